Context: an optimization exercise on an open-source flow, tuned for small area. The choices shown serve that exercise and are no tape-out recipe. Function was checked by simulation only, so behaviour that the tests miss may differ from the original. The runs stand in the order in which they began. Some may have run side by side, so a run need not build on the results above it, and the first need not be the original design. Some runs may be left out. An edit can pass the tests and still lose a function that they never use. No driver is modelled on the clock port, so clocking that relies on it looks cheaper here than on a real chip. Power is estimated from default activity; no workload was simulated.

==> design/flow/design.v <==
module regfile_mp #(
    parameter int DATA_W  = 32,
    parameter int ADDR_W  = 5,
    parameter int NRD     = 2,
    parameter int NWR     = 2,
    parameter int ZERO_R0 = 1,
    parameter int DBG_IDX = 3
) (
    input  logic                  clk,
    input  logic                  rst_n,
    input  logic                  stall,
    input  logic [NRD*ADDR_W-1:0] raddr,
    output logic [NRD*DATA_W-1:0] rdata,
    input  logic [NWR-1:0]        wen,
    input  logic [NWR*ADDR_W-1:0] waddr,
    input  logic [NWR*DATA_W-1:0] wdata,
    output logic [DATA_W-1:0]     dbg_val,
    output logic                  wr_conflict
);
    localparam int                DEPTH    = 2 ** ADDR_W;
    localparam bit                HAS_ZERO = (ZERO_R0 != 0);
    localparam logic [ADDR_W-1:0] DBG_A    = ADDR_W'(DBG_IDX);
    generate
        if (NRD < 1 || NRD > 4) begin : g_bad_nrd
            $error("regfile_mp: NRD must be in 1..4");
        end
        if (NWR < 1 || NWR > 4) begin : g_bad_nwr
            $error("regfile_mp: NWR must be in 1..4");
        end
        if (DBG_IDX < 0 || DBG_IDX >= DEPTH) begin : g_bad_dbg
            $error("regfile_mp: DBG_IDX must address an existing register");
        end
    endgenerate
    logic [ADDR_W-1:0] wa [NWR];
    logic [DATA_W-1:0] wd [NWR];
    logic [ADDR_W-1:0] ra [NRD];
    genvar g;
    generate
        for (g = 0; g < NWR; g++) begin : g_wunpack
            assign wa[g] = waddr[g*ADDR_W +: ADDR_W];
            assign wd[g] = wdata[g*DATA_W +: DATA_W];
        end
        for (g = 0; g < NRD; g++) begin : g_runpack
            assign ra[g] = raddr[g*ADDR_W +: ADDR_W];
        end
    endgenerate
    logic [NWR-1:0] wvalid;
    always_comb begin
        wvalid = '0;
        for (int j = 0; j < NWR; j++) begin
            wvalid[j] = wen[j] && !(HAS_ZERO && (wa[j] == '0));
        end
    end
    logic [NWR-1:0] wwin;
    logic           conflict_d;
    always_comb begin
        wwin       = '0;
        conflict_d = 1'b0;
        for (int j = 0; j < NWR; j++) begin
            wwin[j] = wvalid[j];
            for (int k = 0; k < j; k++) begin
                if (wvalid[k] && (wa[k] == wa[j])) begin
                    wwin[j] = 1'b0;
                end
            end
            if (wvalid[j] && !wwin[j]) begin
                conflict_d = 1'b1;
            end
        end
    end
    logic [DATA_W-1:0] mem_q [DEPTH];
    logic [DATA_W-1:0] mem_d [DEPTH];
    always_comb begin
        for (int a = 0; a < DEPTH; a++) begin
            mem_d[a] = mem_q[a];
        end
        for (int j = 0; j < NWR; j++) begin
            if (wwin[j]) begin
                mem_d[wa[j]] = wd[j];
            end
        end
    end
    logic [DATA_W-1:0] rd_val [NRD];
    logic [DATA_W-1:0] rd_d   [NRD];
    logic [DATA_W-1:0] rd_q   [NRD];
    always_comb begin
        for (int i = 0; i < NRD; i++) begin
            rd_val[i] = mem_q[ra[i]];
            if (HAS_ZERO && (ra[i] == '0)) begin
                rd_val[i] = '0;
            end
            rd_d[i] = stall ? rd_q[i] : rd_val[i];
        end
    end
    logic conflict_q;
    always_ff @(posedge clk or negedge rst_n) begin
        if (!rst_n) begin
            for (int a = 0; a < DEPTH; a++) begin
                mem_q[a] <= '0;
            end
            for (int i = 0; i < NRD; i++) begin
                rd_q[i] <= '0;
            end
            conflict_q <= 1'b0;
        end else begin
            for (int a = 0; a < DEPTH; a++) begin
                mem_q[a] <= mem_d[a];
            end
            for (int i = 0; i < NRD; i++) begin
                rd_q[i] <= rd_d[i];
            end
            conflict_q <= conflict_d;
        end
    end
    generate
        for (g = 0; g < NRD; g++) begin : g_rpack
            assign rdata[g*DATA_W +: DATA_W] = rd_q[g];
        end
    endgenerate
    assign dbg_val     = (HAS_ZERO && (DBG_IDX == 0)) ? '0 : mem_q[DBG_A];
    assign wr_conflict = conflict_q;
endmodule
==> design/flow/run.sh <==
#!/bin/bash
# synth_recipe.tcl (not shown) runs the flow's synth.tcl, then flattens the netlist and writes it again
# the make line also repeats each setting of config.mk as NAME=value (left out here)
make -C /OpenROAD-flow-scripts/flow DESIGN_CONFIG=/design/flow/config.mk WORK_HOME=/design/flow/orfs CLKGATE_MAP_FILE= SYNTH_SCRIPT=/design/flow/synth_recipe.tcl finish
==> design/flow/config.mk <==
export PLATFORM = sky130hd
export DESIGN_NAME = regfile_mp
export DESIGN_NICKNAME = regfile_mp
export VERILOG_FILES = /design/flow/design.v
export SDC_FILE = /design/flow/constraint.sdc
export NUM_CORES = 8
export LEC_CHECK = 0
export CAP_MARGIN = 20
export CORE_MARGIN = 2
export CORE_UTILIZATION = 40
export SLEW_MARGIN = 20
==> design/flow/constraint.sdc <==
create_clock -name core_clock -period 5.0 [get_ports {clk}]
set_input_delay 1.0000 -clock core_clock [delete_from_list [all_inputs] [get_ports {clk}]]
set_output_delay 1.0000 -clock core_clock [all_outputs]
set_load 0.01 [all_outputs]
==> out/metrics.yaml, run 1 <==
status:
  status: "finished clean"
setup_path:
  critPathRequiredTime_ns: 5.67
  setup.worst_path.class: "input pin to register"
  critPathLaunch: "raddr[5]"
  regToRegStartpoint: "mem_q[6][4]"
  crit_family: "simple AND/OR/NAND/NOR gates"
  cp-endpoint: "rd_q[1][24]"
  path_depth: 8
  r2r_slack_ns: 2.51
  cp.buffers_inverters: 2
  cp-start-kind: "input pin"
  r2r_cells: 6
  crit_chain: "buf_2 -> and3b_2 -> and3_1 -> a2111oi_0 -> nand3_1 -> nor4_1 -> buf_4 -> o21ai_1"
  crit_arrival_ns: 4.39
  worstSetupEndpointType: "register"
  r2r-end: "rd_q[1][4]"
  cp_slowest_cell: "and3b_2"
  slowest_delay_ns: 0.71
  crit_path_max_fanout: 24
placement:
  place.detailed.hpwl_um: 283000
  io_buffers: 185
  place.gp.congestion: 1.07
worst_hold_path:
  worstHoldPathType: "input pin to asynchronous set/reset pin"
yosys:
  ys_types: 79
  ys_ff_latch: 1057
  syn_nets: 7060
  syn_avg_cell_area_um2: 8.87
  synthCells: 6971
  syn_area_um2: 61800
  synthArstFlopShare_pct: 100
  yosys_warnings: 9
  synthFlopType: "dfrtp_1"
  synth_seq_area_share_pct: 42.8
  synth_edf_count: 0
finish:
  final.fill_count: 14800
  final_common_cell: "dfrtp_1"
  fin_nets: 7056
  area_delta_synth_final_pct: 17.9
  final_cell_mix: "dfrtp_1, a21oi_1, nor2_1, a22oi_1, mux2i_1"
  drive_gt1_share_pct: 12.5
  layout.area.seq_um2: 26500
  multi_input_area_um2: 32700
global_route:
  track_usage_pct: 55.5
  grt_pass1_wl_um: 589000
  grt-ovfl-total: 0
  antenna_found_initial: 71
  grt_pass1_vias: 63000
  grt_start_max_net_pins: 107
clock_network:
  cts_tree: "done"
  ctsRootBufferMaster: "clkbuf_16"
  htree_levels: 4
  cts_num_sinks: 1057
  cts_setup_buffers: 0
  clockBufferDepth: 3
  clock_latency_ns: 0.81
  cts_buffers: 131
  clk_pin_slew_worst_paths_ns: 0.07
  cts_resized: 0
  cts_hold_buf: 0
floorplan:
  rows: 144
  die_height_um: 397
  die_x_um: 397
  initial_core_util_pct: 40.2
  core-area_um2: 154000
  ios: 186
  die_area_um2: 158000
timing:
  setup_viol: 0
  slew_headroom_pct: 6.95
  rsz0062_at_grt: "false"
  tightest_slew_ns: 1.40
  fmax_ghz: 0.269
  fin_crit_sh_pct: 74.4
  period_minus_slack_ns: 3.72
  hold_viol: 0
  slew_viol_final: 0
  holdWs_ns: 0.243
  finClkSkew_ns: 0.0297
  fin_tns_setup_ns: 0
routing:
  drc_errors: 0
  vias: 70800
  drt_first_pass_iters: 10
  wire_per_inst_um: 48.8
  drt_iter0_markers: 14100
  ant_nets: 0
  routed_wl_um: 450000
  vias_per_cell: 7.68
pwr:
  powerDensity_nw_per_um2: 416
  peakVddDrop_mv: 0.329
  leakage_nw: 35.4
run:
  maxCapViolations: 0
-- final cells by class --
class / count / share of cell area [%]
Tap cell: 2044 / 3.51
Inverter: 16 / 0.0824
Clock buffer: 171 / 5.02
Sequential cell: 1057 / 36.3
Timing Repair Buffer: 643 / 8.77
Antenna cell: 103 / 0.354
Multi-Input combinational cell: 5118 / 44.9
Clock inverter: 61 / 1.10
-- state kept, by name, summed over array words and instances, names as in the netlist --
name / count
rd_q: 64
mem_q: 992
conflict_q: 1
-- per-stage QoR --
stage / worst slack [ns] / cells / area [um^2] / utilization [%] / power, mW
floorplan: 2.36 / 6971 / 61800 / - / 16.1
global placement: 0.572 / 8871 / 68000 / 44.2 / 19.5
detailed placement: 0.807 / 8875 / 68100 / 44.3 / 19.6
CTS: 1.62 / 9107 / 72600 / 47.2 / 29.8
global route: 1.34 / 9128 / 72700 / 47.2 / 31.0
finish: 1.28 / 9213 / 72900 / 47.4 / 30.3
-- cells by family (layout without fill, tap and decap cells) --
| family | count (synthesis) | count (layout) | synth area share [%] |
|---|---|---|---|
| buffers and inverters | 796 | 891 | 5.80 |
| multiplexers | 694 | 694 | 11.2 |
| other | 0 | 103 | 0 |
| AND/OR/NAND/NOR | 2072 | 2072 | 16.0 |
| flip-flops | 1057 | 1057 | 42.8 |
| XOR/XNOR | 5 | 5 | 0.0708 |
| AO/OA/AOI/OAI | 2347 | 2347 | 24.1 |
-- metal layers --
metal | share of wire [%] | track usage (%) | vias up
met5 | 0.11 | 0.212 | -
met4 | 10 | 43.8 | 38
met3 | 16 | 27.2 | 2512
met2 | 38 | 73.1 | 7898
met1 | 36 | 68.2 | 34400
li1 | - | - | 25900
-- worst min path at each step --
stage	startpoint	end	slack, ns
finish	rst_n	mem_q[14][0]	0.24
global route	rst_n	mem_q[10][0]	0.30
CTS	rst_n	mem_q[14][0]	0.32
detailed placement	rd_q[1][11]	rd_q[1][11]	0.48
global placement	rd_q[1][12]	rd_q[1][12]	0.47
floorplan	rd_q[1][30]	rd_q[1][30]	0.52
-- where the power goes --
| group | switching [mW] | leakage (nW) | internal, mW |
|---|---|---|---|
| combinational | 3.37 | 20.5 | 2.67 |
| sequential | 3.02 | 12.7 | 10.9 |
| clock | 4.35 | 2.18 | 5.96 |
| total | 10.7 | 35.4 | 19.6 |
-- worst reg2reg max path, delay by kind of cell, from the launching register on --
kind	cells	cell delay, ns
AND/OR/NAND/NOR	3	1.07
buffers and inverters	1	0.23
AO/OA/AOI/OAI	2	0.65
flip-flops	1	0.44
-- cells in the mapped netlist, drive strengths merged, types with 3 or more instances --
cell     instances  area, um^2
clkbuf         398        1500
mux2i          691        6920
a32oi           13         114
nand3          154         861
a2111oi         93         871
o211ai           9        67.6
and3           288        1800
nor2          1113        4290
and3b           10        87.6
nand3b          14         125
a211oi          10        75.1
o31ai            5        37.5
nor4            53         332
a22o             8        70.1
dfrtp         1057       26500
a21oi         1042        5220
a221oi          24         210
nand2b          12        75.1
nor2b            9        56.3
or2              9        56.3
a2bb2oi          3        26.3
a31oi           12        75.1
or3              3        23.8
a22oi          962        7220
and2            20         128
or3b             8        70.1
nand2          199         785
nor3            25         136
inv             16        60.1
o21bai           7        52.6
o2bb2ai          3        26.3
nand4          123         769
nor3b           13        97.6
xor2             5        43.8
nand4b          13         114
mux2             3        33.8
o22ai            4        25.0
o21ai          133         666
a31o             3        26.3
buf            382        2020
==> inputs of run 2 (changes only) <==
==> design/flow/design.v (replaced) <==
module regfile_mp #(
    parameter int DATA_W  = 32,
    parameter int ADDR_W  = 5,
    parameter int NRD     = 2,
    parameter int NWR     = 2,
    parameter int ZERO_R0 = 1,
    parameter int DBG_IDX = 3
) (
    input  logic                  clk,
    input  logic                  rst_n,
    input  logic                  stall,
    input  logic [NRD*ADDR_W-1:0] raddr,
    output logic [NRD*DATA_W-1:0] rdata,
    input  logic [NWR-1:0]        wen,
    input  logic [NWR*ADDR_W-1:0] waddr,
    input  logic [NWR*DATA_W-1:0] wdata,
    output logic [DATA_W-1:0]     dbg_val,
    output logic                  wr_conflict
);
    localparam int DEPTH = 32;
    localparam int DBG   = 3;
    logic [4:0]  wa0, wa1, ra0, ra1;
    logic [31:0] wd0, wd1;
    assign wa0 = waddr[4:0];
    assign wa1 = waddr[9:5];
    assign ra0 = raddr[4:0];
    assign ra1 = raddr[9:5];
    assign wd0 = wdata[31:0];
    assign wd1 = wdata[63:32];
    logic [DEPTH-1:0] s0, s1, hd, we;
    genvar g;
    generate
        for (g = 0; g < DEPTH; g++) begin : g_dec
            if (g == 0) begin : g_zero
                assign s0[g] = 1'b0;
                assign s1[g] = 1'b0;
            end else begin : g_nz
                assign s0[g] = wen[0] && (wa0 == 5'(g));
                assign s1[g] = wen[1] && (wa1 == 5'(g)) && !s0[g];
            end
            assign we[g] = s0[g] | s1[g];
            assign hd[g] = !we[g];
        end
    endgenerate
    logic conflict_d;
    assign conflict_d = wen[0] && wen[1] && (wa0 != 5'd0) && (wa0 == wa1);
    wire [31:0]      m   [DEPTH];
    wire [DEPTH-1:0] pol;
    wire [DEPTH-1:0] vld;
    generate
        for (g = 0; g < DEPTH; g++) begin : g_reg
            if (g == 0) begin : g_zero
                assign m[g]   = '0;
                assign pol[g] = 1'b0;
                assign vld[g] = 1'b0;
            end else if (g == DBG) begin : g_dbg
                logic [31:0] q;
                always_ff @(posedge clk or negedge rst_n) begin
                    if (!rst_n) q <= '0;
                    else        q <= ({32{s0[g]}} & wd0) | ({32{s1[g]}} & wd1) | ({32{hd[g]}} & q);
                end
                assign m[g]   = q;
                assign pol[g] = 1'b0;
                assign vld[g] = 1'b1;
            end else begin : g_plain
                logic [31:0] q;
                logic        p, v;
                always_ff @(posedge clk) begin
                    q <= ~(({32{s0[g]}} & wd0) | ({32{s1[g]}} & wd1) | ({32{hd[g]}} & q));
                    p <= we[g] | ~p;
                end
                always_ff @(posedge clk or negedge rst_n) begin
                    if (!rst_n) v <= 1'b0;
                    else        v <= v | we[g];
                end
                assign m[g]   = q;
                assign pol[g] = p;
                assign vld[g] = v;
            end
        end
    endgenerate
    logic [31:0] rd_q [2];
    logic [31:0] rd_d [2];
    logic [4:0]  ra   [2];
    assign ra[0] = ra0;
    assign ra[1] = ra1;
    always_comb begin
        for (int i = 0; i < 2; i++) begin
            logic [31:0] acc;
            logic        pe;
            acc = {32{stall}} & rd_q[i];
            pe  = 1'b0;
            for (int a = 1; a < DEPTH; a++) begin
                if (!stall && vld[a] && (ra[i] == 5'(a))) begin
                    acc = acc | m[a];
                    pe  = pe | pol[a];
                end
            end
            rd_d[i] = acc ^ {32{pe}};
        end
    end
    logic conflict_q;
    always_ff @(posedge clk or negedge rst_n) begin
        if (!rst_n) begin
            rd_q[0]    <= '0;
            rd_q[1]    <= '0;
            conflict_q <= 1'b0;
        end else begin
            rd_q[0]    <= rd_d[0];
            rd_q[1]    <= rd_d[1];
            conflict_q <= conflict_d;
        end
    end
    assign rdata       = {rd_q[1], rd_q[0]};
    assign dbg_val     = m[DBG];
    assign wr_conflict = conflict_q;
endmodule
==> design/flow/flow/run.sh (new file) <==
#!/bin/bash
# Layout flow: the standard synthesis, then the combinational logic is replaced by a
# hand-mapped netlist (flow/gen_netlist.py) that keeps the standard synthesis's flip-flops
# (same instance names and cell types) and has its own buffer on every port; then the standard flow's
# standard layout from that netlist, with a lighter clock tree.
set -euo pipefail
R=orfs/results/sky130hd/regfile_mp/base
bash standard.sh synth > synth_standard.log 2>&1
cp $R/1_2_yosys.v std_1_2_yosys.v
python3 flow/gen_netlist.py gen_netlist.v std_1_2_yosys.v > gen_netlist.log 2>&1
cp gen_netlist.v $R/1_2_yosys.v
rm -f $R/1_synth.odb $R/1_synth.sdc
bash standard.sh finish DONT_BUFFER_PORTS=1 \
  "CTS_ARGS=-sink_clustering_enable -repair_clock_nets -dont_use_dummy_load -buf_list sky130_fd_sc_hd__clkbuf_8 -sink_clustering_size 16 -sink_clustering_max_diameter 80" \
  > layout_standard.log 2>&1
==> design/flow/flow/gen_netlist.py (new file) <==
#!/usr/bin/env python3
"""Write a hand-mapped sky130hd netlist for regfile_mp (the v1 RTL encoding).

usage: gen_netlist.py OUT.v [STD_NETLIST.v]
If STD_NETLIST.v (the standard synthesis netlist) is given, check that it has
exactly the same flip-flops (instance names and cell types) as the generated one.
"""
import re, sys

P = 'sky130_fd_sc_hd__'
cells = []      # (type, name, {pin: net})
wires = set()
DBG = 3
SZ = {}         # optional drive overrides by role

def esc(n):
    return n if re.fullmatch(r'[A-Za-z_][A-Za-z0-9_]*', n) else '\\' + n + ' '

def netref(n):
    return n if re.fullmatch(r'[a-z_]+\[\d+\]', n) else esc(n)

def cell(t, name, **pins):
    for v in pins.values():
        if not re.match(r'(clk|rst_n|stall|raddr|wen|waddr|wdata|rdata|dbg_val|wr_conflict)\b', v):
            wires.add(v)
    cells.append((t, name, pins))

def size(role, default):
    return SZ.get(role, default)

ff = {}  # instance name -> type

def flop(t, name, d, q, reset=None):
    pins = dict(CLK='clk', D=d, Q=q)
    if reset:
        pins['RESET_B'] = reset
    cell(t, name, **pins)
    ff[name] = P + t

def gen():
    # ---- port buffers: every input (but clk) and every output gets its own buffer ----
    IN = {}
    def ibuf(port, t='buf_1'):
        n = 'i_' + re.sub(r'[^A-Za-z0-9]', '_', port).strip('_')
        cell(t, 'ib_' + n[2:], A=port, X=n)
        IN[port] = n
        return n
    for k in range(64):
        ibuf(f'wdata[{k}]', size('wdbuf', 'buf_2'))
    for k in range(10):
        ibuf(f'waddr[{k}]'); ibuf(f'raddr[{k}]')
    ibuf('wen[0]'); ibuf('wen[1]')
    ibuf('stall', size('stbuf', 'buf_4'))
    ibuf('rst_n', size('rstbuf', 'buf_4'))
    RST = IN['rst_n']
    OUT = {}
    def obuf(port):
        n = 'o_' + re.sub(r'[^A-Za-z0-9]', '_', port).strip('_')
        cell(size('obuf', 'buf_1'), 'ob_' + n[2:], A=n, X=port)
        OUT[port] = n
        return n

    wd = [[IN[f'wdata[{32*j+b}]'] for b in range(32)] for j in range(2)]
    wa = [[IN[f'waddr[{5*j+k}]'] for k in range(5)] for j in range(2)]
    ra = [[IN[f'raddr[{5*j+k}]'] for k in range(5)] for j in range(2)]
    stall = IN['stall']
    # complemented address bits
    for nm, grp in (('wa', wa), ('ra', ra)):
        for j in range(2):
            for k in range(5):
                cell('inv_1', f'u_{nm}{j}_n{k}', A=grp[j][k], Y=f'{nm}{j}_n{k}')
    for j in range(2):
        cell('inv_1', f'u_nwen{j}', A=IN[f'wen[{j}]'], Y=f'nwen{j}')

    def nlit(nm, j, k, v, grp):
        # the complement of the literal (bit k == v)
        return f'{nm}{j}_n{k}' if v else grp[j][k]

    # predecode, active-high: low lines (bits 1:0), high lines (bits 4:2, gated)
    def predecode(nm, grp, j, ngate):
        for k in range(4):
            cell('nor2_1', f'u_{nm}{j}_pl{k}', A=nlit(nm, j, 0, k & 1, grp), B=nlit(nm, j, 1, (k >> 1) & 1, grp),
                 Y=f'{nm}{j}_l{k}')
        for m in range(8):
            cell('nor4_1', f'u_{nm}{j}_ph{m}', A=ngate, B=nlit(nm, j, 2, m & 1, grp), C=nlit(nm, j, 3, (m >> 1) & 1, grp),
                 D=nlit(nm, j, 4, (m >> 2) & 1, grp), Y=f'{nm}{j}_h{m}')
    predecode('wa', wa, 0, 'nwen0')
    predecode('wa', wa, 1, 'nwen1')
    predecode('ra', ra, 0, stall)
    predecode('ra', ra, 1, stall)

    # ---- write selects per register (strong inverting drivers for the 32-bit fanout) ----
    DRV = size('drv', 'inv_2')
    for a in range(1, 32):
        l, h = a & 3, a >> 2
        cell('nand2_1', f'u_nd0_{a}', A=f'wa0_l{l}', B=f'wa0_h{h}', Y=f'nd0_{a}')      # ~dec0
        cell('nand2_1', f'u_nd1_{a}', A=f'wa1_l{l}', B=f'wa1_h{h}', Y=f'nd1_{a}')      # ~dec1
        cell(DRV, f'u_s0_{a}', A=f'nd0_{a}', Y=f's0_{a}')
        cell('nand2b_1', f'u_ns1_{a}', A_N=f'nd1_{a}', B=f'nd0_{a}', Y=f'ns1_{a}')   # ~(dec1 & ~dec0)
        cell(DRV, f'u_s1_{a}', A=f'ns1_{a}', Y=f's1_{a}')
        cell('nand2_1', f'u_we_{a}', A=f'nd0_{a}', B=f'nd1_{a}', Y=f'we_{a}')         # dec0 | dec1
        cell(DRV, f'u_h_{a}', A=f'we_{a}', Y=f'h_{a}')

    # ---- storage ----
    for a in range(1, 32):
        for b in range(32):
            if a == DBG:
                q = obuf(f'dbg_val[{b}]')
                cell('a222oi_1', f'u_w_{a}_{b}', A1=f's0_{a}', A2=wd[0][b], B1=f's1_{a}', B2=wd[1][b],
                     C1=f'h_{a}', C2=q, Y=f'wn_{a}_{b}')
                cell('inv_1', f'u_wi_{a}_{b}', A=f'wn_{a}_{b}', Y=f'wd_{a}_{b}')
                flop('dfrtp_1', f'g_reg[{a}].genblk1.g_dbg.q[{b}]$_DFF_PN0_', f'wd_{a}_{b}', q, reset=RST)
            else:
                q = f'q_{a}_{b}'
                cell('a222oi_1', f'u_w_{a}_{b}', A1=f's0_{a}', A2=wd[0][b], B1=f's1_{a}', B2=wd[1][b],
                     C1=f'h_{a}', C2=q, Y=f'wd_{a}_{b}')
                flop('dfxtp_1', f'g_reg[{a}].genblk1.g_plain.q[{b}]$_DFF_P_', f'wd_{a}_{b}', q)
        if a != DBG:
            cell('nand2_1', f'u_pn_{a}', A=f'h_{a}', B=f'p_{a}', Y=f'pd_{a}')
            flop('dfxtp_1', f'g_reg[{a}].genblk1.g_plain.p$_DFF_P_', f'pd_{a}', f'p_{a}')
            cell('nand2b_1', f'u_vn_{a}', A_N=f'v_{a}', B=f'h_{a}', Y=f'vd_{a}')
            flop('dfrtp_1', f'g_reg[{a}].genblk1.g_plain.v$_DFF_PN0_', f'vd_{a}', f'v_{a}', reset=RST)

    # ---- read ports ----
    for i in range(2):
        sel = {}
        for a in range(1, 32):
            l, h = a & 3, a >> 2
            if a == DBG:
                cell('nand2_1', f'u_nrs{i}_{a}', A=f'ra{i}_l{l}', B=f'ra{i}_h{h}', Y=f'nrs{i}_{a}')
            else:
                cell('nand3_1', f'u_nrs{i}_{a}', A=f'ra{i}_l{l}', B=f'ra{i}_h{h}', C=f'v_{a}', Y=f'nrs{i}_{a}')
            cell(DRV, f'u_rs{i}_{a}', A=f'nrs{i}_{a}', Y=f'rs{i}_{a}')
            sel[a] = f'rs{i}_{a}'
        # polarity of the selected register: OR of sel & p over a != 3 (30 terms)
        pa = [a for a in range(1, 32) if a != DBG]
        outs = []
        for g in range(10):
            t = pa[3 * g:3 * g + 3]
            cell('a222oi_1', f'u_pe{i}_{g}', A1=sel[t[0]], A2=f'p_{t[0]}', B1=sel[t[1]], B2=f'p_{t[1]}',
                 C1=sel[t[2]], C2=f'p_{t[2]}', Y=f'pe{i}_n{g}')
            outs.append(f'pe{i}_n{g}')
        cell('nand4_1', f'u_pe{i}_x0', A=outs[0], B=outs[1], C=outs[2], D=outs[3], Y=f'pe{i}_o0')
        cell('nand4_1', f'u_pe{i}_x1', A=outs[4], B=outs[5], C=outs[6], D=outs[7], Y=f'pe{i}_o1')
        cell('nand2_1', f'u_pe{i}_x2', A=outs[8], B=outs[9], Y=f'pe{i}_o2')
        cell('nor3_1', f'u_pe{i}_y', A=f'pe{i}_o0', B=f'pe{i}_o1', C=f'pe{i}_o2', Y=f'pe{i}_n')
        cell(size('pedrv', 'inv_2'), f'u_pe{i}_z', A=f'pe{i}_n', Y=f'pe{i}')
        for b in range(32):
            rq = obuf(f'rdata[{32*i+b}]')
            terms = [(sel[a], (OUT[f'dbg_val[{b}]'] if a == DBG else f'q_{a}_{b}')) for a in range(1, 32)]
            terms.append((stall, rq))
            outs = []
            for g in range(11):
                t = terms[3 * g:3 * g + 3]
                nm = f'u_r{i}_{b}_{g}'
                if len(t) == 3:
                    cell('a222oi_1', nm, A1=t[0][0], A2=t[0][1], B1=t[1][0], B2=t[1][1], C1=t[2][0], C2=t[2][1],
                         Y=f'r{i}_{b}_n{g}')
                else:
                    cell('a22oi_1', nm, A1=t[0][0], A2=t[0][1], B1=t[1][0], B2=t[1][1], Y=f'r{i}_{b}_n{g}')
                outs.append(f'r{i}_{b}_n{g}')
            cell('nand4_1', f'u_r{i}_{b}_x0', A=outs[0], B=outs[1], C=outs[2], D=outs[3], Y=f'r{i}_{b}_o0')
            cell('nand4_1', f'u_r{i}_{b}_x1', A=outs[4], B=outs[5], C=outs[6], D=outs[7], Y=f'r{i}_{b}_o1')
            cell('nand3_1', f'u_r{i}_{b}_x2', A=outs[8], B=outs[9], C=outs[10], Y=f'r{i}_{b}_o2')
            cell('nor3_1', f'u_r{i}_{b}_y', A=f'r{i}_{b}_o0', B=f'r{i}_{b}_o1', C=f'r{i}_{b}_o2', Y=f'r{i}_{b}_t')
            # rd_d = OR ^ pe = xnor(~OR, pe)
            cell('xnor2_1', f'u_r{i}_{b}_z', A=f'r{i}_{b}_t', B=f'pe{i}', Y=f'rd{i}_{b}')
            flop('dfrtp_1', f'rd_q[{i}][{b}]$_DFF_PN0_', f'rd{i}_{b}', rq, reset=RST)

    # ---- write conflict: wen0 & wen1 & wa0 != 0 & wa0 == wa1 ----
    for k in range(5):
        cell('xnor2_1', f'u_cf_e{k}', A=wa[0][k], B=wa[1][k], Y=f'cf_e{k}')
    cell('nor4_1', 'u_cf_z', A=wa[0][0], B=wa[0][1], C=wa[0][2], D=wa[0][3], Y='cf_z')   # low 4 bits all zero
    cell('inv_1', 'u_cf_zi', A='cf_z', Y='cf_z_n')
    cell('nor2_1', 'u_cf_en', A='nwen0', B='nwen1', Y='cf_en')
    cell('o21ai_1', 'u_cf_a', A1='cf_z_n', A2=wa[0][4], B1='cf_en', Y='cf_na')           # ~(nz & en)
    cell('nand4_1', 'u_cf_b', A='cf_e0', B='cf_e1', C='cf_e2', D='cf_e3', Y='cf_nb')
    cell('nor3b_1', 'u_cf_c', A='cf_na', B='cf_nb', C_N='cf_e4', Y='cf_d')
    flop('dfrtp_1', 'conflict_q$_DFF_PN0_', 'cf_d', obuf('wr_conflict'), reset=RST)

def write(out):
    L = []
    L.append('module regfile_mp(clk, rst_n, stall, raddr, rdata, wen, waddr, wdata, dbg_val, wr_conflict);')
    L.append('  input clk; input rst_n; input stall; input [9:0] raddr; output [63:0] rdata; input [1:0] wen;')
    L.append('  input [9:0] waddr; input [63:0] wdata; output [31:0] dbg_val; output wr_conflict;')
    for w in sorted(wires):
        L.append(f'  wire {esc(w)};')
    for t, name, pins in cells:
        pp = ', '.join(f'.{p}({netref(n)})' for p, n in pins.items())
        L.append(f'  {P}{t} {esc(name)} ({pp});')
    L.append('endmodule')
    open(out, 'w').write('\n'.join(L) + '\n')

def check(std):
    txt = open(std).read()
    got = {}
    for m in re.finditer(r'^\s*(sky130_fd_sc_hd__\w+)\s+(\\\S+|\w+)\s*\(', txt, re.M):
        t, n = m.group(1), m.group(2)
        if re.search(r'__(df|edf|sdf|dl|sedf)', t):
            got[n.lstrip('\\')] = t
    if got != ff:
        miss = set(ff) ^ set(got)
        diff = [n for n in set(ff) & set(got) if ff[n] != got[n]]
        sys.exit(f'flip-flop mismatch with standard synthesis: {sorted(miss)[:10]} {diff[:10]}')
    print(f'{len(ff)} flip-flops match the standard synthesis')

if __name__ == '__main__':
    gen()
    write(sys.argv[1])
    if len(sys.argv) > 2:
        check(sys.argv[2])
    area = {}
    print(f'{len(cells)} cells')
==> design/flow/standard.sh (new file) <==
#!/bin/bash
# synth_recipe.tcl (not shown) runs the flow's synth.tcl, then flattens the netlist and writes it again
# the make line also repeats each setting of config.mk as NAME=value (left out here)
make -C /OpenROAD-flow-scripts/flow DESIGN_CONFIG=/design/flow/config.mk WORK_HOME=/design/flow/orfs CLKGATE_MAP_FILE= SYNTH_SCRIPT=/design/flow/synth_recipe.tcl "${@:-finish}"
--- a/design/flow/config.mk
+++ b/design/flow/config.mk
@@ -6,6 +6,10 @@
 export NUM_CORES = 8
 export LEC_CHECK = 0
 export CAP_MARGIN = 20
+export CELL_PAD_IN_SITES_DETAIL_PLACEMENT = 1
+export CELL_PAD_IN_SITES_GLOBAL_PLACEMENT = 2
 export CORE_MARGIN = 2
-export CORE_UTILIZATION = 40
+export CORE_UTILIZATION = 35
+export GPL_TIMING_DRIVEN = 0
+export PLACE_DENSITY = 0.6
 export SLEW_MARGIN = 20
removed: design/flow/run.sh
==> run 2 against run 1 <==
Clock skew increased by 0.033 ns. Synthesized cell count decreased by 45%. Count of clock-buffer cells in the layout decreased by 88. Largest power group unchanged. Highest routed layer unchanged. Register-to-register slack got worse by 1.1 ns. Power decreased by 24%. Worst hold slack got worse by 0.033 ns. Still clean. First-iteration DRC count increased by 12%. Sequential share of layout area increased by 11 points.
==> out/metrics.yaml, run 2 <==
setup_path:
  crit_arrival_ns: 5.23
  worstSetupEndpointType: "register"
  r2r_slack_ns: 1.39
  slowest_delay_ns: 0.85
  critPathRequiredTime_ns: 5.63
  setup.worst_path.class: "input pin to register"
  crit_chain: "buf_4 -> nor4_1 -> nand3_1 -> clkinv_2 -> a222oi_1 -> nand4_1 -> nor3_1 -> inv_4 -> xnor2_1"
  cp-start-kind: "input pin"
  crit_family: "buffers and inverters"
  r2r_cells: 7
  cp_slowest_cell: "clkinv_2"
  path_depth: 9
  crit_path_max_fanout: 80
  cp.buffers_inverters: 3
finish:
  reg_top3: "g.genblk1.g_plain.q: 960 flops, rd_q: 64 flops, g.genblk1.g_dbg.q: 32 flops"
  final_core_util_pct: 38.1
  final_area_um2: 48700
  final_cell_mix: "a222oi_1, dfxtp_1, inv_2, nand4_1"
  fin_nets: 4049
  fin_cells: 5622
  area_delta_synth_final_pct: 7.95
  final_common_cell: "a222oi_1"
  drive_gt1_share_pct: 8.44
  largest_reg_flops: 960
  top_register: "g.genblk1.g_plain.q"
global_route:
  grt_pass1_vias: 50200
  track_usage_pct: 40.9
  grt_pass1_wl_um: 387000
  grt-ovfl-total: 0
  antenna_found_initial: 5
  grt_start_max_net_pins: 81
timing:
  tightest_slew_ns: 1.28
  fin_tns_setup_ns: 0
  setup_slack_ns: 0.397
  rsz0062_at_grt: "false"
  fin_crit_sh_pct: 92.1
  setup_viol: 0
  slew_headroom_pct: 14.3
  finClkSkew_ns: 0.0628
  fmax_ghz: 0.217
  period_minus_slack_ns: 4.60
  slew_viol_final: 0
  hold_viol: 0
  holdWs_ns: 0.210
pwr:
  leakage_nw: 19.6
  power_mw: 23.2
  powerDensity_nw_per_um2: 476
  peakVddDrop_mv: 0.213
floorplan:
  initial_core_util_pct: 35.3
  ios: 186
  die_x_um: 363
  die_height_um: 363
  core-area_um2: 128000
  rows: 131
  die_area_um2: 132000
worst_hold_path:
  worstHoldPathType: "input pin to asynchronous set/reset pin"
status:
  status: "finished clean"
clock_network:
  ctsRootBufferMaster: "clkbuf_8"
  cts_hold_buf: 0
  htree_levels: 3
  cts_num_sinks: 1117
  cts_buffers: 83
  clockBufferDepth: 3
  cts_setup_buffers: 0
  cts_tree: "done"
  cts_resized: 0
  clk_pin_slew_worst_paths_ns: 0.12
  clock_latency_ns: 0.84
placement:
  place.gp.congestion: 0.858
  place.detailed.hpwl_um: 152000
  pre_cts_slack_ns: -0.0417
  place_area_um2: 47300
  place_inst: 5528
  io_buffers: 0
yosys:
  yosys_warnings: 4
  syn_area_um2: 45100
  synthCells: 3862
  syn_nets: 3951
  syn_avg_cell_area_um2: 11.7
routing:
  ant_nets: 0
  drt_iter0_markers: 15800
  vias: 50000
  vias_per_cell: 8.89
  routed_wl_um: 285000
  drt_first_pass_iters: 13
  wire_per_inst_um: 50.7
  drc_errors: 0
run:
  maxCapViolations: 0
==> run 2: cell count changes in the layout (fill, tap and decap cells not counted), sizes merged, moves of 277 or more <==
| cell | previous run | this run |
|---|---|---|
| buf | 475 | 198 |
| and3 | 288 | 0 |
| a222oi | 2 | 1652 |
| a22oi | 962 | 64 |
| dfrtp | 1057 | 127 |
| mux2i | 691 | 0 |
| nor2 | 1113 | 17 |
| a21oi | 1042 | 0 |
| dfxtp | 0 | 990 |
==> run 2: layout make-up <==
type | count | area [um^2]
Fill cell | 13600 | 79000
Sequential cell | 1117 | 23000
Multi-Input combinational cell | 2348 | 20600
Tap cell | 1662 | 2080
Clock buffer | 83 | 1140
Inverter | 212 | 817
Buffer | 185 | 790
Timing Repair Buffer | 13 | 253
Antenna cell | 2 | 5.00
==> run 2: power breakdown <==
part / total [mW] / leakage [nW] / switching [mW] / internal [mW]
Sequential: 14.4 / 9.91 / 2.61 / 11.8
Clock: 4.68 / 0.597 / 3.19 / 1.49
Combinational: 4.09 / 9.07 / 2.29 / 1.80
==> run 2: final timing paths <==
| check | from | endpoint |
|---|---|---|
| setup / recovery | stall | rd_q[1][17] |
| setup reg to reg | g_reg[2].genblk1.g_plain.v | rd_q[1][17] |
| hold / removal | rst_n | g_reg[3].genblk1.g_dbg.q[12] |
| max in group asynchronous | rst_n | rd_q[1][0] |
| hold reg to reg | g_reg[29].genblk1.g_plain.p | g_reg[29].genblk1.g_plain.p |
| min in group core_clock | g_reg[29].genblk1.g_plain.p | g_reg[29].genblk1.g_plain.p |
==> run 2: metal layers <==
metal | global-route usage, % | part of all wire (%) | wire length, um
met1 | 52.1 | 37 | 105000
met2 | 59.5 | 42 | 121000
met3 | 12.3 | 14 | 41100
met4 | 27.3 | 6.6 | 18800
met5 | 0.508 | 0.044 | 126
==> inputs of run 3 (changes only) <==
==> design/flow/flow/run.sh (replaced) <==
#!/bin/bash
# Layout flow: the standard synthesis, then the combinational logic is replaced by a
# hand-mapped netlist (flow/gen_netlist.py) that keeps the standard synthesis's flip-flops
# (same instance names and cell types) and has its own buffer on every port; then the standard flow's
# standard layout from that netlist, with a lighter clock tree (no dummy loads, smaller
# buffers; flow/clk_leaf_fix.tcl upsizes the leaf buffers with the slowest clock-pin slews).
set -euo pipefail
R=orfs/results/sky130hd/regfile_mp/base
bash standard.sh synth > synth_standard.log 2>&1
cp $R/1_2_yosys.v std_1_2_yosys.v
python3 flow/gen_netlist.py gen_netlist.v std_1_2_yosys.v > gen_netlist.log 2>&1
cp gen_netlist.v $R/1_2_yosys.v
rm -f $R/1_synth.odb $R/1_synth.sdc
bash standard.sh finish DONT_BUFFER_PORTS=1 POST_CTS_TCL=$PWD/flow/clk_leaf_fix.tcl \
  "CTS_ARGS=-sink_clustering_enable -repair_clock_nets -dont_use_dummy_load -buf_list sky130_fd_sc_hd__clkbuf_8 -sink_clustering_size 16 -sink_clustering_max_diameter 80" \
  > layout_standard.log 2>&1
==> design/flow/flow/clk_leaf_fix.tcl (new file) <==
set thr 0.110
set big [lindex [get_lib_cells */sky130_fd_sc_hd__clkbuf_16] 0]
estimate_parasitics -placement
set n 0
foreach inst [get_cells clkbuf_leaf_*] {
  set out [get_pins -of_objects $inst -filter "direction==output"]
  set worst 0
  foreach p [get_pins -of_objects [get_nets -of_objects $out] -filter "direction==input"] {
    set s [get_property $p slew_max]
    if {$s > $worst} { set worst $s }
  }
  if {$worst > $thr && [get_property $inst ref_name] ne "sky130_fd_sc_hd__clkbuf_16"} {
    puts "clk_leaf_fix: upsize [get_full_name $inst] ([get_property $inst ref_name], slew $worst)"
    replace_cell $inst $big
    incr n
  }
}
puts "clk_leaf_fix: upsized $n leaf buffers"
if {$n > 0} {
  detailed_placement
  estimate_parasitics -placement
}
--- a/design/flow/flow/gen_netlist.py
+++ b/design/flow/flow/gen_netlist.py
@@ -96,7 +96,7 @@
         cell('nand2_1', f'u_nd0_{a}', A=f'wa0_l{l}', B=f'wa0_h{h}', Y=f'nd0_{a}')      # ~dec0
         cell('nand2_1', f'u_nd1_{a}', A=f'wa1_l{l}', B=f'wa1_h{h}', Y=f'nd1_{a}')      # ~dec1
         cell(DRV, f'u_s0_{a}', A=f'nd0_{a}', Y=f's0_{a}')
-        cell('nand2b_1', f'u_ns1_{a}', A_N=f'nd1_{a}', B=f'nd0_{a}', Y=f'ns1_{a}')   # ~(dec1 & ~dec0)
+        cell('nand3_1', f'u_ns1_{a}', A=f'wa1_l{l}', B=f'wa1_h{h}', C=f'nd0_{a}', Y=f'ns1_{a}')  # ~(dec1 & ~dec0)
         cell(DRV, f'u_s1_{a}', A=f'ns1_{a}', Y=f's1_{a}')
         cell('nand2_1', f'u_we_{a}', A=f'nd0_{a}', B=f'nd1_{a}', Y=f'we_{a}')         # dec0 | dec1
         cell(DRV, f'u_h_{a}', A=f'we_{a}', Y=f'h_{a}')
--- a/design/flow/config.mk
+++ b/design/flow/config.mk
@@ -5,11 +5,11 @@
 export SDC_FILE = /design/flow/constraint.sdc
 export NUM_CORES = 8
 export LEC_CHECK = 0
-export CAP_MARGIN = 20
+export CAP_MARGIN = 15
 export CELL_PAD_IN_SITES_DETAIL_PLACEMENT = 1
 export CELL_PAD_IN_SITES_GLOBAL_PLACEMENT = 2
 export CORE_MARGIN = 2
 export CORE_UTILIZATION = 35
 export GPL_TIMING_DRIVEN = 0
 export PLACE_DENSITY = 0.6
-export SLEW_MARGIN = 20
+export SLEW_MARGIN = 10
==> run 3 against run 2 <==
Routed wire length grew 2.4%. Register-to-register slack got worse by 0.02 ns. Via count increased by 0.93%. Die area is essentially flat. Largest cell class unchanged. Worst hold slack worse by 0.12 ns. Core utilization up 0.21 points. Fmax is 3.0% lower. First-iteration DRC count increased by 3.0%.
==> out/metrics.yaml, run 3 <==
placement:
  place_inst: 5534
  io_buffers: 0
  place.detailed.hpwl_um: 154000
  place.gp.congestion: 0.862
setup_path:
  r2r-end: "rd_q[1][2]"
  crit_family: "buffers and inverters"
  critPathRequiredTime_ns: 5.70
  cp_slowest_cell: "clkinv_2"
  crit_chain: "buf_4 -> nor4_1 -> nand3_1 -> clkinv_2 -> a222oi_1 -> nand2_1 -> nor3_1 -> inv_4 -> buf_12 -> xnor2_1"
  setup.worst_path.class: "input pin to register"
  cp-endpoint: "rd_q[1][2]"
  r2r_cells: 8
  crit_path_max_fanout: 80
  worstSetupEndpointType: "register"
  regToRegStartpoint: "g_reg[29].genblk1.g_plain.v"
  crit_arrival_ns: 5.45
  slowest_delay_ns: 0.99
  r2r_slack_ns: 1.37
  path_depth: 10
  cp.buffers_inverters: 4
  critPathLaunch: "stall"
  cp-start-kind: "input pin"
clock_network:
  clock_latency_ns: 0.87
  cts_num_sinks: 1117
  cts_tree: "done"
  clk_pin_slew_worst_paths_ns: 0.10
finish:
  drive_gt1_share_pct: 8.56
  area_delta_synth_final_pct: 8.64
  largest_reg_flops: 960
  fin_cells: 5639
  fin_nets: 4064
  final_core_util_pct: 38.4
  final_common_cell: "a222oi_1"
  final.fill_count: 13600
  reg_top3: "g.genblk1.g_plain.q: 960 flops, rd_q: 64 flops, g.genblk1.g_dbg.q: 32 flops"
  final_cell_mix: "a222oi_1, dfxtp_1, nand3_1, inv_2, nand4_1"
  top_register: "g.genblk1.g_plain.q"
yosys:
  yosys_warnings: 4
  synthCells: 3862
  syn_area_um2: 45100
  syn_nets: 3951
  syn_avg_cell_area_um2: 11.7
floorplan:
  initial_core_util_pct: 35.3
  core-area_um2: 128000
  ios: 186
  die_height_um: 363
  die_x_um: 363
  die_area_um2: 132000
  rows: 131
timing:
  rsz0062_at_grt: "false"
  setup_viol: 0
  slew_headroom_pct: 4.29
  tightest_slew_ns: 1.44
  holdWs_ns: 0.0853
  hold_viol: 0
  fmax_ghz: 0.211
  period_minus_slack_ns: 4.75
  finClkSkew_ns: 0.0729
  fin_crit_sh_pct: 95.0
  slew_viol_final: 0
routing:
  wl_met1_um: 106000
  routed_wl_um: 292000
  ant_nets: 0
  route.met2.wl_um: 123000
  vias: 50500
  drc_errors: 0
  drt_iter0_markers: 16200
  wire_per_inst_um: 51.8
  maxUsedRoutingLayer: "met5"
  drt_first_pass_iters: 14
  met3WireLength_um: 43700
  vias_per_cell: 8.95
pwr:
  clkPwrFrac_pct: 21.0
  peakVddDrop_mv: 0.200
  seq_power_share_pct: 61.2
  switchingPower_mw: 8.04
  powerDensity_nw_per_um2: 476
  p_int_mw: 15.3
  power_frac_comb_pct: 17.8
  power_mw: 23.3
  leakage_nw: 19.7
  switching_share_pct: 34.5
global_route:
  antenna_found_initial: 7
  grt_pass1_vias: 50800
  track_usage_pct: 42.1
  grt-ovfl-total: 0
  grt_pass1_wl_um: 395000
  grt_start_max_net_pins: 82
run:
  maxCapViolations: 0
status:
  status: "finished clean"
worst_hold_path:
  worstHoldPathType: "input pin to asynchronous set/reset pin"
run 3: routing by layer:
metal | GRT usage, % | vias up
met1 | 52.8 | 25800
met4 | 28.2 | 4
met5 | 0 | -
li1 | - | 18800
met3 | 14.3 | 940
met2 | 61.1 | 4954
run 3: per-stage QoR:
| stage | TNS [ns] | area (um^2) | worst slack, ns |
|---|---|---|---|
| after floorplan | 0 | 45100 | 1.65 |
| after global placement | -28.45 | 47200 | -0.697 |
| after detailed placement | -0.543 | 47400 | -0.154 |
| after global routing | 0 | 49000 | 0.248 |
| final | 0 | 49000 | 0.252 |
run 3: worst reg2reg max path: cells and delay by family, from the launching register on:
| kind | cells | cell delay [ns] |
|---|---|---|
| AO/OA/AOI/OAI | 1 | 0.71 |
| buffers and inverters | 3 | 1.49 |
| flip-flops | 1 | 0.41 |
| AND/OR/NAND/NOR | 3 | 0.51 |
| XOR/XNOR | 1 | 0.38 |
run 3: worst min path at each step:
stage | from | endpoint
finish | rst_n | g_reg[3].genblk1.g_dbg.q[27]
global route | rst_n | rd_q[1][13]
detailed placement | g_reg[25].genblk1.g_plain.p | g_reg[25].genblk1.g_plain.p
global placement | g_reg[10].genblk1.g_plain.p | g_reg[10].genblk1.g_plain.p
floorplan | g_reg[10].genblk1.g_plain.p | g_reg[10].genblk1.g_plain.p
run 3: area by class of cell:
cell class                 count  area [um^2]  area share [%]
sequential                  1117        23000            47.0
timing repair buffer          27          499            1.02
inverter                     212          807            1.65
buffer                       185          790            1.61
tap                         1662         2080            4.25
clock buffer                  84         1260            2.57
antenna                        4         10.0          0.0204
multi-input combinational   2348        20500            41.9
run 3: power groups by stage:
stage	logic [mW]	clock network, mW	registers, mW
3_3_place_gp	3.77	0	14.0
2_1_floorplan	2.93	0	13.5
5_1_grt	4.41	5.23	14.6
6_report	4.15	4.89	14.3
3_5_place_dp	4.01	0	14.3
==> inputs of run 4 (changes only) <==
--- a/design/flow/flow/run.sh
+++ b/design/flow/flow/run.sh
@@ -3,7 +3,8 @@
 # hand-mapped netlist (flow/gen_netlist.py) that keeps the standard synthesis's flip-flops
 # (same instance names and cell types) and has its own buffer on every port; then the standard flow's
 # standard layout from that netlist, with a lighter clock tree (no dummy loads, smaller
-# buffers; flow/clk_leaf_fix.tcl upsizes the leaf buffers with the slowest clock-pin slews).
+# buffers; flow/clk_leaf_fix.tcl upsizes the leaf buffers with the slowest clock-pin slews;
+# flow/small_bufs.tcl keeps repair_design to small buffers).
 set -euo pipefail
 R=orfs/results/sky130hd/regfile_mp/base
 bash standard.sh synth > synth_standard.log 2>&1
@@ -12,5 +13,6 @@
 cp gen_netlist.v $R/1_2_yosys.v
 rm -f $R/1_synth.odb $R/1_synth.sdc
 bash standard.sh finish DONT_BUFFER_PORTS=1 POST_CTS_TCL=$PWD/flow/clk_leaf_fix.tcl \
+  PRE_RESIZE_TCL=$PWD/flow/small_bufs.tcl PRE_GLOBAL_ROUTE_TCL=$PWD/flow/small_bufs.tcl \
   "CTS_ARGS=-sink_clustering_enable -repair_clock_nets -dont_use_dummy_load -buf_list sky130_fd_sc_hd__clkbuf_8 -sink_clustering_size 16 -sink_clustering_max_diameter 80" \
   > layout_standard.log 2>&1
==> design/flow/flow/small_bufs.tcl (new file) <==
# PRE_RESIZE / PRE_GLOBAL_ROUTE hook: let repair_design buffer long nets with
# small buffers only (buf_1..buf_4), which are enough for every net here.
set_dont_use [get_lib_cells {*/sky130_fd_sc_hd__buf_6 */sky130_fd_sc_hd__buf_8 */sky130_fd_sc_hd__buf_12 */sky130_fd_sc_hd__buf_16 */sky130_fd_sc_hd__bufbuf_8 */sky130_fd_sc_hd__bufbuf_16}]
puts "small_bufs: large buffers set dont_use for repair"
--- a/design/flow/config.mk
+++ b/design/flow/config.mk
@@ -5,11 +5,11 @@
 export SDC_FILE = /design/flow/constraint.sdc
 export NUM_CORES = 8
 export LEC_CHECK = 0
-export CAP_MARGIN = 15
+export CAP_MARGIN = 20
 export CELL_PAD_IN_SITES_DETAIL_PLACEMENT = 1
 export CELL_PAD_IN_SITES_GLOBAL_PLACEMENT = 2
 export CORE_MARGIN = 2
 export CORE_UTILIZATION = 35
 export GPL_TIMING_DRIVEN = 0
 export PLACE_DENSITY = 0.6
-export SLEW_MARGIN = 10
+export SLEW_MARGIN = 20
==> run 4 against run 3 <==
The layout now fails its checks (setup timing). Clock power about the same. Area after synthesis unchanged. Global-route usage down 0.23 points. Critical endpoint unchanged.
==> out/metrics.yaml, run 4 <==
floorplan:
  die_area_um2: 132000
  initial_core_util_pct: 35.3
  die_height_um: 363
  core-area_um2: 128000
  die_x_um: 363
  rows: 131
  ios: 186
run:
  maxCapViolations: 0
finish:
  area_delta_synth_final_pct: 8.18
  top_register: "g.genblk1.g_plain.q"
  fin_cells: 5630
  final_common_cell: "a222oi_1"
  final_cell_mix: "a222oi_1, dfxtp_1, nand3_1, nand4_1"
  largest_reg_flops: 960
  final_area_um2: 48800
  final.fill_count: 13600
  drive_gt1_share_pct: 8.48
  fin_nets: 4055
  reg_top3: "g.genblk1.g_plain.q: 960 flops, rd_q: 64 flops, g.genblk1.g_dbg.q: 32 flops"
timing:
  slew_headroom_pct: 11.1
  fmax_ghz: 0.198
  setup_slack_ns: -0.0446
  setup_viol: 1
  tightest_slew_ns: 1.33
  fin_crit_sh_pct: 101
  rsz0062_at_grt: "false"
  hold_viol: 0
  slew_viol_final: 0
  period_minus_slack_ns: 5.04
  finClkSkew_ns: 0.0620
status:
  status: "failed layout checks"
  violations: "setup timing"
yosys:
  syn_area_um2: 45100
  synthCells: 3862
  syn_nets: 3951
  syn_avg_cell_area_um2: 11.7
  yosys_warnings: 4
global_route:
  grt-ovfl-total: 0
  antenna_found_initial: 11
  grt_start_max_net_pins: 81
  grt_pass1_vias: 50800
  track_usage_pct: 41.9
  grt_pass1_wl_um: 394000
routing:
  ant_nets: 0
  drt_first_pass_iters: 17
  wire_per_inst_um: 51.7
  drt_iter0_markers: 16200
  vias_per_cell: 8.93
  drc_errors: 0
  routed_wl_um: 291000
  vias: 50300
setup_path:
  worstSetupEndpointType: "register"
  crit_arrival_ns: 5.75
  setup.worst_path.class: "input pin to register"
  r2r_slack_ns: 1.05
  cp-start-kind: "input pin"
  critPathRequiredTime_ns: 5.70
  crit_path_max_fanout: 80
placement:
  io_buffers: 0
  place.detailed.hpwl_um: 155000
  place_inst: 5537
  place_area_um2: 47300
  place.gp.congestion: 0.862
pwr:
  leakage_nw: 19.6
  powerDensity_nw_per_um2: 477
  power_mw: 23.3
  peakVddDrop_mv: 0.232
clock_network:
  cts_num_sinks: 1117
  clk_pin_slew_worst_paths_ns: 0.11
  clock_latency_ns: 0.83
  cts_tree: "done"
worst_hold_path:
  worstHoldPathType: "input pin to asynchronous set/reset pin"
[run 4: changes by cell type in the layout (fill, tap and decap cells not counted), sizes merged]
cell           change
clkinv            +15
inv               -15
buf               -11
clkbuf             +3
clkdlybuf4s18      -1
[run 4: critical path: stages]
cell and delay (ns):
buf_4 0.83, nor4_1 0.31, nand3_1 0.20, clkinv_2 0.85
a222oi_1 0.59, nand4_1 0.41, nor3_1 0.43, inv_4 0.25
buf_4 0.37, xnor2_1 0.36
[run 4: worst paths after layout]
kind	to	from	depth (start not counted)
worst max-delay path	rd_q[1][2]	stall	10
worst min-delay path	g_reg[3].genblk1.g_dbg.q[26]	rst_n	1
worst max register to register	rd_q[1][2]	g_reg[13].genblk1.g_plain.v	8
worst min register to register	g_reg[25].genblk1.g_plain.p	g_reg[25].genblk1.g_plain.p	1
max in group asynchronous	rd_q[1][8]	rst_n	3
min in group core_clock	g_reg[25].genblk1.g_plain.p	g_reg[25].genblk1.g_plain.p	1
[run 4: power by group]
group	switching, mW	internal (mW)	leakage, nW	total [mW]
clock network	3.21	1.68	0.657	4.89
registers	2.47	11.8	9.91	14.3
logic	2.32	1.80	9.02	4.12
total	8.00	15.3	19.6	23.3
[run 4: layer usage]
| metal | wire length [um] | track usage (%) |
|---|---|---|
| met1 | 106000 | 52.8 |
| met2 | 122000 | 60.0 |
| met3 | 42400 | 13.4 |
| met4 | 21000 | 30.3 |
| met5 | 0 | 0 |
[run 4: metrics by stage]
stage	utilization, %	hold slack [ns]	worst slack, ns	TNS (ns)
floorplan	-	0.378	1.65	0
global placement	36.9	0.385	-0.697	-28.45
detailed placement	37.1	0.392	-0.372	-8.01
global route	38.2	0.0717	0.0977	0
finish	38.2	0.0889	-0.0446	-0.0446
[run 4: cell type report]
| class | count | area (um^2) | share of cell area, % |
|---|---|---|---|
| inverter | 212 | 883 | 1.81 |
| buffer | 185 | 782 | 1.60 |
| sequential | 1117 | 23000 | 47.2 |
| antenna | 4 | 10.0 | 0.0205 |
| timing repair buffer | 17 | 186 | 0.382 |
| tap | 1662 | 2080 | 4.26 |
| clock buffer | 85 | 1270 | 2.61 |
| multi-input combinational | 2348 | 20600 | 42.2 |
==> inputs of run 5 (changes only) <==
--- a/design/flow/design.v
+++ b/design/flow/design.v
@@ -64,17 +64,17 @@
                 assign vld[g] = 1'b1;
             end else begin : g_plain
                 logic [31:0] q;
-                logic        p, v;
+                logic        pn, v;
                 always_ff @(posedge clk) begin
-                    q <= ~(({32{s0[g]}} & wd0) | ({32{s1[g]}} & wd1) | ({32{hd[g]}} & q));
-                    p <= we[g] | ~p;
+                    q  <= ~(({32{s0[g]}} & wd0) | ({32{s1[g]}} & wd1) | ({32{hd[g]}} & q));
+                    pn <= ~(we[g] | pn);
                 end
                 always_ff @(posedge clk or negedge rst_n) begin
                     if (!rst_n) v <= 1'b0;
                     else        v <= v | we[g];
                 end
                 assign m[g]   = q;
-                assign pol[g] = p;
+                assign pol[g] = ~pn;
                 assign vld[g] = v;
             end
         end
==> design/flow/flow/run.sh (replaced) <==
#!/bin/bash
# Layout flow: the standard synthesis, then the combinational logic is replaced by a
# hand-mapped netlist (flow/gen_netlist.py) that keeps the standard synthesis's flip-flops
# (same instance names and cell types) and has its own buffer on every port; then the standard flow's
# standard layout from that netlist, with a lighter clock tree (no dummy loads, smaller
# buffers; flow/clk_leaf_fix.tcl upsizes the leaf buffers with the slowest clock-pin slews).
set -euo pipefail
R=orfs/results/sky130hd/regfile_mp/base
bash standard.sh synth > synth_standard.log 2>&1
cp $R/1_2_yosys.v std_1_2_yosys.v
python3 flow/gen_netlist.py gen_netlist.v std_1_2_yosys.v > gen_netlist.log 2>&1
cp gen_netlist.v $R/1_2_yosys.v
rm -f $R/1_synth.odb $R/1_synth.sdc
bash standard.sh finish DONT_BUFFER_PORTS=1 POST_CTS_TCL=$PWD/flow/clk_leaf_fix.tcl \
  "CTS_ARGS=-sink_clustering_enable -repair_clock_nets -dont_use_dummy_load -buf_list sky130_fd_sc_hd__clkbuf_8 -sink_clustering_size 16 -sink_clustering_max_diameter 80" \
  > layout_standard.log 2>&1
--- a/design/flow/flow/gen_netlist.py
+++ b/design/flow/flow/gen_netlist.py
@@ -50,7 +50,7 @@
     for k in range(10):
         ibuf(f'waddr[{k}]'); ibuf(f'raddr[{k}]')
     ibuf('wen[0]'); ibuf('wen[1]')
-    ibuf('stall', size('stbuf', 'buf_4'))
+    ibuf('stall', size('stbuf', 'buf_2'))
     ibuf('rst_n', size('rstbuf', 'buf_4'))
     RST = IN['rst_n']
     OUT = {}
@@ -64,6 +64,7 @@
     wa = [[IN[f'waddr[{5*j+k}]'] for k in range(5)] for j in range(2)]
     ra = [[IN[f'raddr[{5*j+k}]'] for k in range(5)] for j in range(2)]
     stall = IN['stall']
+    cell('buf_4', 'u_stall_hold', A=stall, X='stall_hold')
     # complemented address bits
     for nm, grp in (('wa', wa), ('ra', ra)):
         for j in range(2):
@@ -116,8 +117,8 @@
                      C1=f'h_{a}', C2=q, Y=f'wd_{a}_{b}')
                 flop('dfxtp_1', f'g_reg[{a}].genblk1.g_plain.q[{b}]$_DFF_P_', f'wd_{a}_{b}', q)
         if a != DBG:
-            cell('nand2_1', f'u_pn_{a}', A=f'h_{a}', B=f'p_{a}', Y=f'pd_{a}')
-            flop('dfxtp_1', f'g_reg[{a}].genblk1.g_plain.p$_DFF_P_', f'pd_{a}', f'p_{a}')
+            cell('nor2_1', f'u_pn_{a}', A=f'we_{a}', B=f'pn_{a}', Y=f'pd_{a}')
+            flop('dfxtp_1', f'g_reg[{a}].genblk1.g_plain.pn$_DFF_P_', f'pd_{a}', f'pn_{a}')
             cell('nand2b_1', f'u_vn_{a}', A_N=f'v_{a}', B=f'h_{a}', Y=f'vd_{a}')
             flop('dfrtp_1', f'g_reg[{a}].genblk1.g_plain.v$_DFF_PN0_', f'vd_{a}', f'v_{a}', reset=RST)
 
@@ -132,23 +133,29 @@
                 cell('nand3_1', f'u_nrs{i}_{a}', A=f'ra{i}_l{l}', B=f'ra{i}_h{h}', C=f'v_{a}', Y=f'nrs{i}_{a}')
             cell(DRV, f'u_rs{i}_{a}', A=f'nrs{i}_{a}', Y=f'rs{i}_{a}')
             sel[a] = f'rs{i}_{a}'
-        # polarity of the selected register: OR of sel & p over a != 3 (30 terms)
+        # polarity of the selected register, from the lightly loaded active-low selects:
+        # pe = OR over a != 3 of (~nrs[a] & ~pn[a]); o22ai gives the OR of two such terms.
         pa = [a for a in range(1, 32) if a != DBG]
-        outs = []
-        for g in range(10):
-            t = pa[3 * g:3 * g + 3]
-            cell('a222oi_1', f'u_pe{i}_{g}', A1=sel[t[0]], A2=f'p_{t[0]}', B1=sel[t[1]], B2=f'p_{t[1]}',
-                 C1=sel[t[2]], C2=f'p_{t[2]}', Y=f'pe{i}_n{g}')
-            outs.append(f'pe{i}_n{g}')
-        cell('nand4_1', f'u_pe{i}_x0', A=outs[0], B=outs[1], C=outs[2], D=outs[3], Y=f'pe{i}_o0')
-        cell('nand4_1', f'u_pe{i}_x1', A=outs[4], B=outs[5], C=outs[6], D=outs[7], Y=f'pe{i}_o1')
-        cell('nand2_1', f'u_pe{i}_x2', A=outs[8], B=outs[9], Y=f'pe{i}_o2')
-        cell('nor3_1', f'u_pe{i}_y', A=f'pe{i}_o0', B=f'pe{i}_o1', C=f'pe{i}_o2', Y=f'pe{i}_n')
-        cell(size('pedrv', 'inv_2'), f'u_pe{i}_z', A=f'pe{i}_n', Y=f'pe{i}')
+        ys = []
+        for g in range(15):
+            t = pa[2 * g:2 * g + 2]
+            cell('o22ai_1', f'u_pe{i}_{g}', A1=f'nrs{i}_{t[0]}', A2=f'pn_{t[0]}', B1=f'nrs{i}_{t[1]}', B2=f'pn_{t[1]}',
+                 Y=f'pe{i}_y{g}')
+            ys.append(f'pe{i}_y{g}')
+        zs = []
+        for g in range(4):
+            t = ys[4 * g:4 * g + 4]
+            if len(t) == 4:
+                cell('nor4_1', f'u_pe{i}_z{g}', A=t[0], B=t[1], C=t[2], D=t[3], Y=f'pe{i}_z{g}')
+            else:
+                cell('nor3_1', f'u_pe{i}_z{g}', A=t[0], B=t[1], C=t[2], Y=f'pe{i}_z{g}')
+            zs.append(f'pe{i}_z{g}')
+        cell('nand4_1', f'u_pe{i}_o', A=zs[0], B=zs[1], C=zs[2], D=zs[3], Y=f'pe{i}_o')
+        cell(size('pedrv', 'buf_4'), f'u_pe{i}_b', A=f'pe{i}_o', X=f'pe{i}')
         for b in range(32):
             rq = obuf(f'rdata[{32*i+b}]')
             terms = [(sel[a], (OUT[f'dbg_val[{b}]'] if a == DBG else f'q_{a}_{b}')) for a in range(1, 32)]
-            terms.append((stall, rq))
+            terms.append(('stall_hold', rq))
             outs = []
             for g in range(11):
                 t = terms[3 * g:3 * g + 3]
removed: design/flow/flow/small_bufs.tcl
==> run 5 against run 4 <==
Now clean on timing, DRC and antenna. Via count grew 0.95%. Synthesized cell count increased by 0.34%. Sequential power is essentially flat. Core utilization about the same. Global-route usage grew 1.1 points. Worst setup slack improved by 0.94 ns. Clock power down 1%.
==> out/metrics.yaml, run 5 <==
routing:
  vias: 50700
  ant_nets: 0
  drt_iter0_markers: 17100
  drc_errors: 0
  routed_wl_um: 299000
  drt_first_pass_iters: 13
  vias_per_cell: 9.00
  wire_per_inst_um: 53.1
setup_path:
  setup.worst_path.class: "input pin to register"
  cp-start-kind: "input pin"
  worstSetupEndpointType: "register"
  critPathRequiredTime_ns: 5.70
  crit_arrival_ns: 4.80
  cp_slowest_cell: "nor4_1"
  crit_path_max_fanout: 32
  crit_chain: "buf_1 -> inv_1 -> nor4_1 -> nand3_1 -> inv_2 -> a222oi_1 -> nand4_1 -> nor3_1 -> xnor2_1"
  cp.buffers_inverters: 3
  regToRegStartpoint: "g_reg[1].genblk1.g_plain.v"
  critPathLaunch: "raddr[2]"
  slowest_delay_ns: 0.98
  crit_family: "simple AND/OR/NAND/NOR gates"
finish:
  final_area_um2: 48800
  largest_reg_flops: 960
  fin_nets: 4062
  drive_gt1_share_pct: 8.54
  reg_top3: "g.genblk1.g_plain.q: 960 flops, rd_q: 64 flops, g.genblk1.g_dbg.q: 32 flops"
  top_register: "g.genblk1.g_plain.q"
  final_core_util_pct: 38.2
  final_cell_mix: "a222oi_1, dfxtp_1, nand3_1, inv_2, nand4_1"
  area_delta_synth_final_pct: 8.11
  final.fill_count: 13700
  final_common_cell: "a222oi_1"
floorplan:
  core-area_um2: 128000
  rows: 131
  die_height_um: 363
  ios: 186
  die_x_um: 363
  initial_core_util_pct: 35.3
  die_area_um2: 132000
global_route:
  grt_pass1_vias: 51100
  antenna_found_initial: 16
  grt_start_max_net_pins: 70
  track_usage_pct: 43.0
  grt_pass1_wl_um: 402000
  grt-ovfl-total: 0
clock_network:
  cts_tree: "done"
  clk_pin_slew_worst_paths_ns: 0.11
  cts_num_sinks: 1117
  clock_latency_ns: 0.87
timing:
  rsz0062_at_grt: "false"
  fin_tns_setup_ns: 0
  fmax_ghz: 0.244
  slew_viol_final: 0
  finClkSkew_ns: 0.0791
  fin_crit_sh_pct: 82.0
  holdWs_ns: 0.0751
  slew_headroom_pct: 11.7
  setup_viol: 0
  period_minus_slack_ns: 4.10
  tightest_slew_ns: 1.32
  hold_viol: 0
pwr:
  power_mw: 23.4
  leakage_nw: 19.6
  powerDensity_nw_per_um2: 479
  peakVddDrop_mv: 0.219
yosys:
  syn_avg_cell_area_um2: 11.6
  yosys_warnings: 4
  synthCells: 3875
  syn_nets: 3964
  syn_area_um2: 45100
run:
  maxCapViolations: 0
placement:
  place.gp.congestion: 0.864
  io_buffers: 0
  place_area_um2: 47400
  place.detailed.hpwl_um: 165000
worst_hold_path:
  worstHoldPathType: "input pin to asynchronous set/reset pin"
status:
  status: "finished clean"
## run 5: changes by cell type in the layout (fill, tap and decap cells not counted), sizes merged
cell and delta:
inv +5, nand4 -2, nand2 -32, clkbuf -7, clkinv -7, a222oi -20, diode +2, buf +4
nor4 +6, nor2 +30, o22ai +30
## run 5: cell type report
type                            count  area, um^2  share of cell area, %
Sequential cell                  1117       23000                   47.2
Multi-Input combinational cell   2360       20600                   42.3
Tap cell                         1662        2080                   4.27
Clock buffer                       82        1240                   2.55
Buffer                            188         810                   1.66
Inverter                          210         805                   1.65
Timing Repair Buffer               14         200                  0.411
Antenna cell                        6        15.0                 0.0308
## run 5: report_power, final
group	switching [mW]	total, mW	internal [mW]
logic	2.43	4.25	1.82
registers	2.49	14.3	11.8
clock network	3.20	4.84	1.64
## run 5: final timing paths
check / endpoint / slack (ns) / cells past startpoint
worst max-delay path: rd_q[0][2] / 0.90 / 9
worst min-delay path: g_reg[3].genblk1.g_dbg.q[23] / 0.08 / 1
worst max register to register: rd_q[0][2] / 1.45 / 6
worst min register to register: g_reg[16].genblk1.g_plain.pn / 0.44 / 1
max in group asynchronous: g_reg[7].genblk1.g_plain.v / 3.96 / 2
min in group core_clock: g_reg[16].genblk1.g_plain.pn / 0.44 / 1
## run 5: layer usage
metal  share of wire [%]  vias up  track usage (%)
met3                  15     1120             15.8
li1                    -    18800                -
met5               0.055        -            0.218
met2                  42     5043             62.7
met4                 7.8       12             30.2
met1                  36    25700             52.2
## run 5: through the flow
| stage | setup slack (ns) | cells |
|---|---|---|
| after floorplan | 2.18 | 3875 |
| after global routing | 0.910 | 5636 |
| after detailed placement | 0.400 | 5548 |
| after global placement | 0.506 | 5537 |
| final | 0.899 | 5639 |
==> inputs of run 6 (changes only) <==
--- a/design/flow/flow/run.sh
+++ b/design/flow/flow/run.sh
@@ -3,7 +3,8 @@
 # hand-mapped netlist (flow/gen_netlist.py) that keeps the standard synthesis's flip-flops
 # (same instance names and cell types) and has its own buffer on every port; then the standard flow's
 # standard layout from that netlist, with a lighter clock tree (no dummy loads, smaller
-# buffers; flow/clk_leaf_fix.tcl upsizes the leaf buffers with the slowest clock-pin slews).
+# buffers; flow/clk_leaf_fix.tcl upsizes the leaf buffers with the slowest clock-pin slews;
+# flow/small_bufs.tcl keeps repair_design to small buffers).
 set -euo pipefail
 R=orfs/results/sky130hd/regfile_mp/base
 bash standard.sh synth > synth_standard.log 2>&1
@@ -12,5 +13,6 @@
 cp gen_netlist.v $R/1_2_yosys.v
 rm -f $R/1_synth.odb $R/1_synth.sdc
 bash standard.sh finish DONT_BUFFER_PORTS=1 POST_CTS_TCL=$PWD/flow/clk_leaf_fix.tcl \
+  PRE_RESIZE_TCL=$PWD/flow/small_bufs.tcl PRE_GLOBAL_ROUTE_TCL=$PWD/flow/small_bufs.tcl \
   "CTS_ARGS=-sink_clustering_enable -repair_clock_nets -dont_use_dummy_load -buf_list sky130_fd_sc_hd__clkbuf_8 -sink_clustering_size 16 -sink_clustering_max_diameter 80" \
   > layout_standard.log 2>&1
==> design/flow/flow/small_bufs.tcl (new file) <==
# PRE_RESIZE / PRE_GLOBAL_ROUTE hook: let repair_design buffer long nets with
# small buffers only (buf_1..buf_4), which are enough for every net here.
set_dont_use [get_lib_cells {*/sky130_fd_sc_hd__buf_6 */sky130_fd_sc_hd__buf_8 */sky130_fd_sc_hd__buf_12 */sky130_fd_sc_hd__buf_16 */sky130_fd_sc_hd__bufbuf_8 */sky130_fd_sc_hd__bufbuf_16}]
puts "small_bufs: large buffers set dont_use for repair"
==> run 6 against run 5 <==
Worst setup slack gained 0.073 ns. Via count about the same. Final cell count grew 0.18%. Largest cell class unchanged. Largest power group unchanged. Highest routed layer unchanged.
==> out/metrics.yaml, run 6 <==
status:
  status: "finished clean"
global_route:
  grt_pass1_wl_um: 402000
  grt_start_max_net_pins: 65
  track_usage_pct: 43.0
  grt_pass1_vias: 51300
  antenna_found_initial: 11
  grt-ovfl-total: 0
pwr:
  powerDensity_nw_per_um2: 480
  peakVddDrop_mv: 0.227
  leakage_nw: 19.6
timing:
  slew_viol_final: 0
  fin_crit_sh_pct: 80.6
  period_minus_slack_ns: 4.03
  fin_tns_setup_ns: 0
  fmax_ghz: 0.248
  finClkSkew_ns: 0.115
  rsz0062_at_grt: "false"
  tightest_slew_ns: 1.29
  hold_viol: 0
  slew_headroom_pct: 13.9
  setup_viol: 0
finish:
  layout.area.seq_um2: 23000
  fin_nets: 4066
  final_common_cell: "a222oi_1"
  top_register: "g.genblk1.g_plain.q"
  final_cell_mix: "a222oi_1, dfxtp_1, nand3_1, inv_2, nand4_1"
  multi_input_area_um2: 20600
  fin_cells: 5649
  final.fill_count: 13700
  largest_reg_flops: 960
  area_delta_synth_final_pct: 8.05
  drive_gt1_share_pct: 8.63
  reg_top3: "g.genblk1.g_plain.q: 960 flops, rd_q: 64 flops, g.genblk1.g_dbg.q: 32 flops"
yosys:
  syn_avg_cell_area_um2: 11.6
  syn_area_um2: 45100
  synthCells: 3875
  syn_nets: 3964
  yosys_warnings: 4
routing:
  drc_errors: 0
  wire_per_inst_um: 53.0
  routed_wl_um: 300000
  ant_nets: 0
  drt_first_pass_iters: 17
  drt_iter0_markers: 16400
  vias: 50700
  vias_per_cell: 8.98
floorplan:
  initial_core_util_pct: 35.3
  die_area_um2: 132000
  rows: 131
  core-area_um2: 128000
  ios: 186
  die_height_um: 363
  die_x_um: 363
setup_path:
  setup.worst_path.class: "input pin to register"
  cp-start-kind: "input pin"
  worstSetupEndpointType: "register"
  crit_arrival_ns: 4.72
  crit_path_max_fanout: 32
  critPathRequiredTime_ns: 5.69
  r2r_slack_ns: 1.56
placement:
  place.detailed.hpwl_um: 165000
  place.gp.congestion: 0.864
  io_buffers: 0
  place_inst: 5550
run:
  maxCapViolations: 0
clock_network:
  clk_pin_slew_worst_paths_ns: 0.10
  clock_latency_ns: 0.89
  cts_tree: "done"
  cts_num_sinks: 1117
worst_hold_path:
  worstHoldPathType: "input pin to asynchronous set/reset pin"
## run 6: worst paths after layout
check                      depth (start not counted)                          from                      endpoint
setup / recovery                                   9                      raddr[7]                    rd_q[1][5]
hold / removal                                     1                         rst_n   g_reg[3].genblk1.g_dbg.q[0]
setup reg to reg                                   6    g_reg[1].genblk1.g_plain.v                   rd_q[0][23]
hold reg to reg                                    1  g_reg[16].genblk1.g_plain.pn  g_reg[16].genblk1.g_plain.pn
max in group asynchronous                          3                         rst_n                    rd_q[1][5]
min in group core_clock                            1  g_reg[16].genblk1.g_plain.pn  g_reg[16].genblk1.g_plain.pn
## run 6: area by class of cell
cell class / instances / share of cell area (%)
flip-flops and latches: 1117 / 47.2
multi-input cells: 2360 / 42.3
well taps: 1662 / 4.27
clock buffers: 84 / 2.58
plain buffers: 188 / 1.65
inverters: 210 / 1.64
repair buffers: 16 / 0.324
diodes: 12 / 0.0616
## run 6: stage by stage
stage	setup WS, ns	power (mW)	instance area (um^2)	hold slack [ns]	util, %
final	0.972	23.4	48700	0.0859	38.2
after global routing	0.976	24.2	48700	0.0667	38.1
after detailed placement	0.455	18.4	47300	0.418	37.1
after global placement	0.506	17.8	47200	0.411	36.9
after floorplan	2.18	16.5	45100	0.398	-
## run 6: where the power goes
part | switching, mW | internal, mW | leakage, nW
clock | 3.20 | 1.66 | 0.650
sequential | 2.50 | 11.8 | 9.91
combinational | 2.43 | 1.81 | 9.00
## run 6: metal layers
layer | global-route usage (%) | up-vias | routed length [um]
li1 | - | 18900 | -
met1 | 53.0 | 25800 | 108000
met2 | 63.1 | 4924 | 126000
met3 | 14.4 | 1111 | 43000
met4 | 29.8 | 2 | 21900
met5 | 0.145 | - | 13
## run 6: critical path, stage by stage
cell and delay (ns):
buf_1 0.19, inv_1 0.13, nor4_1 0.98, nand3_1 0.27, inv_2 0.91, a222oi_1 0.33
nand4_1 0.55, nor3_1 0.16, xnor2_1 0.16
==> inputs of run 7 (changes only) <==
--- a/design/flow/config.mk
+++ b/design/flow/config.mk
@@ -9,7 +9,7 @@
 export CELL_PAD_IN_SITES_DETAIL_PLACEMENT = 1
 export CELL_PAD_IN_SITES_GLOBAL_PLACEMENT = 2
 export CORE_MARGIN = 2
-export CORE_UTILIZATION = 35
+export CORE_UTILIZATION = 40
 export GPL_TIMING_DRIVEN = 0
-export PLACE_DENSITY = 0.6
+export PLACE_DENSITY = 0.65
 export SLEW_MARGIN = 20
==> run 7 against run 6 <==
Still clean. First-iteration DRC count rose by 6.8%. Fmax fell by 1.8%. Via count rose by 1.4%. Critical path type unchanged. Largest cell class unchanged.
==> out/metrics.yaml, run 7 <==
status:
  status: "finished clean"
routing:
  vias_per_cell: 9.40
  wire_per_inst_um: 53.1
  drt_first_pass_iters: 22
  drt_iter0_markers: 17600
  vias: 51500
  routed_wl_um: 290000
  ant_nets: 0
  drc_errors: 0
timing:
  period_minus_slack_ns: 4.10
  slew_headroom_pct: 12.5
  rsz0062_at_grt: "false"
  holdWs_ns: 0.103
  fmax_ghz: 0.244
  fin_crit_sh_pct: 82.0
  tightest_slew_ns: 1.31
  finClkSkew_ns: 0.0549
  setup_viol: 0
  hold_viol: 0
  slew_viol_final: 0
  fin_tns_setup_ns: 0
floorplan:
  core-area_um2: 112000
  die_area_um2: 115000
  ios: 186
  rows: 123
  die_height_um: 340
  initial_core_util_pct: 40.2
  die_x_um: 340
finish:
  area_delta_synth_final_pct: 7.29
  largest_reg_flops: 960
  final_cell_mix: "a222oi_1, dfxtp_1, nand3_1, inv_2, nand4_1"
  final_area_um2: 48400
  final_common_cell: "a222oi_1"
  final_core_util_pct: 43.1
  fin_nets: 4060
  fin_cells: 5474
  top_register: "g.genblk1.g_plain.q"
  drive_gt1_share_pct: 8.49
  reg_top3: "g.genblk1.g_plain.q: 960 flops, rd_q: 64 flops, g.genblk1.g_dbg.q: 32 flops"
yosys:
  syn_nets: 3964
  synthCells: 3875
  yosys_warnings: 4
  syn_area_um2: 45100
  syn_avg_cell_area_um2: 11.6
placement:
  place_area_um2: 47100
  place_inst: 5386
  place.detailed.hpwl_um: 159000
  io_buffers: 0
  place.gp.congestion: 0.914
pwr:
  seq_power_share_pct: 61.5
  powerDensity_nw_per_um2: 482
  switchingPower_mw: 8.15
  switching_share_pct: 35.0
  clkPwrFrac_pct: 20.3
  peakVddDrop_mv: 0.221
  p_int_mw: 15.2
  leakage_nw: 19.5
  power_frac_comb_pct: 18.2
run:
  maxCapViolations: 0
worst_hold_path:
  worstHoldPathType: "input pin to asynchronous set/reset pin"
global_route:
  track_usage_pct: 47.5
  grt_pass1_vias: 51900
  grt_pass1_wl_um: 394000
  antenna_found_initial: 18
  grt_start_max_net_pins: 65
  grt-ovfl-total: 0
setup_path:
  worstSetupEndpointType: "register"
  crit_arrival_ns: 4.76
  setup.worst_path.class: "input pin to register"
  cp-start-kind: "input pin"
  critPathRequiredTime_ns: 5.66
  crit_path_max_fanout: 32
clock_network:
  clk_pin_slew_worst_paths_ns: 0.11
  cts_num_sinks: 1117
  clock_latency_ns: 0.83
  cts_tree: "done"
## run 7: critical path, cell delays in order
cell and delay, ns:
buf_1 0.23, inv_1 0.15, nor4_1 1.01, nand3_1 0.25, inv_2 0.91, a222oi_1 0.30, nand4_1 0.58, nor3_1 0.14
xnor2_1 0.16
## run 7: path summary, 6_finish.rpt
check	start	end	slack [ns]	cells past startpoint
setup / recovery	raddr[2]	rd_q[0][3]	0.90	9
hold / removal	rst_n	g_reg[3].genblk1.g_dbg.q[14]	0.10	1
setup reg to reg	g_reg[2].genblk1.g_plain.v	rd_q[0][7]	1.63	6
hold reg to reg	g_reg[24].genblk1.g_plain.pn	g_reg[24].genblk1.g_plain.pn	0.44	1
max in group asynchronous	rst_n	rd_q[1][28]	3.40	3
min in group core_clock	g_reg[24].genblk1.g_plain.pn	g_reg[24].genblk1.g_plain.pn	0.44	1
## run 7: power by group through the flow
stage          combinational [mW]  clock [mW]  sequential [mW]
2_1_floorplan                2.95           0             13.5
3_3_place_gp                 3.81           0             14.0
6_report                     4.25        4.74             14.3
3_5_place_dp                 4.07           0             14.3
5_1_grt                      4.47        5.01             14.6
## run 7: through the flow
step                      worst slack [ns]  power [mW]
after global routing                  1.01        24.1
after detailed placement             0.318        18.4
after global placement               0.411        17.8
final                                0.900        23.3
after floorplan                       2.18        16.5
## run 7: layout make-up
| cell class | instances | area, um^2 |
|---|---|---|
| inverter | 210 | 798 |
| sequential | 1117 | 23000 |
| multi-input combinational | 2360 | 20600 |
| antenna | 5 | 12.5 |
| tap | 1500 | 1880 |
| fill | 11800 | 63800 |
| clock buffer | 80 | 1180 |
| buffer | 188 | 802 |
| timing repair buffer | 14 | 119 |
## run 7: layer usage
metal	part of all wire [%]	up-vias	track usage, %	wire, um
met5	0.038	-	0	109
met4	8.5	12	36.1	24600
li1	-	18800	-	-
met3	16	1347	20.5	47400
met1	34	25800	56.3	98900
met2	41	5450	67.6	119000
==> inputs of run 8 (changes only) <==
--- a/design/flow/config.mk
+++ b/design/flow/config.mk
@@ -9,7 +9,7 @@
 export CELL_PAD_IN_SITES_DETAIL_PLACEMENT = 1
 export CELL_PAD_IN_SITES_GLOBAL_PLACEMENT = 2
 export CORE_MARGIN = 2
-export CORE_UTILIZATION = 40
+export CORE_UTILIZATION = 45
 export GPL_TIMING_DRIVEN = 0
-export PLACE_DENSITY = 0.65
+export PLACE_DENSITY = 0.7
 export SLEW_MARGIN = 20
==> run 8 against run 7 <==
Via count grew 0.30%. Flip-flop and latch count is the same. Worst setup slack gained 0.0076 ns. Register-to-register slack gained 0.26 ns. Clock skew grew 0.039 ns. Sequential power is essentially flat.
==> out/metrics.yaml, run 8 <==
status:
  status: "finished clean"
yosys:
  yosys_warnings: 4
  syn_avg_cell_area_um2: 11.6
  synthCells: 3875
  syn_area_um2: 45100
  syn_nets: 3964
setup_path:
  cp_slowest_cell: "inv_2"
  crit_path_max_fanout: 32
  slowest_delay_ns: 0.96
  worstSetupEndpointType: "register"
  regToRegStartpoint: "g_reg[22].genblk1.g_plain.v"
  crit_chain: "buf_1 -> inv_1 -> nor4_1 -> nand3_1 -> inv_2 -> a222oi_1 -> nand4_1 -> nor3_1 -> xnor2_1"
  crit_arrival_ns: 4.74
  r2r-end: "rd_q[0][10]"
  r2r_slack_ns: 1.89
  cp-endpoint: "rd_q[0][21]"
  r2r_cells: 6
  critPathRequiredTime_ns: 5.64
  critPathLaunch: "raddr[2]"
  setup.worst_path.class: "input pin to register"
  cp-start-kind: "input pin"
routing:
  ant_nets: 0
  drt_first_pass_iters: 22
  drc_errors: 0
  wire_per_inst_um: 52.7
  routed_wl_um: 279000
  vias_per_cell: 9.77
  drt_iter0_markers: 19000
  vias: 51600
floorplan:
  core-area_um2: 99700
  die_x_um: 321
  die_height_um: 321
  die_area_um2: 103000
  ios: 186
  initial_core_util_pct: 45.2
  rows: 116
timing:
  finClkSkew_ns: 0.0935
  fin_crit_sh_pct: 81.9
  fmax_ghz: 0.244
  fin_tns_setup_ns: 0
  hold_viol: 0
  period_minus_slack_ns: 4.09
  setup_viol: 0
  slew_headroom_pct: 12.3
  tightest_slew_ns: 1.31
  slew_viol_final: 0
  rsz0062_at_grt: "false"
global_route:
  grt-ovfl-total: 0
  grt_pass1_wl_um: 381000
  grt_pass1_vias: 52000
  antenna_found_initial: 11
  grt_start_max_net_pins: 65
  track_usage_pct: 51.4
finish:
  fin_nets: 4063
  layout.area.seq_um2: 23000
  top_register: "g.genblk1.g_plain.q"
  final_area_um2: 48100
  largest_reg_flops: 960
  final_common_cell: "a222oi_1"
  final.fill_count: 10500
  drive_gt1_share_pct: 8.38
  final_cell_mix: "a222oi_1, dfxtp_1, nand3_1, inv_2, nand4_1"
  multi_input_area_um2: 20600
  reg_top3: "g.genblk1.g_plain.q: 960 flops, rd_q: 64 flops, g.genblk1.g_dbg.q: 32 flops"
  area_delta_synth_final_pct: 6.64
pwr:
  leakage_nw: 19.5
  powerDensity_nw_per_um2: 482
  peakVddDrop_mv: 0.296
placement:
  place_area_um2: 46800
  io_buffers: 0
  place.gp.congestion: 0.975
  place.detailed.hpwl_um: 153000
clock_network:
  cts_tree: "done"
  cts_num_sinks: 1117
  clock_latency_ns: 0.82
  clk_pin_slew_worst_paths_ns: 0.11
run:
  maxCapViolations: 0
worst_hold_path:
  worstHoldPathType: "input pin to asynchronous set/reset pin"
==> run 8: worst min-delay path by stage <==
stage,to,cells past startpoint,start,slack [ns]
after floorplan,g_reg[10].genblk1.g_plain.pn,1,g_reg[10].genblk1.g_plain.pn,0.40
after global placement,g_reg[16].genblk1.g_plain.pn,1,g_reg[16].genblk1.g_plain.pn,0.41
after detailed placement,g_reg[24].genblk1.g_plain.pn,1,g_reg[24].genblk1.g_plain.pn,0.42
after global routing,g_reg[3].genblk1.g_dbg.q[2],1,rst_n,0.17
final,g_reg[3].genblk1.g_dbg.q[19],1,rst_n,0.19
==> run 8: report_power, final <==
| part | switching (mW) | internal [mW] |
|---|---|---|
| registers | 2.55 | 11.8 |
| logic | 2.44 | 1.81 |
| clock network | 3.12 | 1.48 |
==> run 8: final cells by class <==
class	count	share of cell area (%)
multi-input combinational	2360	42.8
inverter	210	1.64
buffer	188	1.67
clock buffer	80	2.34
antenna	14	0.0728
timing repair buffer	17	0.294
sequential	1117	47.8
tap	1298	3.38
==> run 8: metal layers <==
layer | wire length [um] | vias to the layer above | GRT usage [%] | part of all wire, %
met5 | 103 | - | 0.898 | 0.037
met4 | 24000 | 8 | 39.0 | 8.6
met3 | 49800 | 1478 | 23.7 | 18
met2 | 113000 | 5826 | 72.5 | 40
met1 | 91900 | 25500 | 60.6 | 33
li1 | - | 18800 | - | -
==> run 8: worst max-delay path: cells and delay by family <==
family	cells	cell delay [ns]
and+or+nand+nor	4	1.98
AOI/OAI and AO/OA	1	0.22
xor gates and xnor gates	1	0.16
buffers and inverters	3	1.31
==> run 8: per-stage QoR <==
step	worst slack (ns)	utilization [%]	hold WS, ns	std cells	total power [mW]
final	0.907	48.2	0.191	5284	23.2
after global routing	1.03	48.2	0.173	5275	23.9
after detailed placement	0.542	47.0	0.419	5183	18.4
after global placement	0.592	46.9	0.410	5173	17.7
after floorplan	2.18	-	0.398	3875	16.5

[what the ideal ports hide]
In the flow no input, the clock included, has a driving cell. The finished layouts below were timed again as built, in two steps. Step 1, drivers: a clkbuf_16 drives clk and a buf_2 each remaining input, both assumed. Step 2 also shifts input and output timing later by t, the mid clock arrival at the registers, as if the neighbouring blocks saw the same clock. Three values: ideal, step 1, step 2; two values: the first two.
| run | shift t [ns] | setup slack, ns | worst setup path after step 2 | worst slew at a driven data input, ns | pins driven straight from the clock port |
|---|---|---|---|---|---|
| run 1 | 0.881 | 1.280 / 1.335 / 0.454 | input to register | 0.16 | 1 |
| run 2 | 0.877 | 0.397 / 0.408 / -0.468 | input to register | 0.17 | 1 |
| run 3 | 0.918 | 0.252 / 0.307 / -0.611 | input to register | 0.10 | 1 |
| run 4 | 0.878 | -0.045 / 0.004 / -0.874 | input to register | 0.11 | 1 |
| run 5 | 0.912 | 0.899 / 0.960 / 0.047 | input to register | 0.11 | 1 |
| run 6 | 0.898 | 0.972 / 1.005 / 0.107 | input to register | 0.12 | 1 |
| run 7 | 0.871 | 0.900 / 0.952 / 0.081 | input to register | 0.06 | 1 |
| run 8 | 0.853 | 0.907 / 0.955 / 0.103 | input to register | 0.06 | 1 |
With both steps, setup timing fails in run 2 and run 3, where it was met with ideal ports.
